Source: an optimization exercise on an open RTL-to-GDS flow (aim: a short achievable clock period and few clock cycles). Production flows keep margins and buffers that such runs may drop. At most, simulation tests tie the RTL to the original design; equivalence was not proved. Runs are listed by start time; runs that overlapped did not see each other's results, and the first one shown may already differ from the original design. Some runs may be left out. An edit can pass the tests and still lose a function that they never use. For run 3, only the layout was checked, not whether the RTL still works.

==> flow/design.v <==
module multicycle_datapath #(
    parameter int               WIDTH    = 32,
    parameter int               NREGS    = 32,
    parameter logic [WIDTH-1:0] RESET_PC = '0
) (
    input  logic             CLK,
    input  logic             reset,
    output logic             mem_req,
    output logic             mem_we,
    output logic [WIDTH-1:0] mem_addr,
    output logic [WIDTH-1:0] mem_wdata,
    input  logic [WIDTH-1:0] mem_rdata,
    input  logic             mem_ready,
    output logic [WIDTH-1:0] pc,
    output logic             retire,
    output logic             illegal
);
    localparam int RB = $clog2(NREGS);
    localparam logic [5:0] OP_RTYPE = 6'h00, OP_J = 6'h02, OP_BEQ = 6'h04,
                           OP_ADDI  = 6'h08, OP_LW = 6'h23, OP_SW = 6'h2B;
    localparam logic [5:0] FN_ADD = 6'h20, FN_SUB = 6'h22, FN_AND = 6'h24,
                           FN_OR  = 6'h25, FN_SLT = 6'h2A;
    typedef enum logic [3:0] {
        S_START, S_FETCH, S_DECODE, S_MEMADR, S_MEMRD, S_MEMWB, S_MEMWR,
        S_EXEC, S_ALUWB, S_ADDIEX, S_ADDIWB, S_BRANCH, S_JUMP
    } state_t;
    state_t           state_reg;
    logic [WIDTH-1:0] pc_reg, a_reg, b_reg, alu_out_reg, mdr_reg;
    logic [31:0]      ir_reg;
    logic [WIDTH-1:0] rf_reg [NREGS];
    logic [5:0]       opcode, funct;
    logic [RB-1:0]    rs, rt, rd;
    logic [WIDTH-1:0] sign_imm, jump_target;
    logic [WIDTH-1:0] alu_a, alu_b, alu_y;
    logic             funct_ok;
    logic             wr_en;
    logic [RB-1:0]    wr_idx;
    logic [WIDTH-1:0] wr_data;
    logic             unused_bits;
    assign opcode   = ir_reg[31:26];
    assign funct    = ir_reg[5:0];
    assign rs       = ir_reg[21 +: RB];
    assign rt       = ir_reg[16 +: RB];
    assign rd       = ir_reg[11 +: RB];
    assign sign_imm = WIDTH'($signed(ir_reg[15:0]));
    assign funct_ok = (funct == FN_ADD) || (funct == FN_SUB) || (funct == FN_AND) ||
                      (funct == FN_OR)  || (funct == FN_SLT);
    assign unused_bits = ^{ir_reg, mem_rdata};
    generate
        if (WIDTH > 28) begin : g_jump_wide
            assign jump_target = {pc_reg[WIDTH-1:28], ir_reg[25:0], 2'b00};
        end else begin : g_jump_narrow
            logic [27:0] jump_low;
            assign jump_low    = {ir_reg[25:0], 2'b00};
            assign jump_target = jump_low[WIDTH-1:0];
        end
    endgenerate
    always_comb begin
        alu_a = pc_reg;
        alu_b = WIDTH'(4);
        alu_y = '0;
        case (state_reg)
            S_DECODE:           alu_b = sign_imm << 2;
            S_MEMADR, S_ADDIEX: begin alu_a = a_reg; alu_b = sign_imm; end
            S_EXEC:             begin alu_a = a_reg; alu_b = b_reg; end
            default: ;
        endcase
        if (state_reg == S_EXEC) begin
            case (funct)
                FN_SUB:  alu_y = alu_a - alu_b;
                FN_AND:  alu_y = alu_a & alu_b;
                FN_OR:   alu_y = alu_a | alu_b;
                FN_SLT:  alu_y = WIDTH'($signed(alu_a) < $signed(alu_b));
                default: alu_y = alu_a + alu_b;
            endcase
        end else begin
            alu_y = alu_a + alu_b;
        end
    end
    always_ff @(posedge CLK or negedge reset) begin
        if (!reset) begin
            state_reg   <= S_START;
            pc_reg      <= RESET_PC;
            ir_reg      <= '0;
            a_reg       <= '0;
            b_reg       <= '0;
            alu_out_reg <= '0;
            mdr_reg     <= '0;
        end else begin
            case (state_reg)
                S_START: state_reg <= S_FETCH;
                S_FETCH: if (mem_ready) begin
                    ir_reg    <= 32'(mem_rdata);
                    pc_reg    <= alu_y;
                    state_reg <= S_DECODE;
                end
                S_DECODE: begin
                    a_reg       <= rf_reg[rs];
                    b_reg       <= rf_reg[rt];
                    alu_out_reg <= alu_y;
                    case (opcode)
                        OP_LW, OP_SW: state_reg <= S_MEMADR;
                        OP_RTYPE:     state_reg <= funct_ok ? S_EXEC : S_FETCH;
                        OP_BEQ:       state_reg <= S_BRANCH;
                        OP_ADDI:      state_reg <= S_ADDIEX;
                        OP_J:         state_reg <= S_JUMP;
                        default:      state_reg <= S_FETCH;
                    endcase
                end
                S_MEMADR: begin
                    alu_out_reg <= alu_y;
                    state_reg   <= (opcode == OP_LW) ? S_MEMRD : S_MEMWR;
                end
                S_MEMRD: if (mem_ready) begin
                    mdr_reg   <= mem_rdata;
                    state_reg <= S_MEMWB;
                end
                S_MEMWR: if (mem_ready) state_reg <= S_FETCH;
                S_EXEC, S_ADDIEX: begin
                    alu_out_reg <= alu_y;
                    state_reg   <= (state_reg == S_EXEC) ? S_ALUWB : S_ADDIWB;
                end
                S_BRANCH: begin
                    if (a_reg == b_reg) pc_reg <= alu_out_reg;
                    state_reg <= S_FETCH;
                end
                S_JUMP: begin
                    pc_reg    <= jump_target;
                    state_reg <= S_FETCH;
                end
                default: state_reg <= S_FETCH;
            endcase
        end
    end
    always_comb begin
        wr_en   = (state_reg == S_MEMWB) || (state_reg == S_ALUWB) || (state_reg == S_ADDIWB);
        wr_idx  = (state_reg == S_ALUWB) ? rd : rt;
        wr_data = (state_reg == S_MEMWB) ? mdr_reg : alu_out_reg;
    end
    always_ff @(posedge CLK or negedge reset) begin
        if (!reset) begin
            for (int i = 0; i < NREGS; i++) rf_reg[i] <= '0;
        end else if (wr_en && (wr_idx != '0)) begin
            rf_reg[wr_idx] <= wr_data;
        end
    end
    always_comb begin
        mem_req   = (state_reg == S_FETCH) || (state_reg == S_MEMRD) || (state_reg == S_MEMWR);
        mem_we    = (state_reg == S_MEMWR);
        mem_addr  = (state_reg == S_FETCH) ? pc_reg :
                    (state_reg == S_MEMRD || state_reg == S_MEMWR) ? alu_out_reg : '0;
        mem_wdata = (state_reg == S_MEMWR) ? b_reg : '0;
        retire    = (state_reg == S_MEMWB) || (state_reg == S_ALUWB) ||
                    (state_reg == S_ADDIWB) || (state_reg == S_BRANCH) ||
                    (state_reg == S_JUMP) || ((state_reg == S_MEMWR) && mem_ready);
        illegal   = (state_reg == S_DECODE) &&
                    !((opcode == OP_RTYPE && funct_ok) || opcode == OP_LW || opcode == OP_SW ||
                      opcode == OP_BEQ || opcode == OP_ADDI || opcode == OP_J);
        pc        = pc_reg;
    end
endmodule
==> flow/run.sh <==
#!/bin/bash
# synth_recipe.tcl (not shown) runs the flow's synth.tcl, then flattens the netlist and writes it again
# the make line also repeats each setting of config.mk as NAME=value (left out here)
make -C /OpenROAD-flow-scripts/flow DESIGN_CONFIG=/design/flow/config.mk WORK_HOME=/design/flow/orfs CLKGATE_MAP_FILE= SYNTH_SCRIPT=/design/flow/synth_recipe.tcl finish
==> flow/config.mk <==
export PLATFORM = sky130hd
export DESIGN_NAME = multicycle_datapath
export DESIGN_NICKNAME = multicycle_datapath
export VERILOG_FILES = /design/flow/design.v
export SDC_FILE = /design/flow/constraint.sdc
export NUM_CORES = 4
export LEC_CHECK = 0
export CAP_MARGIN = 20
export CORE_MARGIN = 2
export CORE_UTILIZATION = 40
export SLEW_MARGIN = 20
==> flow/constraint.sdc <==
create_clock -name core_clock -period 7.0 [get_ports {CLK}]
set_input_delay 1.4000 -clock core_clock [delete_from_list [all_inputs] [get_ports {CLK}]]
set_output_delay 1.4000 -clock core_clock [all_outputs]
set_load 0.01 [all_outputs]
==> reports/results.env, run 1 <==
YS_DOMINANT_REG_CELL='sky130_fd_sc_hd__dfrtp_1'
FIN_CRIT_SH_PCT=84.73
CELL_VARIETY_AFTER_SYNTH=82
TRITONCTS='done'
SLEW_VIOL_FINAL=0
CRITPATHTOPFAMILY='compound AO/OA/AOI/OAI gates'
LARGEST_REGISTER_FFS=1024
HOLD_VIOLATIONS=0
SYNTHESIS.AREA_PER_INSTANCE_SQ_UM=9.204
START_KIND='register'
MAX_ROOT_SINK_BUFFERS=3
DRV.MAX_CAP_VIOLATION_COUNT=0
FRACTION_OF_LAYOUT_CELLS_WITH_A_SIZE_SUFFIX_ABOVE_1_PCT=11.15
MOST_COMMON_LIBRARY_CELL_IN_THE_LAYOUT_IGNORING_FILL_AND_TAPS='sky130_fd_sc_hd__dfrtp_1'
POSTSYNTHCELLCOUNT=6706
SYNTH_XOR_AREA_SHARE_PCT=0.4825
SYNTHESIS.NETS=6839
CP_NUM_BUF_INV=0
FMAX_MHz=168.6
INITIAL_UTILIZATION_PCT=40.16
FINALCRITICALPERIOD_NS=5.931
DIE_AREA_SQ_UM=157500
TIGHTESTPINTRANSITION_NS=1.280
CP.ARRIVAL_NS=6.61
CP_SLOWEST_CELL='sky130_fd_sc_hd__and3_1'
DETAILED_PLACE_HPWL_MICRONS=191900
SETUP.WORST_PATH.END_CLASS='register'
CRITPATHMAXFANOUT=25
CLOCK_SINKS=1220
CTS.REPAIR.RESIZED=0
CRIT_REQUIRED_NS=7.68
ROW_COUNT=144
TOTALNEGATIVESETUPSLACK_NS=0
FLOP_AND_LATCH_COUNT_OUT_OF_SYNTHESIS=1220
GP_CONGESTION=0.9843
SKEW_NS=0.02519
NUMBER_OF_ENABLE_TYPE_REGISTER_CELLS_IN_THE_SYNTHESIZED_NETLIST=0
FINALNETCOUNT=6703
CORE_OUTLINE_AREA_SQ_UM=153700
VIA_COUNT=61690
POSTROUTEWIRELENGTH_MICRONS=319600
YOSYS-MUX-AREA-FRACTION_PCT=2.092
CP_CELL_SEQUENCE='nor2b_1 > and3_1 > a222oi_1 > ha_1 > a21oi_1 > o21bai_1 > a21oi_1 > a211oi_1 > and3_4 > nor3_4 > o41ai_1 > o221a_2 > o22ai_1 > mux2_2'
PORTBUFFERS=134
GRT_START_MAX_NET_PINS=166
ROUTE.DETAILED.VIAS_PER_INST=7.062
WORST_PATH_CLASS_SETUP='register to register'
CTS-HOLD-FIX-BUFFERS=0
FINAL_CELL_MIX='1219 x sky130_fd_sc_hd__dfrtp_1, 1007 x sky130_fd_sc_hd__a21oi_1, 913 x sky130_fd_sc_hd__nor2_1, 427 x sky130_fd_sc_hd__nand2_1, 360 x sky130_fd_sc_hd__a22o_1'
DIE_W_MICRONS=396.8
CLOCK_INSERTION_DELAY_WORST_SKEW_NS=0.81
GLOBALROUTE.TOTALOVERFLOW=0
AREA_GROWTH_SYN_TO_LAYOUT_PCT=15.37
TRITONCTS_BUFFERS=136
TIMING.CRITICAL_PATH.MODE_CELL='sky130_fd_sc_hd__a21oi_1'
IO_PINS=135
YOSYSWARNINGCOUNT=2
WORST_SETUP_HOLD_PATH_CLK_SLEW_NS=0.06
ANTENNA_VIOLATING_NETS_POST_ROUTE=0
POST_DRT_WL_PER_CELL_MICRONS=36.58
FIRST_GLOBAL_VIAS=56940
DIE-HEIGHT_MICRONS=396.8
ROOT_BUFFER='sky130_fd_sc_hd__clkbuf_16'
SYNTH_COMPOUND_GATE_AREA_SHARE_PCT=28.51
REMAINING_DRC_ERRORS=0
ASYNC_SET_OR_RESET_FLOP_FRACTION_IN_THE_SYNTHESIZED_NETLIST_PCT=100.0
TIMING.CRITICAL_PATH.SLOWEST_CELL_DELAY_NS=1.02
HOLD_CLASS='register to register'
CTS_HTREE_LEVELS=4
SYNTH_FA_HA_AREA_SHARE_PCT=2.011
SYNTH-SIMPLE-AREA-SHARE_PCT=12.67
SYNTH-SEQ-AREA-SHARE_PCT=49.46
ANTENNA_FOUND_INITIAL=16
GR-USAGE-ALL-LAYERS_PCT=39.60
GRT_SETUP_UNREPAIRED='false'
MAX_SLEW_MARGIN_PCT=14.69
SETUP_VIOL_COUNT_FINAL=0
GRT_FIRST_PASS_WIRELENGTH_MICRONS=442800
SYNTHESIS.AREA_SQ_UM=61720
SYNTH_COMB_AREA_LEADER='compound AO/OA/AOI/OAI gates'
RUN_STATUS='finished clean'
DETAILEDROUTE.FIRSTITERATIONVIOLATIONS=11740
CTS_SETUP_BUFFERS=0
DRT_FIRST_PASS_ITERS=13
[layout make-up]
class,instances,area [sq um]
clock buffer,194,4041
clock inverter,55,671.9
antenna,11,27.53
multi-input combinational,4725,29310
timing repair buffer,385,3687
fill,14470,82480
tap,2044,2557
sequential,1220,30530
inverter,102,382.9
[worst paths after layout]
check | slack [ns] | endpoint | cells after the start | start
min in group asynchronous | 0.60 | rf_reg[27][9]$_DFFE_PN0P_ | 1 | reset
max | 1.07 | alu_out_reg[26]$_DFFE_PN0P_ | 14 | state_reg[3]$_DFFE_PN0P_
min | 0.41 | rf_reg[0][15]$_DFFE_PN0P_ | 0 | rf_reg[0][15]$_DFFE_PN0P_
max in group asynchronous | 4.93 | ir_reg[0]$_DFFE_PN0P_ | 2 | reset
min reg2reg | 0.41 | rf_reg[0][15]$_DFFE_PN0P_ | 0 | rf_reg[0][15]$_DFFE_PN0P_
max reg2reg | 1.07 | alu_out_reg[26]$_DFFE_PN0P_ | 14 | state_reg[3]$_DFFE_PN0P_
[metrics by stage]
step / hold slack [ns] / instance area (sq um) / setup WS (ns) / cells / util (%)
floorplan: 0.4521 / 61720 / 2.476 / 6706 / -
global placement: 0.3880 / 65990 / 1.270 / 8459 / 42.94
detailed placement: 0.3921 / 66230 / 1.249 / 8469 / 43.10
CTS: 0.4054 / 70950 / 1.246 / 8718 / 46.16
global route: 0.4174 / 71190 / 0.8434 / 8726 / 46.32
finish: 0.4074 / 71210 / 1.069 / 8736 / 46.33
[routing by layer]
metal  track usage [%]  vias to the layer above  wire (microns)
li1                  -                    24490               -
met1             49.17                    29800          113700
met2             54.90                     5672          128200
met3             18.91                     1696           52170
met4             24.63                       34           24610
met5             1.108                        -             862
[Yosys cell counts, drive strengths merged, types with 9 or more instances]
| cell | instances | share of area, % |
|---|---|---|
| dfrtp | 1220 | 49 |
| a21oi | 1009 | 8.2 |
| nor2 | 1004 | 6.1 |
| clkbuf | 569 | 3.5 |
| nand2 | 429 | 2.6 |
| a22o | 360 | 5.1 |
| a22oi | 339 | 4.1 |
| a221oi | 333 | 4.7 |
| o21ai | 332 | 2.7 |
| nand4 | 140 | 1.4 |
| inv | 102 | 0.62 |
| ha | 96 | 1.9 |
| buf | 90 | 0.69 |
| nand3 | 83 | 0.68 |
| mux2 | 80 | 1.5 |
| o32ai | 67 | 0.95 |
| and3 | 42 | 0.44 |
| mux2i | 39 | 0.63 |
| xor2 | 32 | 0.45 |
| a31oi | 23 | 0.23 |
| nor3 | 23 | 0.20 |
| a211oi | 22 | 0.29 |
| o211ai | 20 | 0.24 |
| nor4 | 18 | 0.22 |
| nor2b | 17 | 0.17 |
| o21bai | 17 | 0.21 |
| nand2b | 16 | 0.16 |
| or2 | 16 | 0.16 |
| a21o | 14 | 0.17 |
| o31ai | 13 | 0.16 |
| a222oi | 12 | 0.19 |
| nand3b | 11 | 0.13 |
| a221o | 10 | 0.16 |
| o221ai | 10 | 0.14 |
| a211o | 9 | 0.13 |
| and2 | 9 | 0.091 |
| o21a | 9 | 0.11 |
[cells by family (layout without fill, tap and decap cells)]
family          after synthesis  after routing
buf+inv                     761            736
compound gates             2644           2644
simple gates               1830           1830
flops                      1220           1220
xor+xnor                     34             34
other cells                   0             11
fa+ha+maj                    98             98
mux                         119            119
Testbench counts, summed over its fixed seeds: cycles 60,549.
Power of run 1 is not shown: the default activity estimate is doubtful for this run.
==> run 2, diff against run 1 <==
==> flow/design.v (replaced) <==
module multicycle_datapath #(
    parameter int               WIDTH    = 32,
    parameter int               NREGS    = 32,
    parameter logic [WIDTH-1:0] RESET_PC = '0
) (
    input  logic             CLK,
    input  logic             reset,
    output logic             mem_req,
    output logic             mem_we,
    output logic [WIDTH-1:0] mem_addr,
    output logic [WIDTH-1:0] mem_wdata,
    input  logic [WIDTH-1:0] mem_rdata,
    input  logic             mem_ready,
    output logic [WIDTH-1:0] pc,
    output logic             retire,
    output logic             illegal
);
    localparam int RB = $clog2(NREGS);
    localparam logic [5:0] OP_RTYPE = 6'h00, OP_J = 6'h02, OP_BEQ = 6'h04,
                           OP_ADDI  = 6'h08, OP_LW = 6'h23, OP_SW = 6'h2B;
    localparam logic [5:0] FN_ADD = 6'h20, FN_SUB = 6'h22, FN_AND = 6'h24,
                           FN_OR  = 6'h25, FN_SLT = 6'h2A;
    logic             run_reg;       
    logic             dph_reg;       
    logic             new_reg;       
    logic [WIDTH-1:0] pc4_reg;       
    logic [31:0]      ir_reg;
    logic [WIDTH-1:0] a_reg;         
    logic [WIDTH-1:0] b_reg;         
    logic [WIDTH-1:0] opb_reg;       
    logic [WIDTH-1:0] rf_reg [NREGS];
    logic             legal_reg, beq_reg, j_reg, sw_reg;
    logic             sub_reg, and_reg, or_reg, slt_reg;
    logic             walu_reg, wlw_reg;
    logic [RB-1:0]    wd_reg;
    logic [5:0]       f_op, f_fn;
    logic [RB-1:0]    f_rs, f_rt, f_rd;
    logic             f_rtype, f_addi, f_lw, f_sw, f_beq, f_j, f_legal;
    logic             f_sub, f_and, f_or, f_slt;
    logic [WIDTH-1:0] f_imm;
    assign f_op    = mem_rdata[31:26];
    assign f_fn    = mem_rdata[5:0];
    assign f_rs    = mem_rdata[21 +: RB];
    assign f_rt    = mem_rdata[16 +: RB];
    assign f_rd    = mem_rdata[11 +: RB];
    assign f_imm   = WIDTH'($signed(mem_rdata[15:0]));
    assign f_rtype = (f_op == OP_RTYPE) &&
                     ((f_fn == FN_ADD) || (f_fn == FN_SUB) || (f_fn == FN_AND) ||
                      (f_fn == FN_OR)  || (f_fn == FN_SLT));
    assign f_addi  = (f_op == OP_ADDI);
    assign f_lw    = (f_op == OP_LW);
    assign f_sw    = (f_op == OP_SW);
    assign f_beq   = (f_op == OP_BEQ);
    assign f_j     = (f_op == OP_J);
    assign f_legal = f_rtype || f_addi || f_lw || f_sw || f_beq || f_j;
    assign f_sub   = f_rtype && ((f_fn == FN_SUB) || (f_fn == FN_SLT));
    assign f_and   = f_rtype && (f_fn == FN_AND);
    assign f_or    = f_rtype && (f_fn == FN_OR);
    assign f_slt   = f_rtype && (f_fn == FN_SLT);
    logic [WIDTH-1:0] sum, alu_res, br_tgt, j_tgt;
    logic             lt, take_br;
    assign sum = a_reg + opb_reg + WIDTH'(sub_reg);
    assign lt  = (a_reg[WIDTH-1] ^ b_reg[WIDTH-1]) ? a_reg[WIDTH-1] : sum[WIDTH-1];
    always_comb begin
        if (and_reg)      alu_res = a_reg & opb_reg;
        else if (or_reg)  alu_res = a_reg | opb_reg;
        else if (slt_reg) alu_res = WIDTH'(lt);
        else              alu_res = sum;
    end
    assign take_br = beq_reg && (a_reg == b_reg);
    assign br_tgt  = pc4_reg + (WIDTH'($signed(ir_reg[15:0])) << 2);
    generate
        if (WIDTH > 28) begin : g_jump_wide
            assign j_tgt = {pc4_reg[WIDTH-1:28], ir_reg[25:0], 2'b00};
        end else begin : g_jump_narrow
            logic [27:0] jump_low;
            assign jump_low = {ir_reg[25:0], 2'b00};
            assign j_tgt    = jump_low[WIDTH-1:0];
        end
    endgenerate
    logic fetch_hs, data_hs;
    always_comb begin
        mem_req = run_reg;
        mem_we  = dph_reg && sw_reg;
        if (dph_reg)      mem_addr = sum;
        else if (j_reg)   mem_addr = j_tgt;
        else if (take_br) mem_addr = br_tgt;
        else              mem_addr = pc4_reg;
        mem_wdata = b_reg;
        fetch_hs  = run_reg && !dph_reg && mem_ready;
        data_hs   = dph_reg && mem_ready;
        retire    = new_reg && legal_reg;
        illegal   = new_reg && !legal_reg;
        pc        = pc4_reg;
    end
    logic             fwd_a, fwd_b;
    logic [WIDTH-1:0] rs_val, rt_val;
    assign fwd_a  = walu_reg && (f_rs == wd_reg);
    assign fwd_b  = walu_reg && (f_rt == wd_reg);
    assign rs_val = fwd_a ? alu_res : rf_reg[f_rs];
    assign rt_val = fwd_b ? alu_res : rf_reg[f_rt];
    always_ff @(posedge CLK or negedge reset) begin
        if (!reset) begin
            run_reg   <= 1'b0;
            dph_reg   <= 1'b0;
            new_reg   <= 1'b0;
            pc4_reg   <= RESET_PC;
            ir_reg    <= '0;
            a_reg     <= '0;
            b_reg     <= '0;
            opb_reg   <= '0;
            legal_reg <= 1'b0;
            beq_reg   <= 1'b0;
            j_reg     <= 1'b0;
            sw_reg    <= 1'b0;
            sub_reg   <= 1'b0;
            and_reg   <= 1'b0;
            or_reg    <= 1'b0;
            slt_reg   <= 1'b0;
            walu_reg  <= 1'b0;
            wlw_reg   <= 1'b0;
            wd_reg    <= '0;
        end else begin
            run_reg <= 1'b1;
            new_reg <= fetch_hs;
            if (data_hs) dph_reg <= 1'b0;
            if (fetch_hs) begin
                ir_reg    <= mem_rdata[31:0];
                pc4_reg   <= mem_addr + WIDTH'(4);
                a_reg     <= rs_val;
                b_reg     <= rt_val;
                opb_reg   <= (f_addi || f_lw || f_sw) ? f_imm : (f_sub ? ~rt_val : rt_val);
                dph_reg   <= f_lw || f_sw;
                legal_reg <= f_legal;
                beq_reg   <= f_beq;
                j_reg     <= f_j;
                sw_reg    <= f_sw;
                sub_reg   <= f_sub;
                and_reg   <= f_and;
                or_reg    <= f_or;
                slt_reg   <= f_slt;
                walu_reg  <= (f_rtype && (f_rd != '0)) || (f_addi && (f_rt != '0));
                wlw_reg   <= f_lw && (f_rt != '0);
                wd_reg    <= f_rtype ? f_rd : f_rt;
            end
        end
    end
    logic             wr_en;
    logic [WIDTH-1:0] wr_data;
    assign wr_en   = (new_reg && walu_reg) || (data_hs && wlw_reg);
    assign wr_data = dph_reg ? mem_rdata : alu_res;
    always_ff @(posedge CLK or negedge reset) begin
        if (!reset) begin
            for (int i = 0; i < NREGS; i++) rf_reg[i] <= '0;
        end else if (wr_en) begin
            rf_reg[wd_reg] <= wr_data;
        end
    end
endmodule
==> reports/results.env, run 2 <==
ANTENNA_VIOLATING_NETS_POST_ROUTE=0  # unchanged
YOSYS-TOP-CELLS-AREA='sky130_fd_sc_hd__dfrtp_1 48%, sky130_fd_sc_hd__a22oi_1 6.9%, sky130_fd_sc_hd__nand2_1 5.6%'  # was sky130_fd_sc_hd__dfrtp_1 49%, sky130_fd_sc_hd__a21oi_1 8.2%, sky130_fd_sc_hd__nor2_1 6.1%
SYNTH_TOP_CELL_AREA_SHARE_PCT=47.68  # was 49.46%
CELL_VARIETY_AFTER_SYNTH=111  # was 82
WORST_SETUP_HOLD_PATH_CLK_SLEW_NS=0.07  # was 0.06 ns
DETAILEDROUTE.FIRSTITERATIONVIOLATIONS=11230  # was 11.74k
SYNTHESIS.AREA_PER_INSTANCE_SQ_UM=8.853  # was 9.204 sq um
FIN_AREA_SQ_UM=72330  # was 71210 sq um
DIE-HEIGHT_MICRONS=400.1  # was 396.8 microns
CLOCK_INSERTION_DELAY_WORST_SKEW_NS=0.82  # was 0.81 ns
TIGHTESTPINTRANSITION_NS=1.338  # was 1.280 ns
CLOCK_SINKS=1196  # was 1220
ASYNC_SET_OR_RESET_FLOP_FRACTION_IN_THE_SYNTHESIZED_NETLIST_PCT=100.0  # unchanged
FINAL_CELL_COUNT_NO_FILL=9147  # was 8736
PLACED_CELL_AREA_SQ_UM=67420  # was 66230 sq um
SYNTHESIS.AREA_SQ_UM=62770  # was 61720 sq um
CTS_SETUP_BUFFERS=0  # unchanged
FIN_CRIT_SH_PCT=92.60  # was 84.73%
ROOT_BUFFER='sky130_fd_sc_hd__clkbuf_16'  # unchanged
TRITONCTS='done'  # unchanged
POSTROUTEWIRELENGTH_MICRONS=332700  # was 319600 microns
POSTSYNTHCELLCOUNT=7090  # was 6706
FLOP_AND_LATCH_COUNT_OUT_OF_SYNTHESIS=1196  # was 1220
NUMPLACEDINSTANCES=8882  # was 8469
DRV.MAX_CAP_VIOLATION_COUNT=0  # unchanged
GRT_FIRST_PASS_WIRELENGTH_MICRONS=462000  # was 442800 microns
REMAINING_DRC_ERRORS=0  # unchanged
SETUP.WORST_PATH.END_CLASS='output port'  # was register
SLEW_VIOL_FINAL=0  # unchanged
CTS_HTREE_LEVELS=4  # unchanged
MOST_COMMON_LIBRARY_CELL_IN_THE_LAYOUT_IGNORING_FILL_AND_TAPS='sky130_fd_sc_hd__dfrtp_1'  # unchanged
GLOBALROUTE.TOTALOVERFLOW=0  # unchanged
GP_CONGESTION=0.9995  # was 0.9843
HOLD_VIOLATIONS=0  # unchanged
IO_PINS=135  # unchanged
POST_DRT_WL_PER_CELL_MICRONS=36.37  # was 36.58 microns
TIMING.HOLD.WS_NS=0.4939  # was 0.4074 ns
DETAILED_PLACE_HPWL_MICRONS=212800  # was 191900 microns
CRITPATHMAXFANOUT=4  # was 25
HOLD_CLASS='register to register'  # unchanged
NUMBER_OF_ENABLE_TYPE_REGISTER_CELLS_IN_THE_SYNTHESIZED_NETLIST=0  # unchanged
MAX_ROOT_SINK_BUFFERS=3  # unchanged
FMAX_MHz=154.3  # was 168.6 MHz
ROUTE.DETAILED.VIAS_PER_INST=6.918  # was 7.062
TRITONCTS_BUFFERS=139  # was 136
DIE_AREA_SQ_UM=160100  # was 157500 sq um
TOTALNEGATIVESETUPSLACK_NS=0  # unchanged
MAX_SLEW_MARGIN_PCT=10.61  # was 14.69%
REG2REG_SETUP_SLACK_NS=1.87  # was 1.07 ns
VIA_COUNT=63280  # was 61.69k
SYNTH-SEQ-AREA-SHARE_PCT=47.68  # was 49.46%
ROW_COUNT=145  # was 144
YS_DOMINANT_REG_CELL='sky130_fd_sc_hd__dfrtp_1'  # unchanged
CORE_OUTLINE_AREA_SQ_UM=156000  # was 153700 sq um
GR-USAGE-ALL-LAYERS_PCT=40.87  # was 39.60%
FINALNETCOUNT=7100  # was 6703
CTS-HOLD-FIX-BUFFERS=0  # unchanged
FINALCRITICALPERIOD_NS=6.482  # was 5.931 ns
NETLIST.TOP_CELL.BY_AREA='sky130_fd_sc_hd__dfrtp_1'  # unchanged
LARGEST_REGISTER_FFS=1024  # unchanged
CP.ARRIVAL_NS=5.08  # was 6.61 ns
YOSYSWARNINGCOUNT=2  # unchanged
GRT_START_MAX_NET_PINS=169  # was 166
FRACTION_OF_LAYOUT_CELLS_WITH_A_SIZE_SUFFIX_ABOVE_1_PCT=9.553  # was 11.15%
DIE_W_MICRONS=400.1  # was 396.8 microns
AREA_GROWTH_SYN_TO_LAYOUT_PCT=15.22  # was 15.37%
WORST_PATH_CLASS_SETUP='register to output port'  # was register to register
SYNTHESIS.NETS=7222  # was 6839
RUN_STATUS='finished clean'  # unchanged
ANTENNA_FOUND_INITIAL=22  # was 16
TOP_CELL_TYPES_BY_OCCURRENCE_AFTER_SYNTHESIS='1196 x sky130_fd_sc_hd__dfrtp_1, 937 x sky130_fd_sc_hd__nand2_1, 741 x sky130_fd_sc_hd__nor2_1'  # was 1220 x sky130_fd_sc_hd__dfrtp_1, 1008 x sky130_fd_sc_hd__a21oi_1, 1004 x sky130_fd_sc_hd__nor2_1
START_KIND='register'  # unchanged
YOSYSMOSTFREQUENTCELL='sky130_fd_sc_hd__dfrtp_1'  # unchanged
CTS.REPAIR.RESIZED=0  # unchanged
SKEW_NS=0.03894  # was 0.02519 ns
DRT_FIRST_PASS_ITERS=13  # unchanged
SETUP_VIOL_COUNT_FINAL=0  # unchanged
FINAL_CELL_MIX='1195 x sky130_fd_sc_hd__dfrtp_1, 925 x sky130_fd_sc_hd__nand2_1, 688 x sky130_fd_sc_hd__o21ai_0, 677 x sky130_fd_sc_hd__a21oi_1, 671 x sky130_fd_sc_hd__nor2_1'  # was 1219 x sky130_fd_sc_hd__dfrtp_1, 1007 x sky130_fd_sc_hd__a21oi_1, 913 x sky130_fd_sc_hd__nor2_1, 427 x sky130_fd_sc_hd__nand2_1, 360 x sky130_fd_sc_hd__a22o_1
FIRST_GLOBAL_VIAS=59270  # was 56.94k
CRIT_REQUIRED_NS=5.60  # was 7.68 ns
PORTBUFFERS=134  # unchanged
INITIAL_UTILIZATION_PCT=40.23  # was 40.16%
GRT_SETUP_UNREPAIRED='false'  # unchanged
[run 2: changes by cell type after synthesis, sizes merged, moves of 161 or more]
cell,before,now
a21oi,1009,697
a221oi,333,172
a22o,360,170
a22oi,339,574
nand2,429,938
nor2,1004,743
o21ai,332,695
[run 2: metal layers]
layer	vias up	wire, microns	global-route usage [%]
met3	1630	46940	15.88
met2	5434	137300	58.74
li1	25650	-	-
met4	28	25960	25.41
met1	30540	122100	51.29
met5	-	326	1.211
[run 2: critical path, cell delays in order, from the launching register on]
cell and delay (ns):
sky130_fd_sc_hd__dfrtp_1 0.41, sky130_fd_sc_hd__inv_1 0.10, sky130_fd_sc_hd__fa_1 0.47, sky130_fd_sc_hd__fa_1 0.42
sky130_fd_sc_hd__nor2b_1 0.27, sky130_fd_sc_hd__o31ai_2 0.20, sky130_fd_sc_hd__a2111oi_4 0.62, sky130_fd_sc_hd__o21ba_2 0.27
sky130_fd_sc_hd__o31ai_1 0.11, sky130_fd_sc_hd__buf_4 0.20, sky130_fd_sc_hd__xnor2_1 0.12, sky130_fd_sc_hd__o21ai_0 0.42
sky130_fd_sc_hd__inv_1 0.15, sky130_fd_sc_hd__clkdlybuf4s50_1 0.51
[run 2: worst paths after layout]
check / to / start / cells after the start
max: mem_addr[28] / a_reg[0]$_DFFE_PN0P_ / 13
min: ir_reg[20]$_DFFE_PN0P_ / ir_reg[20]$_DFFE_PN0P_ / 2
max reg2reg: pc4_reg[30]$_DFFE_PN0P_ / a_reg[30]$_DFFE_PN0P_ / 12
min reg2reg: ir_reg[20]$_DFFE_PN0P_ / ir_reg[20]$_DFFE_PN0P_ / 2
max in group asynchronous: rf_reg[28][8]$_DFFE_PN0P_ / reset / 2
min in group asynchronous: rf_reg[17][23]$_DFFE_PN0P_ / reset / 1
[run 2: logic make-up after synthesis]
logic type	count (synthesis)	share of synthesized area, %
AO/OA/AOI/OAI	2655	27.45
AND/OR/NAND/NOR	2172	15.00
flip-flops	1196	47.68
buffers and inverters	750	4.624
XOR/XNOR	124	1.730
adder cells (fa/ha/maj)	98	1.985
multiplexers	94	1.521
other	1	0.005974
[run 2: through the flow]
| step | setup WS (ns) | util (%) |
|---|---|---|
| finish | 0.5183 | 46.36 |
| global route | 0.2112 | 46.34 |
| CTS | 0.5154 | 46.28 |
| detailed placement | 1.178 | 43.21 |
| global placement | 0.4494 | 43.09 |
| floorplan | 2.670 | - |
[run 2: area by class of cell]
type | instances | area, sq um
diodes | 13 | 32.53
clock buffers | 188 | 3966
clock inverters | 61 | 823.3
fillers | 14970 | 83700
inverters | 121 | 456.7
multi-input cells | 5144 | 30890
flip-flops and latches | 1196 | 29930
well taps | 2058 | 2575
repair buffers | 366 | 3651
Testbench counts for the RTL of run 2, summed over its fixed seeds: cycles 24,489.
Power of run 2 is not shown: the default activity estimate is doubtful for this run.
==> run 3, diff against run 2 <==
==> flow/design.v (replaced) <==
module multicycle_datapath #(
    parameter int               WIDTH    = 32,
    parameter int               NREGS    = 32,
    parameter logic [WIDTH-1:0] RESET_PC = '0
) (
    input  logic             CLK,
    input  logic             reset,
    output logic             mem_req,
    output logic             mem_we,
    output logic [WIDTH-1:0] mem_addr,
    output logic [WIDTH-1:0] mem_wdata,
    input  logic [WIDTH-1:0] mem_rdata,
    input  logic             mem_ready,
    output logic [WIDTH-1:0] pc,
    output logic             retire,
    output logic             illegal
);
    localparam int RB = $clog2(NREGS);
    localparam logic [5:0] OP_RTYPE = 6'h00, OP_J = 6'h02, OP_BEQ = 6'h04,
                           OP_ADDI  = 6'h08, OP_LW = 6'h23, OP_SW = 6'h2B;
    localparam logic [5:0] FN_ADD = 6'h20, FN_SUB = 6'h22, FN_AND = 6'h24,
                           FN_OR  = 6'h25, FN_SLT = 6'h2A;
    function automatic logic [WIDTH-1:0] ks_add(input logic [WIDTH-1:0] a,
                                                input logic [WIDTH-1:0] b,
                                                input logic             cin);
        logic [WIDTH-1:0] g, p, gg, pp;
        g  = a & b;
        p  = a ^ b;
        gg = g;
        pp = p;
        gg[0] = g[0] | (p[0] & cin);
        for (int d = 1; d < WIDTH; d = d * 2) begin
            for (int i = WIDTH - 1; i >= d; i--) begin
                gg[i] = gg[i] | (pp[i] & gg[i-d]);
                pp[i] = pp[i] & pp[i-d];
            end
        end
        ks_add = p ^ {gg[WIDTH-2:0], cin};
    endfunction
    logic             started_reg;   
    logic             req_reg, we_reg, dph_reg;
    logic [WIDTH-1:0] addr_reg, wdata_reg;
    logic             retire_reg, illegal_reg;
    logic             r_valid;
    logic [WIDTH-1:0] r_pc4;
    logic [NREGS-1:0] r_srs, r_srt;     
    logic [RB-1:0]    r_rs, r_rt, r_wd;
    logic [15:0]      r_imm;
    logic             r_beq, r_lw, r_sw, r_addi, r_sub, r_and, r_or, r_slt, r_walu, r_wlw;
    logic             x_valid;
    logic [WIDTH-1:0] x_pc4, x_tgt, x_a, x_b, x_opb, x_imm;
    logic [RB-1:0]    x_wd;
    logic             x_beq, x_mem, x_sw, x_sub, x_and, x_or, x_slt, x_walu, x_wlw;
    logic [WIDTH-1:0] rf_reg [NREGS];
    logic [5:0]       f_op, f_fn;
    logic [RB-1:0]    f_rs, f_rt, f_rd;
    logic             f_rtype, f_addi, f_lw, f_sw, f_beq, f_j, f_legal;
    logic [WIDTH-1:0] fa4, j_tgt;
    assign f_op    = mem_rdata[31:26];
    assign f_fn    = mem_rdata[5:0];
    assign f_rs    = mem_rdata[21 +: RB];
    assign f_rt    = mem_rdata[16 +: RB];
    assign f_rd    = mem_rdata[11 +: RB];
    assign f_rtype = (f_op == OP_RTYPE) &&
                     ((f_fn == FN_ADD) || (f_fn == FN_SUB) || (f_fn == FN_AND) ||
                      (f_fn == FN_OR)  || (f_fn == FN_SLT));
    assign f_addi  = (f_op == OP_ADDI);
    assign f_lw    = (f_op == OP_LW);
    assign f_sw    = (f_op == OP_SW);
    assign f_beq   = (f_op == OP_BEQ);
    assign f_j     = (f_op == OP_J);
    assign f_legal = f_rtype || f_addi || f_lw || f_sw || f_beq || f_j;
    assign fa4     = addr_reg + WIDTH'(4);
    generate
        if (WIDTH > 28) begin : g_jump_wide
            assign j_tgt = {fa4[WIDTH-1:28], mem_rdata[25:0], 2'b00};
        end else begin : g_jump_narrow
            logic [27:0] jump_low;
            assign jump_low = {mem_rdata[25:0], 2'b00};
            assign j_tgt    = jump_low[WIDTH-1:0];
        end
    endgenerate
    logic [WIDTH-1:0] sum, alu_res, daddr;
    logic             lt, eq;
    assign sum   = ks_add(x_a, x_opb, x_sub);
    assign lt    = (x_a[WIDTH-1] ^ x_b[WIDTH-1]) ? x_a[WIDTH-1] : sum[WIDTH-1];
    assign daddr = ks_add(x_a, x_imm, 1'b0);
    assign eq    = (x_a == x_b);
    always_comb begin
        if (x_and)      alu_res = x_a & x_opb;
        else if (x_or)  alu_res = x_a | x_opb;
        else if (x_slt) alu_res = WIDTH'(lt);
        else            alu_res = sum;
    end
    logic             fwd_a, fwd_b;
    logic [WIDTH-1:0] rs_val, rt_val, rd_a, rd_b;
    always_comb begin
        rd_a = '0;
        rd_b = '0;
        for (int i = 1; i < NREGS; i++) begin
            rd_a = rd_a | ({WIDTH{r_srs[i]}} & rf_reg[i]);
            rd_b = rd_b | ({WIDTH{r_srt[i]}} & rf_reg[i]);
        end
    end
    assign fwd_a  = x_valid && x_walu && (r_rs == x_wd);
    assign fwd_b  = x_valid && x_walu && (r_rt == x_wd);
    assign rs_val = fwd_a ? alu_res : rd_a;
    assign rt_val = fwd_b ? alu_res : rd_b;
    logic fetch_hs, data_hs;
    assign fetch_hs  = req_reg && !dph_reg && mem_ready;
    assign data_hs   = dph_reg && mem_ready;
    assign mem_req   = req_reg;
    assign mem_we    = we_reg;
    assign mem_addr  = addr_reg;
    assign mem_wdata = wdata_reg;
    assign retire    = retire_reg;
    assign illegal   = illegal_reg;
    assign pc        = r_pc4;
    always_ff @(posedge CLK or negedge reset) begin
        if (!reset) begin
            started_reg <= 1'b0;
            req_reg     <= 1'b0;
            we_reg      <= 1'b0;
            dph_reg     <= 1'b0;
            addr_reg    <= RESET_PC;
            wdata_reg   <= '0;
            retire_reg  <= 1'b0;
            illegal_reg <= 1'b0;
            r_valid     <= 1'b0;
            r_pc4       <= '0;
            r_srs       <= '0;
            r_srt       <= '0;
            r_rs        <= '0;
            r_rt        <= '0;
            r_wd        <= '0;
            r_imm       <= '0;
            r_beq       <= 1'b0;
            r_lw        <= 1'b0;
            r_sw        <= 1'b0;
            r_addi      <= 1'b0;
            r_sub       <= 1'b0;
            r_and       <= 1'b0;
            r_or        <= 1'b0;
            r_slt       <= 1'b0;
            r_walu      <= 1'b0;
            r_wlw       <= 1'b0;
            x_valid     <= 1'b0;
            x_pc4       <= '0;
            x_tgt       <= '0;
            x_a         <= '0;
            x_b         <= '0;
            x_opb       <= '0;
            x_imm       <= '0;
            x_wd        <= '0;
            x_beq       <= 1'b0;
            x_mem       <= 1'b0;
            x_sw        <= 1'b0;
            x_sub       <= 1'b0;
            x_and       <= 1'b0;
            x_or        <= 1'b0;
            x_slt       <= 1'b0;
            x_walu      <= 1'b0;
            x_wlw       <= 1'b0;
        end else begin
            started_reg <= 1'b1;
            if (!started_reg) req_reg <= 1'b1;
            r_valid     <= fetch_hs;
            retire_reg  <= fetch_hs && f_legal;
            illegal_reg <= fetch_hs && !f_legal;
            if (fetch_hs) begin
                r_pc4  <= fa4;
                r_srs  <= NREGS'(1) << f_rs;
                r_srt  <= NREGS'(1) << f_rt;
                r_rs   <= f_rs;
                r_rt   <= f_rt;
                r_wd   <= f_rtype ? f_rd : f_rt;
                r_imm  <= mem_rdata[15:0];
                r_beq  <= f_beq;
                r_lw   <= f_lw;
                r_sw   <= f_sw;
                r_addi <= f_addi;
                r_sub  <= f_rtype && ((f_fn == FN_SUB) || (f_fn == FN_SLT));
                r_and  <= f_rtype && (f_fn == FN_AND);
                r_or   <= f_rtype && (f_fn == FN_OR);
                r_slt  <= f_rtype && (f_fn == FN_SLT);
                r_walu <= (f_rtype && (f_rd != '0)) || (f_addi && (f_rt != '0));
                r_wlw  <= f_lw && (f_rt != '0);
                if (f_beq || f_lw || f_sw) begin
                    req_reg <= 1'b0;
                end else begin
                    addr_reg <= f_j ? j_tgt : fa4;
                end
            end
            x_valid <= r_valid;
            if (r_valid) begin
                x_pc4  <= r_pc4;
                x_tgt  <= ks_add(r_pc4, WIDTH'($signed({r_imm, 2'b00})), 1'b0);
                x_a    <= rs_val;
                x_b    <= rt_val;
                x_opb  <= r_addi ? WIDTH'($signed(r_imm)) : (r_sub ? ~rt_val : rt_val);
                x_imm  <= WIDTH'($signed(r_imm));
                x_wd   <= r_wd;
                x_beq  <= r_beq;
                x_mem  <= r_lw || r_sw;
                x_sw   <= r_sw;
                x_sub  <= r_sub;
                x_and  <= r_and;
                x_or   <= r_or;
                x_slt  <= r_slt;
                x_walu <= r_walu;
                x_wlw  <= r_wlw;
            end
            if (x_valid && x_beq) begin
                req_reg  <= 1'b1;
                addr_reg <= eq ? x_tgt : x_pc4;
            end
            if (x_valid && x_mem) begin
                req_reg   <= 1'b1;
                dph_reg   <= 1'b1;
                we_reg    <= x_sw;
                addr_reg  <= daddr;
                wdata_reg <= x_b;
            end
            if (data_hs) begin
                dph_reg  <= 1'b0;
                we_reg   <= 1'b0;
                addr_reg <= x_pc4;
            end
        end
    end
    logic             wr_en;
    logic [WIDTH-1:0] wr_data;
    assign wr_en   = (x_valid && x_walu) || (data_hs && x_wlw);
    assign wr_data = dph_reg ? mem_rdata : alu_res;
    always_ff @(posedge CLK or negedge reset) begin
        if (!reset) begin
            for (int i = 0; i < NREGS; i++) rf_reg[i] <= '0;
        end else if (wr_en) begin
            rf_reg[x_wd] <= wr_data;
        end
    end
endmodule
==> reports/results.env, run 3 <==
FIN_AREA_SQ_UM=78500  # was 72330 sq um
SYNTH_FA_HA_AREA_SHARE_PCT=2.374  # was 1.985%
YS_DOMINANT_REG_CELL='sky130_fd_sc_hd__dfrtp_1'  # unchanged
SYNTH_COMB_AREA_LEADER='compound AO/OA/AOI/OAI gates'  # unchanged
GLOBALROUTE.TOTALOVERFLOW=0  # unchanged
CRIT_REQUIRED_NS=7.68  # was 5.60 ns
YOSYSMOSTFREQUENTCELL='sky130_fd_sc_hd__nand2_1'  # was sky130_fd_sc_hd__dfrtp_1
POST_DRT_WL_PER_CELL_MICRONS=35.07  # was 36.37 microns
VIA_COUNT=66230  # was 63.28k
ROW_COUNT=152  # was 145
TIMING.CRITICAL_PATH.SLOWEST_CELL_DELAY_NS=0.73  # was 0.62 ns
FIN_UTIL_PCT=45.71  # was 46.36%
MAX_SLEW_MARGIN_PCT=4.760  # was 10.61%
YOSYS-MUX-AREA-FRACTION_PCT=3.018  # was 1.521%
GRT_FIRST_PASS_WIRELENGTH_MICRONS=475300  # was 462000 microns
REG2REG_SETUP_SLACK_NS=2.07  # was 1.87 ns
SKEW_NS=0.04396  # was 0.03894 ns
TIMING.RR.START='x_a[1]$_DFFE_PN0P_'  # was a_reg[30]$_DFFE_PN0P_
NUMBER_OF_ENABLE_TYPE_REGISTER_CELLS_IN_THE_SYNTHESIZED_NETLIST=0  # unchanged
FMAX_MHz=202.8  # was 154.3 MHz
GR-USAGE-ALL-LAYERS_PCT=37.83  # was 40.87%
GRT_START_MAX_NET_PINS=176  # was 169
CRITICAL_PATH_END='x_opb[23]$_DFFE_PN0P_'  # was mem_addr[28]
FLOP_AND_LATCH_COUNT_OUT_OF_SYNTHESIS=1387  # was 1196
DETAILED_PLACE_HPWL_MICRONS=204100  # was 212800 microns
NUM-FILL-CELLS=16320  # was 14.97k
TIGHTESTPINTRANSITION_NS=1.418  # was 1.338 ns
CELL_VARIETY_AFTER_SYNTH=88  # was 111
WORST_SETUP_HOLD_PATH_CLK_SLEW_NS=0.06  # was 0.07 ns
START_KIND='register'  # unchanged
POSTROUTEWIRELENGTH_MICRONS=338700  # was 332700 microns
CTS_HTREE_LEVELS=4  # unchanged
SYNTH-SIMPLE-AREA-SHARE_PCT=12.57  # was 15.00%
PLACED_CELL_AREA_SQ_UM=73250  # was 67420 sq um
TIMING.CRITICAL_PATH.MODE_CELL='sky130_fd_sc_hd__o21ai_0'
AREA_GROWTH_SYN_TO_LAYOUT_PCT=13.34  # was 15.22%
CP_NUM_BUF_INV=1  # was 4
FF2FF_PATH_DEPTH=13  # was 12
YOSYSWARNINGCOUNT=2  # unchanged
DIE-HEIGHT_MICRONS=420.1  # was 400.1 microns
POSTSYNTHCELLCOUNT=7338  # was 7090
INITIAL_UTILIZATION_PCT=40.33  # was 40.23%
TOP_CELL_TYPES_BY_OCCURRENCE_AFTER_SYNTHESIS='1399 x sky130_fd_sc_hd__nand2_1, 1387 x sky130_fd_sc_hd__dfrtp_1, 1193 x sky130_fd_sc_hd__o21ai_0'  # was 1196 x sky130_fd_sc_hd__dfrtp_1, 937 x sky130_fd_sc_hd__nand2_1, 741 x sky130_fd_sc_hd__nor2_1
CLOCK_SINKS=1387  # was 1196
DRT_FIRST_PASS_ITERS=10  # was 13
SYNTH_COMPOUND_GATE_AREA_SHARE_PCT=25.75  # was 27.45%
CRITPATHTOPFAMILY='compound AO/OA/AOI/OAI gates'  # unchanged
SYNTHESIS.AREA_PER_INSTANCE_SQ_UM=9.439  # was 8.853 sq um
ANTENNA_VIOLATING_NETS_POST_ROUTE=0  # unchanged
SYNTH_XOR_AREA_SHARE_PCT=1.935  # was 1.730%
FIN_CRIT_SH_PCT=70.44  # was 92.60%
TOTALNEGATIVESETUPSLACK_NS=0  # unchanged
SYNTH_TOP_CELL_AREA_SHARE_PCT=50.11  # was 47.68%
SYNTHESIS.AREA_SQ_UM=69270  # was 62770 sq um
NETLIST.TOP_CELL.BY_AREA='sky130_fd_sc_hd__dfrtp_1'  # unchanged
CP_SLOWEST_CELL='sky130_fd_sc_hd__o21ai_0'  # was sky130_fd_sc_hd__a2111oi_4
HOLD_CLASS='register to register'  # unchanged
FINAL_CELL_MIX='1367 x sky130_fd_sc_hd__nand2_1, 1324 x sky130_fd_sc_hd__dfrtp_1, 1190 x sky130_fd_sc_hd__o21ai_0, 321 x sky130_fd_sc_hd__a221oi_1, 320 x sky130_fd_sc_hd__a22o_1'  # was 1195 x sky130_fd_sc_hd__dfrtp_1, 925 x sky130_fd_sc_hd__nand2_1, 688 x sky130_fd_sc_hd__o21ai_0, 677 x sky130_fd_sc_hd__a21oi_1, 671 x sky130_fd_sc_hd__nor2_1
ROOT_BUFFER='sky130_fd_sc_hd__clkbuf_16'  # unchanged
CRITPATHLAUNCH='x_a[1]$_DFFE_PN0P_'  # was a_reg[0]$_DFFE_PN0P_
CTS.REPAIR.RESIZED=0  # unchanged
RR_ENDPOINT='x_opb[23]$_DFFE_PN0P_'  # was pc4_reg[30]$_DFFE_PN0P_
GP_CONGESTION=0.9854  # was 0.9995
WORSTSETUPPATHDEPTH=13  # unchanged
ASYNC_SET_OR_RESET_FLOP_FRACTION_IN_THE_SYNTHESIZED_NETLIST_PCT=100.0  # unchanged
CLOCK_INSERTION_DELAY_WORST_SKEW_NS=0.85  # was 0.82 ns
LARGEST_REGISTER_FFS=992  # was 1024
REMAINING_DRC_ERRORS=0  # unchanged
CTS-HOLD-FIX-BUFFERS=0  # unchanged
HOLD_VIOLATIONS=0  # unchanged
DIE_W_MICRONS=420.1  # was 400.1 microns
FIRST_GLOBAL_VIAS=61630  # was 59.27k
FINALNETCOUNT=7365  # was 7100
DETAILEDROUTE.FIRSTITERATIONVIOLATIONS=11910  # was 11.23k
SETUP.WORST_PATH.END_CLASS='register'  # was output port
FINALCRITICALPERIOD_NS=4.931  # was 6.482 ns
CP.ARRIVAL_NS=5.61  # was 5.08 ns
ROUTE.DETAILED.VIAS_PER_INST=6.858  # was 6.918
CTS_SETUP_BUFFERS=0  # unchanged
PORTBUFFERS=134  # unchanged
TRITONCTS='done'  # unchanged
SYNTH-SEQ-AREA-SHARE_PCT=50.11  # was 47.68%
MOST_COMMON_LIBRARY_CELL_IN_THE_LAYOUT_IGNORING_FILL_AND_TAPS='sky130_fd_sc_hd__nand2_1'  # was sky130_fd_sc_hd__dfrtp_1
GRT_SETUP_UNREPAIRED='false'  # unchanged
CRITPATHMAXFANOUT=5  # was 4
SETUP_VIOL_COUNT_FINAL=0  # unchanged
CORE_OUTLINE_AREA_SQ_UM=171700  # was 156000 sq um
RUN_STATUS='finished clean'  # unchanged
CP_CELL_SEQUENCE='inv_1 > ha_1 > a211oi_1 > o2111ai_1 > a211o_1 > a31oi_2 > a21oi_2 > nor4b_1 > o32a_1 > o21ai_0 > xnor2_1 > o211ai_1 > o21ai_0'  # was inv_1 > fa_1 > fa_1 > nor2b_1 > o31ai_2 > a2111oi_4 > o21ba_2 > o31ai_1 > buf_4 > xnor2_1 > o21ai_0 > inv_1 > clkdlybuf4s50_1
WORST_PATH_CLASS_SETUP='register to register'  # was register to output port
YOSYS-TOP-CELLS-AREA='sky130_fd_sc_hd__dfrtp_1 50%, sky130_fd_sc_hd__o21ai_0 8.6%, sky130_fd_sc_hd__nand2_1 7.6%'  # was sky130_fd_sc_hd__dfrtp_1 48%, sky130_fd_sc_hd__a22oi_1 6.9%, sky130_fd_sc_hd__nand2_1 5.6%
SYNTHESIS.NETS=7502  # was 7222
SLEW_VIOL_FINAL=0  # unchanged
DRV.MAX_CAP_VIOLATION_COUNT=0  # unchanged
FRACTION_OF_LAYOUT_CELLS_WITH_A_SIZE_SUFFIX_ABOVE_1_PCT=10.12  # was 9.553%
IO_PINS=135  # unchanged
ANTENNA_FOUND_INITIAL=25  # was 22
TRITONCTS_BUFFERS=152  # was 139
MAX_ROOT_SINK_BUFFERS=3  # unchanged
DIE_AREA_SQ_UM=176500  # was 160100 sq um
-- run 3: cell count changes in the layout (fill, tap and decap cells not counted), sizes merged, moves of 191 or more --
cell / before / now
a22oi: 574 / 259
nand2: 938 / 1399
nor2: 743 / 145
dfrtp: 1196 / 1387
o21ai: 695 / 1290
a21oi: 697 / 125
-- run 3: routing by layer --
metal | vias to the layer above | wire length [microns] | global-route usage [%]
met1 | 32030 | 119600 | 46.04
met4 | 32 | 31180 | 26.93
met3 | 1893 | 50380 | 16.56
met5 | - | 547 | 0.8614
li1 | 26700 | - | -
met2 | 5572 | 137000 | 53.13
-- run 3: cell type report --
type / instances / area, sq um / area share (%)
well taps: 2310 / 2890 / 3.682
clock buffers: 223 / 4382 / 5.581
multi-input cells: 5184 / 32140 / 40.94
flip-flops and latches: 1387 / 34790 / 44.32
diodes: 22 / 55.05 / 0.07013
clock inverters: 55 / 668.1 / 0.8511
repair buffers: 334 / 3048 / 3.883
inverters: 142 / 533.0 / 0.6790
-- run 3: cells by family (layout without fill, tap and decap cells) --
family                     Yosys count  in the layout
AOI/OAI and AO/OA                 2681           2681
xor gates and xnor gates           153            153
adders and majority gates          129            129
buffers and inverters              767            754
DFF                               1387           1387
muxes                              197            197
other                                1             23
and+or+nand+nor                   2023           2023
-- run 3: how the worst min path moves through the flow --
stage                               from                        end  cells after the start
3_3_place_gp   wdata_reg[28]$_DFFE_PN0P_  wdata_reg[28]$_DFFE_PN0P_                      2
6_report        wdata_reg[9]$_DFFE_PN0P_   wdata_reg[9]$_DFFE_PN0P_                      2
2_1_floorplan          r_valid$_DFF_PN0_          x_valid$_DFF_PN0_                      0
5_1_grt        wdata_reg[28]$_DFFE_PN0P_  wdata_reg[28]$_DFFE_PN0P_                      2
3_5_place_dp   wdata_reg[28]$_DFFE_PN0P_  wdata_reg[28]$_DFFE_PN0P_                      2
4_1_cts        wdata_reg[28]$_DFFE_PN0P_  wdata_reg[28]$_DFFE_PN0P_                      2
-- run 3: through the flow --
| stage | cells | worst slack, ns | hold WS [ns] |
|---|---|---|---|
| after floorplan | 7338 | 3.476 | 0.3519 |
| after global placement | 9352 | 1.984 | 0.4592 |
| after detailed placement | 9352 | 1.915 | 0.4685 |
| after CTS | 9630 | 2.228 | 0.4829 |
| after global routing | 9642 | 1.994 | 0.4960 |
| final | 9657 | 2.069 | 0.4760 |
-- run 3: tightest hold or removal path: cells and delay by family (launching register included) --
kind	cells	cell delay, ns
AOI/OAI and AO/OA	1	0.06
DFF	1	0.34
and+or+nand+nor	1	0.05
Power of run 3 is not shown: the default activity estimate is doubtful for this run.
==> run 4, diff against run 3 <==
--- a/flow/design.v
+++ b/flow/design.v
@@ -42,20 +42,26 @@
     logic [WIDTH-1:0] addr_reg, wdata_reg;
     logic             retire_reg, illegal_reg;
     logic             r_valid;
+    logic             h_pending;         
     logic [WIDTH-1:0] r_pc4;
     logic [NREGS-1:0] r_srs, r_srt;     
     logic [RB-1:0]    r_rs, r_rt, r_wd;
     logic [15:0]      r_imm;
     logic             r_beq, r_lw, r_sw, r_addi, r_sub, r_and, r_or, r_slt, r_walu, r_wlw;
     logic             x_valid;
-    logic [WIDTH-1:0] x_pc4, x_tgt, x_a, x_b, x_opb, x_imm;
+    logic [WIDTH-1:0] x_pc4, x_tgt, x_a, x_as, x_b, x_opb, x_imm;
     logic [RB-1:0]    x_wd;
     logic             x_beq, x_mem, x_sw, x_sub, x_and, x_or, x_slt, x_walu, x_wlw;
+    logic             x_byp_a, x_byp_b;    
+    logic             w_valid;
+    logic [WIDTH-1:0] w_res;
+    logic [RB-1:0]    w_wd;
     logic [WIDTH-1:0] rf_reg [NREGS];
     logic [5:0]       f_op, f_fn;
     logic [RB-1:0]    f_rs, f_rt, f_rd;
     logic             f_rtype, f_addi, f_lw, f_sw, f_beq, f_j, f_legal;
     logic [WIDTH-1:0] fa4, j_tgt;
+    logic             f_hold;
     assign f_op    = mem_rdata[31:26];
     assign f_fn    = mem_rdata[5:0];
     assign f_rs    = mem_rdata[21 +: RB];
@@ -71,6 +77,9 @@
     assign f_j     = (f_op == OP_J);
     assign f_legal = f_rtype || f_addi || f_lw || f_sw || f_beq || f_j;
     assign fa4     = addr_reg + WIDTH'(4);
+    assign f_hold  = r_valid && r_walu &&
+                     ((f_rtype || f_addi || f_lw || f_sw) && (f_rs == r_wd) ||
+                      f_rtype && (f_rt == r_wd));
     generate
         if (WIDTH > 28) begin : g_jump_wide
             assign j_tgt = {fa4[WIDTH-1:28], mem_rdata[25:0], 2'b00};
@@ -80,19 +89,22 @@
             assign j_tgt    = jump_low[WIDTH-1:0];
         end
     endgenerate
-    logic [WIDTH-1:0] sum, alu_res, daddr;
+    logic [WIDTH-1:0] ea, eb, s, sum, alu_res, daddr;
     logic             lt, eq;
-    assign sum   = ks_add(x_a, x_opb, x_sub);
+    assign ea    = x_byp_a ? w_res : x_a;
+    assign eb    = x_byp_b ? w_res : x_b;
+    assign s     = ks_add(x_as, x_opb, 1'b0);
+    assign sum   = s ^ {WIDTH{x_sub}};
     assign lt    = (x_a[WIDTH-1] ^ x_b[WIDTH-1]) ? x_a[WIDTH-1] : sum[WIDTH-1];
     assign daddr = ks_add(x_a, x_imm, 1'b0);
-    assign eq    = (x_a == x_b);
+    assign eq    = (ea == eb);
     always_comb begin
         if (x_and)      alu_res = x_a & x_opb;
         else if (x_or)  alu_res = x_a | x_opb;
         else if (x_slt) alu_res = WIDTH'(lt);
         else            alu_res = sum;
     end
-    logic             fwd_a, fwd_b;
+    logic             byp_a, byp_b, fwd_a, fwd_b;
     logic [WIDTH-1:0] rs_val, rt_val, rd_a, rd_b;
     always_comb begin
         rd_a = '0;
@@ -102,10 +114,12 @@
             rd_b = rd_b | ({WIDTH{r_srt[i]}} & rf_reg[i]);
         end
     end
-    assign fwd_a  = x_valid && x_walu && (r_rs == x_wd);
-    assign fwd_b  = x_valid && x_walu && (r_rt == x_wd);
-    assign rs_val = fwd_a ? alu_res : rd_a;
-    assign rt_val = fwd_b ? alu_res : rd_b;
+    assign byp_a  = x_valid && x_walu && (r_rs == x_wd);
+    assign byp_b  = x_valid && x_walu && (r_rt == x_wd);
+    assign fwd_a  = w_valid && (r_rs == w_wd);
+    assign fwd_b  = w_valid && (r_rt == w_wd);
+    assign rs_val = fwd_a ? w_res : rd_a;
+    assign rt_val = fwd_b ? w_res : rd_b;
     logic fetch_hs, data_hs;
     assign fetch_hs  = req_reg && !dph_reg && mem_ready;
     assign data_hs   = dph_reg && mem_ready;
@@ -127,6 +141,7 @@
             retire_reg  <= 1'b0;
             illegal_reg <= 1'b0;
             r_valid     <= 1'b0;
+            h_pending   <= 1'b0;
             r_pc4       <= '0;
             r_srs       <= '0;
             r_srt       <= '0;
@@ -148,6 +163,7 @@
             x_pc4       <= '0;
             x_tgt       <= '0;
             x_a         <= '0;
+            x_as        <= '0;
             x_b         <= '0;
             x_opb       <= '0;
             x_imm       <= '0;
@@ -161,10 +177,20 @@
             x_slt       <= 1'b0;
             x_walu      <= 1'b0;
             x_wlw       <= 1'b0;
+            x_byp_a     <= 1'b0;
+            x_byp_b     <= 1'b0;
+            w_valid     <= 1'b0;
+            w_res       <= '0;
+            w_wd        <= '0;
         end else begin
             started_reg <= 1'b1;
             if (!started_reg) req_reg <= 1'b1;
-            r_valid     <= fetch_hs;
+            r_valid     <= (fetch_hs && !f_hold) || h_pending;
+            h_pending   <= fetch_hs && f_hold;
+            if (h_pending && !r_beq && !r_lw && !r_sw) begin
+                req_reg  <= 1'b1;
+                addr_reg <= r_pc4;
+            end
             retire_reg  <= fetch_hs && f_legal;
             illegal_reg <= fetch_hs && !f_legal;
             if (fetch_hs) begin
@@ -185,7 +211,7 @@
                 r_slt  <= f_rtype && (f_fn == FN_SLT);
                 r_walu <= (f_rtype && (f_rd != '0)) || (f_addi && (f_rt != '0));
                 r_wlw  <= f_lw && (f_rt != '0);
-                if (f_beq || f_lw || f_sw) begin
+                if (f_beq || f_lw || f_sw || f_hold) begin
                     req_reg <= 1'b0;
                 end else begin
                     addr_reg <= f_j ? j_tgt : fa4;
@@ -196,8 +222,9 @@
                 x_pc4  <= r_pc4;
                 x_tgt  <= ks_add(r_pc4, WIDTH'($signed({r_imm, 2'b00})), 1'b0);
                 x_a    <= rs_val;
+                x_as   <= r_sub ? ~rs_val : rs_val;
                 x_b    <= rt_val;
-                x_opb  <= r_addi ? WIDTH'($signed(r_imm)) : (r_sub ? ~rt_val : rt_val);
+                x_opb  <= r_addi ? WIDTH'($signed(r_imm)) : rt_val;
                 x_imm  <= WIDTH'($signed(r_imm));
                 x_wd   <= r_wd;
                 x_beq  <= r_beq;
@@ -209,6 +236,13 @@
                 x_slt  <= r_slt;
                 x_walu <= r_walu;
                 x_wlw  <= r_wlw;
+                x_byp_a <= byp_a;
+                x_byp_b <= byp_b;
+            end
+            w_valid <= x_valid && x_walu;
+            if (x_valid && x_walu) begin
+                w_res <= alu_res;
+                w_wd  <= x_wd;
             end
             if (x_valid && x_beq) begin
                 req_reg  <= 1'b1;
@@ -219,7 +253,7 @@
                 dph_reg   <= 1'b1;
                 we_reg    <= x_sw;
                 addr_reg  <= daddr;
-                wdata_reg <= x_b;
+                wdata_reg <= eb;
             end
             if (data_hs) begin
                 dph_reg  <= 1'b0;
@@ -230,13 +264,15 @@
     end
     logic             wr_en;
     logic [WIDTH-1:0] wr_data;
-    assign wr_en   = (x_valid && x_walu) || (data_hs && x_wlw);
-    assign wr_data = dph_reg ? mem_rdata : alu_res;
+    logic [RB-1:0]    wr_idx;
+    assign wr_en   = w_valid || (data_hs && x_wlw);
+    assign wr_idx  = dph_reg ? x_wd : w_wd;
+    assign wr_data = dph_reg ? mem_rdata : w_res;
     always_ff @(posedge CLK or negedge reset) begin
         if (!reset) begin
             for (int i = 0; i < NREGS; i++) rf_reg[i] <= '0;
         end else if (wr_en) begin
-            rf_reg[x_wd] <= wr_data;
+            rf_reg[wr_idx] <= wr_data;
         end
     end
 endmodule
--- a/flow/config.mk
+++ b/flow/config.mk
@@ -5,7 +5,9 @@
 export SDC_FILE = /design/flow/constraint.sdc
 export NUM_CORES = 4
 export LEC_CHECK = 0
+export ABC_CLOCK_PERIOD_IN_PS = 100
 export CAP_MARGIN = 20
 export CORE_MARGIN = 2
 export CORE_UTILIZATION = 40
+export SETUP_SLACK_MARGIN = 4
 export SLEW_MARGIN = 20
==> reports/results.env, run 4 <==
DIE-HEIGHT_MICRONS=432.1  # was 420.1 microns
REMAINING_DRC_ERRORS=0  # unchanged
SYNTHESIS.AREA_PER_INSTANCE_SQ_UM=9.313  # was 9.439 sq um
SYNTH-SIMPLE-AREA-SHARE_PCT=12.57  # about the same
TOTALNEGATIVESETUPSLACK_NS=0  # unchanged
WORST_SETUP_HOLD_PATH_CLK_SLEW_NS=0.06  # about the same
WORSTSETUPPATHDEPTH=14  # was 13
DRV.MAX_CAP_VIOLATION_COUNT=0  # unchanged
ANTENNA_VIOLATING_NETS_POST_ROUTE=0  # unchanged
SYNTHESIS.AREA_SQ_UM=73290  # was 69270 sq um
VIA_COUNT=72640  # was 66.23k
FRACTION_OF_LAYOUT_CELLS_WITH_A_SIZE_SUFFIX_ABOVE_1_PCT=16.29  # was 10.12%
SYNTH_COMB_AREA_LEADER='compound AO/OA/AOI/OAI gates'  # unchanged
MOST_COMMON_LIBRARY_CELL_IN_THE_LAYOUT_IGNORING_FILL_AND_TAPS='sky130_fd_sc_hd__dfrtp_1'  # was sky130_fd_sc_hd__nand2_1
CLOCK_INSERTION_DELAY_WORST_SKEW_NS=0.84  # was 0.85 ns
FINALNETCOUNT=8038  # was 7365
CRIT_REQUIRED_NS=7.72  # was 7.68 ns
SYNTH_TOP_CELL_AREA_SHARE_PCT=49.85  # was 50.11%
SETUP.WORST_PATH.END_CLASS='register'  # unchanged
CRITPATHLAUNCH='x_opb[0]$_DFFE_PN0P_'  # was x_a[1]$_DFFE_PN0P_
DETAILED_PLACE_HPWL_MICRONS=208200  # was 204100 microns
CLOCK_SINKS=1460  # was 1387
TRITONCTS='done'  # unchanged
SYNTH-SEQ-AREA-SHARE_PCT=49.85  # was 50.11%
GLOBALROUTE.TOTALOVERFLOW=0  # unchanged
FIN_CRIT_SH_PCT=47.21  # was 70.44%
NUMPLACEDINSTANCES=9903  # was 9352
POST_DRT_WL_PER_CELL_MICRONS=35.41  # was 35.07 microns
POSTSYNTHCELLCOUNT=7870  # was 7338
FIRST_GLOBAL_VIAS=66580  # was 61.63k
DETAILEDROUTE.FIRSTITERATIONVIOLATIONS=14140  # was 11.91k
LARGEST_REGISTER_FFS=992  # unchanged
YOSYS-MUX-AREA-FRACTION_PCT=4.066  # was 3.018%
FINAL_CELL_MIX='1309 x sky130_fd_sc_hd__dfrtp_1, 1068 x sky130_fd_sc_hd__nand2_1, 872 x sky130_fd_sc_hd__o21ai_0, 660 x sky130_fd_sc_hd__a21oi_1, 585 x sky130_fd_sc_hd__nor2_1'  # was 1367 x sky130_fd_sc_hd__nand2_1, 1324 x sky130_fd_sc_hd__dfrtp_1, 1190 x sky130_fd_sc_hd__o21ai_0, 321 x sky130_fd_sc_hd__a221oi_1, 320 x sky130_fd_sc_hd__a22o_1
CELL_VARIETY_AFTER_SYNTH=74  # was 88
FMAX_MHz=302.6  # was 202.8 MHz
CP.ARRIVAL_NS=4.02  # was 5.61 ns
CORE_OUTLINE_AREA_SQ_UM=182500  # was 171700 sq um
ASYNC_SET_OR_RESET_FLOP_FRACTION_IN_THE_SYNTHESIZED_NETLIST_PCT=100.0  # unchanged
TIMING.CRITICAL_PATH.SLOWEST_CELL_DELAY_NS=0.42  # was 0.73 ns
FINALCRITICALPERIOD_NS=3.304  # was 4.931 ns
NUMBER_OF_ENABLE_TYPE_REGISTER_CELLS_IN_THE_SYNTHESIZED_NETLIST=0  # unchanged
CP_SLOWEST_CELL='sky130_fd_sc_hd__a221o_1'  # was sky130_fd_sc_hd__o21ai_0
CRITPATHTOPFAMILY='compound AO/OA/AOI/OAI gates'  # unchanged
AREA_GROWTH_SYN_TO_LAYOUT_PCT=18.95  # was 13.34%
TRITONCTS_BUFFERS=162  # was 152
HOLD_VIOLATIONS=0  # unchanged
TIMING.RR.START='x_opb[0]$_DFFE_PN0P_'  # was x_a[1]$_DFFE_PN0P_
FINAL_CELL_COUNT_NO_FILL=10450  # was 9657
PORTBUFFERS=134  # unchanged
ANTENNA_FOUND_INITIAL=19  # was 25
START_KIND='register'  # unchanged
ROW_COUNT=157  # was 152
IO_PINS=135  # unchanged
MAX_SLEW_MARGIN_PCT=22.80  # was 4.760%
YOSYS-TOP-CELLS-AREA='sky130_fd_sc_hd__dfrtp_1 50%, sky130_fd_sc_hd__o21ai_0 6.4%, sky130_fd_sc_hd__nand2_1 5.6%'  # was sky130_fd_sc_hd__dfrtp_1 50%, sky130_fd_sc_hd__o21ai_0 8.6%, sky130_fd_sc_hd__nand2_1 7.6%
MAX_ROOT_SINK_BUFFERS=3  # unchanged
POSTROUTEWIRELENGTH_MICRONS=370000  # was 338700 microns
SYNTH_FA_HA_AREA_SHARE_PCT=1.652  # was 2.374%
CP_CELL_SEQUENCE='ha_2 > fa_2 > a21o_1 > a31oi_4 > nor3_2 > or2_4 > a221o_1 > a221o_1 > buf_4 > buf_6 > a21oi_4 > o21a_1 > o31a_1 > nand2_1'  # was inv_1 > ha_1 > a211oi_1 > o2111ai_1 > a211o_1 > a31oi_2 > a21oi_2 > nor4b_1 > o32a_1 > o21ai_0 > xnor2_1 > o211ai_1 > o21ai_0
SLEW_VIOL_FINAL=0  # unchanged
ROUTE.DETAILED.VIAS_PER_INST=6.951  # was 6.858
YOSYSWARNINGCOUNT=2  # unchanged
ROOT_BUFFER='sky130_fd_sc_hd__clkbuf_16'  # unchanged
YS_DOMINANT_REG_CELL='sky130_fd_sc_hd__dfrtp_1'  # unchanged
DIE_AREA_SQ_UM=186700  # was 176500 sq um
FIN_UTIL_PCT=47.77  # was 45.71%
INITIAL_UTILIZATION_PCT=40.16  # was 40.33%
CTS_HTREE_LEVELS=4  # unchanged
FLOP_AND_LATCH_COUNT_OUT_OF_SYNTHESIS=1460  # was 1387
WORST_PATH_CLASS_SETUP='register to register'  # unchanged
SYNTHESIS.NETS=8000  # was 7502
DIE_W_MICRONS=432.1  # was 420.1 microns
CTS-HOLD-FIX-BUFFERS=0  # unchanged
TIMING.CRITICAL_PATH.MODE_CELL='sky130_fd_sc_hd__a221o_1'  # was sky130_fd_sc_hd__o21ai_0
CRITPATHMAXFANOUT=3  # was 5
HOLD_CLASS='primary input to asynchronous set/reset pin'  # was register to register
RUN_STATUS='finished clean'  # unchanged
SETUP_VIOL_COUNT_FINAL=0  # unchanged
NETLIST.TOP_CELL.BY_AREA='sky130_fd_sc_hd__dfrtp_1'  # unchanged
TIGHTESTPINTRANSITION_NS=1.158  # was 1.418 ns
SYNTH_COMPOUND_GATE_AREA_SHARE_PCT=24.56  # was 25.75%
FF2FF_PATH_DEPTH=14  # was 13
DRT_FIRST_PASS_ITERS=11  # was 10
GP_CONGESTION=0.9773  # was 0.9854
GRT_SETUP_UNREPAIRED='true'  # was false
TOP_CELL_TYPES_BY_OCCURRENCE_AFTER_SYNTHESIS='1460 x sky130_fd_sc_hd__dfrtp_1, 1090 x sky130_fd_sc_hd__nand2_1, 930 x sky130_fd_sc_hd__o21ai_0'  # was 1399 x sky130_fd_sc_hd__nand2_1, 1387 x sky130_fd_sc_hd__dfrtp_1, 1193 x sky130_fd_sc_hd__o21ai_0
CP_NUM_BUF_INV=2  # was 1
SKEW_NS=0.03875  # was 0.04396 ns
YOSYSMOSTFREQUENTCELL='sky130_fd_sc_hd__dfrtp_1'  # was sky130_fd_sc_hd__nand2_1
SYNTH_XOR_AREA_SHARE_PCT=3.442  # was 1.935%
GR-USAGE-ALL-LAYERS_PCT=38.44  # was 37.83%
NUM-FILL-CELLS=16810  # was 16.32k
GRT_START_MAX_NET_PINS=165  # was 176
GRT_FIRST_PASS_WIRELENGTH_MICRONS=512700  # was 475300 microns
## run 4: timing repair
action	in CTS	in global routing
pin swaps	91	103
gates resized for setup	552	254
setup endpoints to repair	1166	823
gates cloned	18	4
setup buffers	132	71
## run 4: final timing paths
kind	to	slack, ns
hold / removal	rf_reg[31][6]$_DFFE_PN0P_	0.46
setup / recovery	w_res[24]$_DFFE_PN0P_	3.70
hold reg to reg	wdata_reg[13]$_DFFE_PN0P_	0.47
min in group core_clock	wdata_reg[13]$_DFFE_PN0P_	0.47
max in group asynchronous	x_a[13]$_DFFE_PN0P_	4.61
setup reg to reg	w_res[24]$_DFFE_PN0P_	3.70
## run 4: layout make-up
cell class	count	area [sq um]	area share [%]
Multi-Input combinational cell	5678	36230	41.56
Inverter	58	217.7	0.2497
Sequential cell	1460	36800	42.21
Timing Repair Buffer	548	5323	6.105
Antenna cell	24	60.06	0.06889
Tap cell	2385	2984	3.423
Clock buffer	234	4697	5.387
Clock inverter	62	874.6	1.003
## run 4: worst reg2reg max path: cells and delay by family, from the launching register on
kind,cells,cell delay (ns)
AO/OA/AOI/OAI,7,1.59
buffers and inverters,2,0.27
adder cells (fa/ha/maj),2,0.56
AND/OR/NAND/NOR,3,0.39
flip-flops,1,0.40
## run 4: per-stage QoR
stage	hold slack, ns	area [sq um]	setup WS (ns)
5_1_grt	0.4892	87130	3.605
3_5_place_dp	0.4708	77350	1.928
6_report	0.4643	87180	3.696
4_1_cts	0.4526	85480	3.695
2_1_floorplan	0.3724	73400	3.520
3_3_place_gp	0.4675	77230	1.920
## run 4: logic make-up (layout without fill, tap and decap cells)
| kind of cell | Yosys count | count (layout) |
|---|---|---|
| other cells | 1 | 25 |
| xor+xnor | 288 | 288 |
| compound gates | 2820 | 2820 |
| fa+ha+maj | 95 | 95 |
| simple gates | 2178 | 2195 |
| flops | 1460 | 1460 |
| buf+inv | 749 | 902 |
| mux | 279 | 279 |
## run 4: layer usage
layer / global-route usage (%) / share of wire [%] / wire length [microns] / vias to the layer above
li1: - / - / - / 28820
met1: 49.51 / 36 / 134000 / 35270
met2: 51.64 / 39 / 144200 / 6562
met3: 16.28 / 16 / 57720 / 1977
met4: 26.56 / 9.2 / 34040 / 10
met5: 0.6505 / 0.019 / 72 / -
Testbench counts for the RTL of run 4, summed over its fixed seeds: cycles 37,289.
Power of run 4 is not shown: the default activity estimate is doubtful for this run.
==> run 5, diff against run 4 <==
--- a/flow/design.v
+++ b/flow/design.v
@@ -98,11 +98,13 @@
     assign lt    = (x_a[WIDTH-1] ^ x_b[WIDTH-1]) ? x_a[WIDTH-1] : sum[WIDTH-1];
     assign daddr = ks_add(x_a, x_imm, 1'b0);
     assign eq    = (ea == eb);
+    logic [WIDTH-1:0] lres;
+    logic             x_arith;
+    assign x_arith = !(x_and || x_or || x_slt);
+    assign lres    = ({WIDTH{x_and}} & (x_a & x_opb)) | ({WIDTH{x_or}} & (x_a | x_opb));
     always_comb begin
-        if (x_and)      alu_res = x_a & x_opb;
-        else if (x_or)  alu_res = x_a | x_opb;
-        else if (x_slt) alu_res = WIDTH'(lt);
-        else            alu_res = sum;
+        alu_res    = ({WIDTH{x_arith}} & sum) | lres;
+        alu_res[0] = (x_arith & sum[0]) | (x_slt & lt) | lres[0];
     end
     logic             byp_a, byp_b, fwd_a, fwd_b;
     logic [WIDTH-1:0] rs_val, rt_val, rd_a, rd_b;
@@ -218,32 +220,30 @@
                 end
             end
             x_valid <= r_valid;
+            x_tgt   <= ks_add(r_pc4, WIDTH'($signed({r_imm, 2'b00})), 1'b0);
+            x_a     <= rs_val;
+            x_as    <= r_sub ? ~rs_val : rs_val;
+            x_b     <= rt_val;
+            x_opb   <= r_addi ? WIDTH'($signed(r_imm)) : rt_val;
+            x_imm   <= WIDTH'($signed(r_imm));
+            x_sub   <= r_sub;
+            x_and   <= r_and;
+            x_or    <= r_or;
+            x_slt   <= r_slt;
+            x_byp_a <= byp_a;
+            x_byp_b <= byp_b;
             if (r_valid) begin
                 x_pc4  <= r_pc4;
-                x_tgt  <= ks_add(r_pc4, WIDTH'($signed({r_imm, 2'b00})), 1'b0);
-                x_a    <= rs_val;
-                x_as   <= r_sub ? ~rs_val : rs_val;
-                x_b    <= rt_val;
-                x_opb  <= r_addi ? WIDTH'($signed(r_imm)) : rt_val;
-                x_imm  <= WIDTH'($signed(r_imm));
                 x_wd   <= r_wd;
                 x_beq  <= r_beq;
                 x_mem  <= r_lw || r_sw;
                 x_sw   <= r_sw;
-                x_sub  <= r_sub;
-                x_and  <= r_and;
-                x_or   <= r_or;
-                x_slt  <= r_slt;
                 x_walu <= r_walu;
                 x_wlw  <= r_wlw;
-                x_byp_a <= byp_a;
-                x_byp_b <= byp_b;
             end
             w_valid <= x_valid && x_walu;
-            if (x_valid && x_walu) begin
-                w_res <= alu_res;
-                w_wd  <= x_wd;
-            end
+            w_res   <= alu_res;
+            if (x_valid && x_walu) w_wd <= x_wd;
             if (x_valid && x_beq) begin
                 req_reg  <= 1'b1;
                 addr_reg <= eq ? x_tgt : x_pc4;
--- a/flow/config.mk
+++ b/flow/config.mk
@@ -9,5 +9,5 @@
 export CAP_MARGIN = 20
 export CORE_MARGIN = 2
 export CORE_UTILIZATION = 40
-export SETUP_SLACK_MARGIN = 4
+export SETUP_SLACK_MARGIN = 4.5
 export SLEW_MARGIN = 20
==> reports/results.env, run 5 <==
RUN_STATUS='finished clean'  # unchanged
FLOP_AND_LATCH_COUNT_OUT_OF_SYNTHESIS=1462  # was 1460
DRT_FIRST_PASS_ITERS=17  # was 11
YOSYS-TOP-CELLS-AREA='sky130_fd_sc_hd__dfrtp_1 51%, sky130_fd_sc_hd__o21ai_0 6.0%, sky130_fd_sc_hd__nand2_1 5.3%'  # was sky130_fd_sc_hd__dfrtp_1 50%, sky130_fd_sc_hd__o21ai_0 6.4%, sky130_fd_sc_hd__nand2_1 5.6%
GRT_FIRST_PASS_WIRELENGTH_MICRONS=517400  # was 512700 microns
ROOT_BUFFER='sky130_fd_sc_hd__clkbuf_16'  # unchanged
INITIAL_UTILIZATION_PCT=40.34  # was 40.16%
HOLD_VIOLATIONS=0  # unchanged
POSTROUTEWIRELENGTH_MICRONS=385600  # was 370000 microns
DIE_W_MICRONS=425.9  # was 432.1 microns
FMAX_MHz=327.6  # was 302.6 MHz
SETUP_VIOL_COUNT_FINAL=0  # unchanged
DETAILED_PLACE_HPWL_MICRONS=199300  # was 208200 microns
ROUTE.DETAILED.VIAS_PER_INST=6.985  # was 6.951
DIE_AREA_SQ_UM=181400  # was 186700 sq um
CRIT_REQUIRED_NS=7.74  # was 7.72 ns
GR-USAGE-ALL-LAYERS_PCT=40.45  # was 38.44%
MOST_COMMON_LIBRARY_CELL_IN_THE_LAYOUT_IGNORING_FILL_AND_TAPS='sky130_fd_sc_hd__dfrtp_1'  # unchanged
FINALNETCOUNT=7972  # was 8038
YOSYSMOSTFREQUENTCELL='sky130_fd_sc_hd__dfrtp_1'  # unchanged
AREA_GROWTH_SYN_TO_LAYOUT_PCT=27.51  # was 18.95%
SYNTHESIS.NETS=7622  # was 8000
START_KIND='register'  # unchanged
DETAILEDROUTE.FIRSTITERATIONVIOLATIONS=13480  # was 14.14k
MAX_ROOT_SINK_BUFFERS=3  # unchanged
SKEW_NS=0.03490  # was 0.03875 ns
CTS_HTREE_LEVELS=4  # unchanged
FINALCRITICALPERIOD_NS=3.053  # was 3.304 ns
CRITPATHMAXFANOUT=7  # was 3
GP_CONGESTION=0.9574  # was 0.9773
GRT_SETUP_UNREPAIRED='true'  # unchanged
ANTENNA_FOUND_INITIAL=23  # was 19
POST_DRT_WL_PER_CELL_MICRONS=37.29  # was 35.41 microns
GRT_START_MAX_NET_PINS=159  # was 165
ASYNC_SET_OR_RESET_FLOP_FRACTION_IN_THE_SYNTHESIZED_NETLIST_PCT=100.0  # unchanged
WORST_SETUP_HOLD_PATH_CLK_SLEW_NS=0.06  # about the same
FIRST_GLOBAL_VIAS=65780  # was 66.58k
YOSYSWARNINGCOUNT=2  # unchanged
DRV.MAX_CAP_VIOLATION_COUNT=0  # unchanged
LARGEST_REGISTER_FFS=992  # unchanged
GLOBALROUTE.TOTALOVERFLOW=0  # unchanged
SYNTHESIS.AREA_PER_INSTANCE_SQ_UM=9.503  # was 9.313 sq um
FIN_UTIL_PCT=51.44  # was 47.77%
SYNTHESIS.AREA_SQ_UM=71200  # was 73290 sq um
TOTALNEGATIVESETUPSLACK_NS=0  # unchanged
SLEW_VIOL_FINAL=0  # unchanged
TIGHTESTPINTRANSITION_NS=1.043  # was 1.158 ns
SYNTH-SEQ-AREA-SHARE_PCT=51.38  # was 49.85%
FINAL_CELL_MIX='1293 x sky130_fd_sc_hd__dfrtp_1, 977 x sky130_fd_sc_hd__nand2_1, 678 x sky130_fd_sc_hd__o21ai_0, 549 x sky130_fd_sc_hd__nor2_1, 477 x sky130_fd_sc_hd__a21oi_1'  # was 1309 x sky130_fd_sc_hd__dfrtp_1, 1068 x sky130_fd_sc_hd__nand2_1, 872 x sky130_fd_sc_hd__o21ai_0, 660 x sky130_fd_sc_hd__a21oi_1, 585 x sky130_fd_sc_hd__nor2_1
TOP_CELL_TYPES_BY_OCCURRENCE_AFTER_SYNTHESIS='1462 x sky130_fd_sc_hd__dfrtp_1, 999 x sky130_fd_sc_hd__nand2_1, 855 x sky130_fd_sc_hd__o21ai_0'  # was 1460 x sky130_fd_sc_hd__dfrtp_1, 1090 x sky130_fd_sc_hd__nand2_1, 930 x sky130_fd_sc_hd__o21ai_0
POSTSYNTHCELLCOUNT=7492  # was 7870
NETLIST.TOP_CELL.BY_AREA='sky130_fd_sc_hd__dfrtp_1'  # unchanged
CLOCK_INSERTION_DELAY_WORST_SKEW_NS=0.87  # was 0.84 ns
REMAINING_DRC_ERRORS=0  # unchanged
VIA_COUNT=72230  # was 72.64k
NUM-FILL-CELLS=15670  # was 16.81k
TRITONCTS='done'  # unchanged
SETUP.WORST_PATH.END_CLASS='register'  # unchanged
FRACTION_OF_LAYOUT_CELLS_WITH_A_SIZE_SUFFIX_ABOVE_1_PCT=23.15  # was 16.29%
MULTI_INPUT_COMB_AREA_SQ_UM=35590  # was 36230 sq um
IO_PINS=135  # unchanged
ROW_COUNT=154  # was 157
FINAL-SEQ-AREA_SQ_UM=36900  # was 36800 sq um
CORE_OUTLINE_AREA_SQ_UM=176500  # was 182500 sq um
ANTENNA_VIOLATING_NETS_POST_ROUTE=0  # unchanged
HOLD_CLASS='register to register'  # was primary input to asynchronous set/reset pin
NUMBER_OF_ENABLE_TYPE_REGISTER_CELLS_IN_THE_SYNTHESIZED_NETLIST=0  # unchanged
FIN_CRIT_SH_PCT=43.61  # was 47.21%
DIE-HEIGHT_MICRONS=425.9  # was 432.1 microns
MAX_SLEW_MARGIN_PCT=30.48  # was 22.80%
CP.ARRIVAL_NS=3.80  # was 4.02 ns
SYNTH_TOP_CELL_AREA_SHARE_PCT=51.38  # was 49.85%
TRITONCTS_BUFFERS=161  # was 162
YS_DOMINANT_REG_CELL='sky130_fd_sc_hd__dfrtp_1'  # unchanged
CELL_VARIETY_AFTER_SYNTH=77  # was 74
PORTBUFFERS=134  # unchanged
TIMING.HOLD.WS_NS=0.3965  # was 0.4643 ns
CLOCK_SINKS=1462  # was 1460
WORST_PATH_CLASS_SETUP='register to register'  # unchanged
[run 5: final timing paths]
kind	slack, ns	end	start	cells past startpoint
min reg2reg	0.40	x_slt$_DFF_PN0_	r_slt$_DFFE_PN0P_	0
min	0.40	x_slt$_DFF_PN0_	r_slt$_DFFE_PN0P_	0
min in group asynchronous	0.52	x_as[18]$_DFF_PN0_	reset	1
max in group asynchronous	4.91	r_srs[29]$_DFFE_PN0P_	reset	2
max reg2reg	3.95	addr_reg[19]$_DFF_PN0_	x_a[4]$_DFF_PN0_	12
max	3.95	addr_reg[19]$_DFF_PN0_	x_a[4]$_DFF_PN0_	12
[run 5: final cells by class]
cell class	count	share of cell area [%]
well taps	2340	3.225
diodes	21	0.05788
clock inverters	85	1.433
inverters	52	0.2178
flip-flops and latches	1462	40.64
repair buffers	830	10.17
multi-input cells	5335	39.21
clock buffers	216	5.051
[run 5: cells by family (layout without fill, tap and decap cells)]
family          after synthesis  after routing  synth area share, %
compound gates             2690           2690                24.57
simple gates               2064           2087                12.36
flops                      1462           1462                51.38
buf+inv                     718           1183                3.863
xor+xnor                    286            286                3.518
mux                         176            176                2.590
fa+ha+maj                    95             95                1.701
other cells                   1             22             0.005267
[run 5: worst max-delay path: stages (launching register included)]
cell and delay [ns]:
sky130_fd_sc_hd__dfrtp_2 0.50, sky130_fd_sc_hd__xnor2_1 0.30, sky130_fd_sc_hd__nand4_1 0.14, sky130_fd_sc_hd__or4_4 0.51, sky130_fd_sc_hd__o22ai_4 0.17, sky130_fd_sc_hd__a31oi_4 0.11, sky130_fd_sc_hd__nor3_4 0.17, sky130_fd_sc_hd__buf_6 0.15
sky130_fd_sc_hd__buf_12 0.15, sky130_fd_sc_hd__buf_12 0.12, sky130_fd_sc_hd__mux2i_1 0.20, sky130_fd_sc_hd__a211oi_1 0.10, sky130_fd_sc_hd__a221o_1 0.28
[run 5: per-stage QoR]
stage                     instances  worst slack (ns)  instance area (sq um)
after floorplan                7492             3.276                  72500
after global placement         9475             1.965                  75330
after detailed placement       9477             1.944                  75390
after CTS                     10120             3.969                  87010
after global routing          10320             3.871                  90740
final                         10340             3.947                  90790
[run 5: repair_timing]
action,CTS,global route
hold buffers,0,0
resized for setup,1203,374
gates cloned,27,17
setup buffers,311,185
pin swaps,206,211
endpoints found under the setup margin,1415,625
[run 5: per-layer routing]
layer / track usage [%] / wire, microns / vias up
met3: 19.88 / 62180 / 2523
li1: - / - / 28050
met5: 1.561 / 1131 / -
met2: 55.06 / 151300 / 6787
met4: 33.19 / 41920 / 50
met1: 47.60 / 129100 / 34810
Testbench counts for the RTL of run 5, summed over its fixed seeds: cycles 37,289.
Power of run 5 is not shown: the default activity estimate is doubtful for this run.

-- port drivers added, routing unchanged --
In the flow no input, the clock included, has a driving cell. The finished layouts below were timed again as built, in two steps.
Step 1: set_driving_cell puts a clkbuf_16 on CLK and a buf_2 on each other input, an assumption about the parent block.
Step 2 moves the port delays by t, midway between the first and last clock arrival at a register: inputs arrive t later, outputs are due t later. That takes back most of the time a late clock gives input paths.
Slacks: ideal ports / drivers / drivers and shift; pairs: ideal ports / drivers.
run | t (ns) | setup slack, ns | worst hold slack (ns)
run 1 | 0.875 | 1.069 / 1.069 / 1.069 | 0.407 / 0.407 / 0.407
run 2 | 0.901 | 0.518 / 0.424 / 0.645 | 0.494 / 0.494 / 0.494
run 3 | 0.920 | 2.069 / 2.069 / 1.838 | 0.476 / 0.476 / 0.476
run 4 | 0.914 | 3.696 / 3.696 / 2.916 | 0.464 / 0.474 / 0.474
run 5 | 0.958 | 3.947 / 3.947 / 3.114 | 0.396 / 0.396 / 0.396
After both steps every run listed still meets setup and hold. The setup slack of run 5, which loses most, moves by 0.000 ns with the drivers and by -0.833 ns with both steps.
